Background: an optimization exercise with open tools, aiming at small area, a short achievable clock period and few clock cycles per item. Do not read the settings as production practice. At most, simulation tests tie the RTL to the original design; equivalence was not proved. Order is by start time. A run may have started before the one above it ended, and the first run may already hold edits. The series may have gaps, and a smaller design here may also do less where the tests do not look. For run 3, only the layout was checked, not whether the RTL still works. Power is estimated from default activity; no workload was simulated.

===== design/flow/constraint.sdc =====
create_clock -name core_clock -period 10.0 [get_ports {clk}]
set_input_delay 2.0000 -clock core_clock [delete_from_list [all_inputs] [get_ports {clk}]]
set_output_delay 2.0000 -clock core_clock [all_outputs]
set_load 0.01 [all_outputs]

===== design/flow/config.mk =====
export PLATFORM = sky130hd
export DESIGN_NAME = cpu_top
export DESIGN_NICKNAME = cpu_top
export VERILOG_FILES = /design/flow/design.v
export SDC_FILE = /design/flow/constraint.sdc
export NUM_CORES = 4
export LEC_CHECK = 0
export CAP_MARGIN = 20
export CORE_MARGIN = 2
export CORE_UTILIZATION = 40
export PLACE_DENSITY = 0.6
export SLEW_MARGIN = 20

===== design/flow/run.sh =====
#!/bin/bash
# synth_recipe.tcl (not shown) runs the flow's synth.tcl, then flattens the netlist and writes it again
# the make line also repeats each setting of config.mk as NAME=value (left out here)
make -C /OpenROAD-flow-scripts/flow DESIGN_CONFIG=/design/flow/config.mk WORK_HOME=/design/flow/orfs CLKGATE_MAP_FILE= SYNTH_SCRIPT=/design/flow/synth_recipe.tcl finish

===== design/flow/design.v =====
`timescale 1ns/10ps
module int_alu (
    input  logic [3:0]  op,
    input  logic [31:0] a,
    input  logic [31:0] b,
    output logic [31:0] result
);
    localparam logic [3:0] ALU_ADD    = 4'd0;
    localparam logic [3:0] ALU_SUB    = 4'd1;
    localparam logic [3:0] ALU_SLL    = 4'd2;
    localparam logic [3:0] ALU_SLT    = 4'd3;
    localparam logic [3:0] ALU_SLTU   = 4'd4;
    localparam logic [3:0] ALU_XOR    = 4'd5;
    localparam logic [3:0] ALU_SRL    = 4'd6;
    localparam logic [3:0] ALU_SRA    = 4'd7;
    localparam logic [3:0] ALU_OR     = 4'd8;
    localparam logic [3:0] ALU_AND    = 4'd9;
    localparam logic [3:0] ALU_PASS_B = 4'd10;
    logic [4:0] shamt;
    assign shamt = b[4:0];
    always_comb begin
        case (op)
            ALU_ADD:    result = a + b;
            ALU_SUB:    result = a - b;
            ALU_SLL:    result = a << shamt;
            ALU_SLT:    result = {31'd0, $signed(a) < $signed(b)};
            ALU_SLTU:   result = {31'd0, a < b};
            ALU_XOR:    result = a ^ b;
            ALU_SRL:    result = a >> shamt;
            ALU_SRA:    result = $unsigned($signed(a) >>> shamt);
            ALU_OR:     result = a | b;
            ALU_AND:    result = a & b;
            ALU_PASS_B: result = b;
            default:    result = 32'd0;
        endcase
    end
endmodule
`timescale 1ns/10ps
module int_regfile (
    input  logic        clk,
    input  logic        we,
    input  logic [4:0]  waddr,
    input  logic [31:0] wdata,
    input  logic [4:0]  raddr1,
    input  logic [4:0]  raddr2,
    output logic [31:0] rdata1,
    output logic [31:0] rdata2
);
    logic [31:0] regs [31:1];
    always_ff @(posedge clk) begin
        if (we && (waddr != 5'd0)) begin
            regs[waddr] <= wdata;
        end
    end
    assign rdata1 = (raddr1 == 5'd0) ? 32'd0 : regs[raddr1];
    assign rdata2 = (raddr2 == 5'd0) ? 32'd0 : regs[raddr2];
endmodule
`timescale 1ns/10ps
module inst_decode (
    input  logic [31:0] inst,
    output logic [3:0]  alu_op,
    output logic [4:0]  rd,
    output logic [4:0]  rs1,
    output logic [4:0]  rs2,
    output logic [31:0] imm,
    output logic        use_imm,
    output logic        reg_write,
    output logic        illegal
);
    localparam logic [6:0] OPC_OP     = 7'b0110011;
    localparam logic [6:0] OPC_OP_IMM = 7'b0010011;
    localparam logic [6:0] OPC_LUI    = 7'b0110111;
    localparam logic [3:0] ALU_ADD    = 4'd0;
    localparam logic [3:0] ALU_SUB    = 4'd1;
    localparam logic [3:0] ALU_SLL    = 4'd2;
    localparam logic [3:0] ALU_SLT    = 4'd3;
    localparam logic [3:0] ALU_SLTU   = 4'd4;
    localparam logic [3:0] ALU_XOR    = 4'd5;
    localparam logic [3:0] ALU_SRL    = 4'd6;
    localparam logic [3:0] ALU_SRA    = 4'd7;
    localparam logic [3:0] ALU_OR     = 4'd8;
    localparam logic [3:0] ALU_AND    = 4'd9;
    localparam logic [3:0] ALU_PASS_B = 4'd10;
    logic [6:0]  opcode;
    logic [2:0]  funct3;
    logic        alt;
    logic [31:0] imm_i;
    logic [31:0] imm_u;
    logic [3:0]  op_rr;
    logic [3:0]  op_ri;
    assign opcode = inst[6:0];
    assign funct3 = inst[14:12];
    assign alt    = inst[30];
    assign imm_i  = {{20{inst[31]}}, inst[31:20]};
    assign imm_u  = {inst[31:12], 12'h000};
    always_comb begin
        case (funct3)
            3'd0: begin
                op_rr = alt ? ALU_SUB : ALU_ADD;
                op_ri = ALU_ADD;
            end
            3'd1: begin
                op_rr = ALU_SLL;
                op_ri = ALU_SLL;
            end
            3'd2: begin
                op_rr = ALU_SLT;
                op_ri = ALU_SLT;
            end
            3'd3: begin
                op_rr = ALU_SLTU;
                op_ri = ALU_SLTU;
            end
            3'd4: begin
                op_rr = ALU_XOR;
                op_ri = ALU_XOR;
            end
            3'd5: begin
                op_rr = alt ? ALU_SRA : ALU_SRL;
                op_ri = alt ? ALU_SRA : ALU_SRL;
            end
            3'd6: begin
                op_rr = ALU_OR;
                op_ri = ALU_OR;
            end
            default: begin
                op_rr = ALU_AND;
                op_ri = ALU_AND;
            end
        endcase
    end
    always_comb begin
        alu_op    = ALU_ADD;
        rd        = inst[11:7];
        rs1       = inst[19:15];
        rs2       = inst[24:20];
        imm       = imm_i;
        use_imm   = 1'b0;
        reg_write = 1'b0;
        illegal   = 1'b0;
        case (opcode)
            OPC_OP: begin
                alu_op    = op_rr;
                reg_write = 1'b1;
            end
            OPC_OP_IMM: begin
                alu_op    = op_ri;
                use_imm   = 1'b1;
                reg_write = 1'b1;
            end
            OPC_LUI: begin
                alu_op    = ALU_PASS_B;
                imm       = imm_u;
                use_imm   = 1'b1;
                reg_write = 1'b1;
            end
            default: begin
                illegal = 1'b1;
            end
        endcase
    end
endmodule
`timescale 1ns/10ps
module inst_fetch #(
    parameter logic [31:0] RESET_PC = 32'h0000_1000
) (
    input  logic        clk,
    input  logic        reset,
    output logic [31:0] araddr,
    output logic        arvalid,
    input  logic        arready,
    input  logic [31:0] rdata,
    input  logic        rvalid,
    output logic        rready,
    input  logic        full,
    output logic        push,
    output logic [31:0] entry_pc,
    output logic [31:0] entry_inst
);
    localparam logic [1:0] FETCH_IDLE = 2'd0;
    localparam logic [1:0] FETCH_ADDR = 2'd1;
    localparam logic [1:0] FETCH_DATA = 2'd2;
    logic [1:0]  state;
    logic [31:0] pc;
    always_ff @(posedge clk) begin
        if (reset) begin
            state <= FETCH_IDLE;
            pc    <= RESET_PC;
        end else begin
            case (state)
                FETCH_IDLE: begin
                    if (!full) begin
                        state <= FETCH_ADDR;
                    end
                end
                FETCH_ADDR: begin
                    if (arready) begin
                        state <= FETCH_DATA;
                    end
                end
                FETCH_DATA: begin
                    if (rvalid) begin
                        state <= FETCH_IDLE;
                        pc    <= pc + 32'd4;
                    end
                end
                default: begin
                    state <= FETCH_IDLE;
                end
            endcase
        end
    end
    assign araddr  = pc;
    assign arvalid = (state == FETCH_ADDR);
    assign rready  = (state == FETCH_DATA);
    assign push       = rready && rvalid;
    assign entry_pc   = pc;
    assign entry_inst = rdata;
endmodule
`timescale 1ns/10ps
module inst_queue #(
    parameter int QUEUE_DEPTH = 4
) (
    input  logic        clk,
    input  logic        reset,
    input  logic        push,
    input  logic [63:0] entry,
    output logic        full,
    output logic        valid,
    output logic [63:0] head,
    input  logic        pop
);
    localparam int PTR_W = $clog2(QUEUE_DEPTH);
    localparam int CNT_W = PTR_W + 1;
    logic [63:0]      mem [QUEUE_DEPTH];
    logic [PTR_W-1:0] wr_ptr;
    logic [PTR_W-1:0] rd_ptr;
    logic [CNT_W-1:0] count;
    logic             do_pop;
    assign do_pop = pop && valid;
    always_ff @(posedge clk) begin
        if (push) begin
            mem[wr_ptr] <= entry;
        end
    end
    always_ff @(posedge clk) begin
        if (reset) begin
            wr_ptr <= '0;
            rd_ptr <= '0;
            count  <= '0;
        end else begin
            if (push) begin
                wr_ptr <= wr_ptr + 1'b1;
            end
            if (do_pop) begin
                rd_ptr <= rd_ptr + 1'b1;
            end
            if (push && !do_pop) begin
                count <= count + 1'b1;
            end else if (do_pop && !push) begin
                count <= count - 1'b1;
            end
        end
    end
    assign full  = (count == CNT_W'(QUEUE_DEPTH));
    assign valid = (count != '0);
    assign head  = mem[rd_ptr];
endmodule
`timescale 1ns/10ps
module exec_stage (
    input  logic        clk,
    input  logic        reset,
    input  logic        valid,
    input  logic [63:0] head,
    output logic        pop,
    output logic        retire_valid,
    output logic [31:0] retire_pc,
    output logic [4:0]  retire_rd,
    output logic [31:0] retire_value,
    output logic        retire_write,
    output logic        retire_illegal
);
    logic [31:0] head_pc;
    logic [31:0] head_inst;
    logic [3:0]  dec_alu_op;
    logic [4:0]  dec_rd;
    logic [4:0]  dec_rs1;
    logic [4:0]  dec_rs2;
    logic [31:0] dec_imm;
    logic        dec_use_imm;
    logic        dec_reg_write;
    logic        dec_illegal;
    logic [31:0] rs1_val;
    logic [31:0] rs2_val;
    logic [31:0] op_b;
    logic [31:0] alu_out;
    logic        wr_en;
    assign head_pc   = head[63:32];
    assign head_inst = head[31:0];
    inst_decode u_decode (
        .inst      (head_inst),
        .alu_op    (dec_alu_op),
        .rd        (dec_rd),
        .rs1       (dec_rs1),
        .rs2       (dec_rs2),
        .imm       (dec_imm),
        .use_imm   (dec_use_imm),
        .reg_write (dec_reg_write),
        .illegal   (dec_illegal)
    );
    int_regfile u_regfile (
        .clk    (clk),
        .we     (wr_en),
        .waddr  (dec_rd),
        .wdata  (alu_out),
        .raddr1 (dec_rs1),
        .raddr2 (dec_rs2),
        .rdata1 (rs1_val),
        .rdata2 (rs2_val)
    );
    int_alu u_alu (
        .op     (dec_alu_op),
        .a      (rs1_val),
        .b      (op_b),
        .result (alu_out)
    );
    assign pop   = valid;
    assign op_b  = dec_use_imm ? dec_imm : rs2_val;
    assign wr_en = valid && dec_reg_write;
    always_ff @(posedge clk) begin
        if (reset) begin
            retire_valid <= 1'b0;
        end else begin
            retire_valid <= valid;
        end
        if (valid) begin
            retire_pc      <= head_pc;
            retire_rd      <= dec_rd;
            retire_value   <= dec_illegal ? 32'd0 : alu_out;
            retire_write   <= dec_reg_write;
            retire_illegal <= dec_illegal;
        end
    end
endmodule
`timescale 1ns/10ps
module cpu_top #(
    parameter logic [31:0] RESET_PC    = 32'h0000_1000,
    parameter int          QUEUE_DEPTH = 4
) (
    input  logic        clk,
    input  logic        reset,
    output logic [31:0] ar_addr,
    output logic        ar_valid,
    input  logic        ar_ready,
    input  logic [31:0] r_data,
    input  logic        r_valid,
    output logic        r_ready,
    output logic        retire_valid,
    output logic [31:0] retire_pc,
    output logic [4:0]  retire_rd,
    output logic [31:0] retire_value,
    output logic        retire_write,
    output logic        retire_illegal
);
    logic        q_full;
    logic        q_push;
    logic        q_valid;
    logic        q_pop;
    logic [31:0] q_in_pc;
    logic [31:0] q_in_inst;
    logic [63:0] q_head;
    inst_fetch #(
        .RESET_PC (RESET_PC)
    ) u_fetch (
        .clk        (clk),
        .reset      (reset),
        .araddr     (ar_addr),
        .arvalid    (ar_valid),
        .arready    (ar_ready),
        .rdata      (r_data),
        .rvalid     (r_valid),
        .rready     (r_ready),
        .full       (q_full),
        .push       (q_push),
        .entry_pc   (q_in_pc),
        .entry_inst (q_in_inst)
    );
    inst_queue #(
        .QUEUE_DEPTH (QUEUE_DEPTH)
    ) u_queue (
        .clk   (clk),
        .reset (reset),
        .push  (q_push),
        .entry ({q_in_pc, q_in_inst}),
        .full  (q_full),
        .valid (q_valid),
        .head  (q_head),
        .pop   (q_pop)
    );
    exec_stage u_exec (
        .clk            (clk),
        .reset          (reset),
        .valid          (q_valid),
        .head           (q_head),
        .pop            (q_pop),
        .retire_valid   (retire_valid),
        .retire_pc      (retire_pc),
        .retire_rd      (retire_rd),
        .retire_value   (retire_value),
        .retire_write   (retire_write),
        .retire_illegal (retire_illegal)
    );
endmodule

==> impl_results.rst, run 1 <==
.. list-table::
   :header-rows: 1

   * - Metric
     - Value
   * - Horiz. Die Dim
     - roughly 420 um
   * - Count of boundary I/O pins
     - 142
   * - Average vias per placed instance
     - 6.45
   * - Top cells by area, synth
     - edfxtp_1 (56%), mux4_2 (9.2%), mux2i_1 (9.1%)
   * - Part of the Yosys area used for sequential elements
     - 0.573
   * - Final slew viol count
     - 0
   * - Crit path max fanout
     - 44
   * - Number of storage elements in the synthesis netlist
     - approximately 1400
   * - Count of buffers from port buffering
     - roughly 140
   * - Proportion of layout cells with a drive suffix above 1
     - 0.150
   * - Buffers inserted during post-CTS setup optimization
     - 0
   * - Clock skew
     - 0.0295 ns
   * - Setup slack of the critical path after layout
     - 1.11 ns
   * - Total overflow reported by the global router
     - 0
   * - Aggregate negative setup slack
     - 0 ns
   * - Pin count of the biggest net entering global routing
     - approximately 120
   * - Y dimension of the die
     - between 400 and 500 um
   * - Number of antenna violations at the first check in global routing
     - 12
   * - Area share of the largest cell type after synthesis
     - 0.561
   * - Worst Setup End Kind
     - flop
   * - Endpoints failing hold
     - 0
   * - Std-Cell Rows
     - ~150
   * - Critical path data arrival time
     - around 9.4 ns
   * - Post-DRT Antenna Nets
     - 0
   * - Period utilization
     - 0.889
   * - Leading register cell type out of synthesis
     - edfxtp_1
   * - Transition time of the tightest slew-check pin
     - ~1.2 ns
   * - Element type at the critical path start
     - flop
   * - Worst Setup Path Type
     - flop to flop
   * - Num Clock Sinks
     - between 1000 and 1500
   * - Number of iterations in the first detailed-routing pass
     - 6
   * - Routed wire length
     - 254 mm
   * - Via count of the first global-routing pass
     - a little under 50000
   * - Setup slack after placement
     - between 1 and 1.5 ns
   * - Worst Hold Class
     - flop to flop
   * - Routed vias
     - roughly 50000
   * - Post-synth EDFFs
     - 1309
   * - CTS tree
     - built
   * - Cell with the most instances after synthesis
     - edfxtp_1
   * - Ys Warns
     - 6
   * - Net count of the finished layout
     - about 5400
   * - Tot GR Track Use
     - 0.278
   * - Number of DRC markers after the initial detailed-route iteration
     - between 6000 and 7000
   * - Worst relative slew slack
     - 0.201
   * - Count of maximum capacitance violations
     - 0
   * - Synth cell count leaders
     - edfxtp_1 (1309), mux2i_1 (635), nand2_1 (518)
   * - Fraction of registers with async set or reset after synthesis
     - 0
   * - DRC violation count after routing
     - 0
   * - Distinct cell type count of the synthesized netlist
     - around 110
   * - Syn_area_per_cell
     - between 10 and 15 um^2
   * - Clock buffers created by TritonCTS
     - approximately 150
   * - Die area
     - around 180000 um^2
   * - First-pass GRT wire length
     - approximately 360 mm
   * - Biggest area consumer among synthesized cells
     - edfxtp_1
   * - Number of buffers inserted by hold repair at cts
     - 0
   * - Time the worst path needs with I/O delays and setup
     - around 8.9 ns
   * - Post-CTS Resized
     - 0
   * - Core box area
     - ~170000 um^2
   * - Outcome
     - no timing/DRC/antenna violations
   * - Placer's final routability congestion estimate
     - about 1.0
   * - Final setup violating endpoints
     - 0
   * - Endpoint required time on the critical path
     - around 11 ns
   * - Effective utilization at floorplan
     - 0.403
   * - H-tree lvl count
     - 4
   * - Worst-path clk slew
     - 0.06 ns
   * - Maximum clock frequency
     - 113 MHz
   * - Number of instances in the synthesized netlist
     - approximately 5200
   * - Dpl hpwl
     - 165 mm
   * - Clock latency on the worst-skew pair
     - 0.81 ns
   * - Syn Std Cell Area
     - 70000 um^2
   * - CTS max path bufs
     - 3
   * - Area growth from synthesis to layout
     - 12.5%
   * - Cell at the root of the clock tree
     - clkbuf_16
   * - Setup repair after global routing missed its margin
     - false
   * - Routed length per placed instance
     - around 33 um
-- cell type report --
type	instances	area [um^2]
fill	15700	95000
sequential	1351	40200
multi-input combinational	3355	28000
clock buffer	184	3830
tap	2325	2910
timing repair buffer	299	2800
clock inverter	79	701
inverter	110	420
antenna	7	17.5
-- state kept, by name, indices dropped and copies added, names as in the netlist, 3 cells and up, named ones only --
name,cells
u_exec.retire_value,32
u_queue.count,3
u_exec.u_regfile.regs,992
u_queue.mem,248
u_exec.retire_pc,30
u_fetch.pc,30
u_exec.retire_rd,5
-- routing by layer --
| metal | up-vias | track usage | routed length, um |
|---|---|---|---|
| met4 | 16 | 0.126 | 13100 |
| met3 | 599 | 0.0569 | 24700 |
| met1 | 25400 | 0.382 | 103000 |
| met5 | - | 0 | 119 |
| li1 | 20600 | - | - |
| met2 | 3099 | 0.425 | 113000 |
-- worst paths after layout --
check / from / end / slack (ns) / cells past startpoint
min reg2reg: u_fetch.state[1]$_SDFFE_PP0P_ / u_fetch.state[0]$_SDFFE_PP0P_ / 0.48 / 1
min: u_fetch.state[1]$_SDFFE_PP0P_ / u_fetch.state[0]$_SDFFE_PP0P_ / 0.48 / 1
max reg2reg: flop / u_exec.u_regfile.regs[21][17]$_DFFE_PP_ / 1.11 / 19
max: flop / u_exec.u_regfile.regs[21][17]$_DFFE_PP_ / 1.11 / 19
-- kinds of logic (layout without fill, tap and decap cells) --
logic type | Yosys count | after routing | share of synthesized area
AOI/OAI and AO/OA | 981 | 981 | 0.0991
DFF | 1351 | 1351 | 0.573
other | 1 | 11 | 0.0000536
and+or+nand+nor | 1275 | 1275 | 0.0821
xor gates and xnor gates | 42 | 42 | 0.00525
muxes | 944 | 944 | 0.186
adders and majority gates | 109 | 109 | 0.0197
buffers and inverters | 473 | 672 | 0.0340
-- worst max-delay path, cell delays in order, from the launching register on --
cell and delay, ns:
dfxtp_4 0.83, mux4_4 1.15, nand2b_2 0.84, o22ai_1 0.19, o21ai_1 0.26, nand4_1 0.62
ha_1 0.72, nand2b_1 0.14, a21oi_1 0.08, o311ai_0 0.34, buf_4 0.19, a21oi_1 0.12
o311a_1 0.40, or2_2 0.35, a21o_1 0.19, a21oi_1 0.19, o21ai_0 0.11, a2111oi_1 0.98
nand3_1 0.45, buf_4 0.36
-- per-stage QoR --
| stage | cell area (um^2) | cells | utilization | hold WS (ns) |
|---|---|---|---|---|
| 6_report | 78800 | 7710 | 0.453 | 0.476 |
| 5_1_grt | 78800 | 7703 | 0.453 | 0.501 |
| 4_1_cts | 78700 | 7701 | 0.453 | 0.458 |
| 2_1_floorplan | 70000 | 5179 | - | 0.414 |
| 3_5_place_dp | 74200 | 7438 | 0.427 | 0.448 |
| 3_3_place_gp | 74200 | 7438 | 0.427 | 0.423 |
-- cells in the final DEF, fill, tap and decap left out, types with 55 or more instances in the layout --
master | Yosys | routed
nand2_1 | 518 | 515
mux4_2 | 286 | 279
buf_4 | 35 | 146
mux2i_1 | 635 | 635
edfxtp_1 | 1309 | 1309
o21ai_0 | 135 | 134
a211oi_1 | 122 | 122
ha_1 | 107 | 107
a21oi_1 | 179 | 177
nor2_1 | 307 | 275
inv_1 | 103 | 103
nor3_1 | 67 | 66
nand3_1 | 153 | 153
clkbuf_16 | 0 | 146
a32oi_1 | 64 | 64
o22ai_1 | 55 | 55
clkdlybuf4s50_1 | 0 | 137
Testbench counts, summed over its fixed seeds: cycles 38,597, insts 8,000.
Power of run 1 is left out: the tool's default activity adds up to more than one toggle a clock period on the data nets, which glitch-free logic cannot reach.
==> run 2: changes to the inputs <==
==> design/flow/design.v (replaced) <==
`timescale 1ns/10ps
module int_alu (
    input  logic        sub,
    input  logic        arith,
    input  logic [7:0]  sel,
    input  logic [31:0] a,
    input  logic [31:0] b,
    output logic [31:0] result
);
    logic [31:0] bx;
    logic [32:0] sum;
    logic        lt;
    logic        ltu;
    logic [4:0]  shamt;
    logic [31:0] sll;
    logic [31:0] srx;
    assign bx    = sub ? ~b : b;
    assign sum   = {1'b0, a} + {1'b0, bx} + {32'd0, sub};
    assign ltu   = !sum[32];
    assign lt    = (a[31] ^ b[31]) ? a[31] : sum[31];
    assign shamt = b[4:0];
    assign sll   = a << shamt;
    assign srx   = $unsigned($signed({arith && a[31], a}) >>> shamt);
    always_comb begin
        result = ({32{sel[0]}} & sum[31:0])
               | ({32{sel[1]}} & sll)
               | ({32{sel[2]}} & {31'd0, lt})
               | ({32{sel[3]}} & {31'd0, ltu})
               | ({32{sel[4]}} & (a ^ b))
               | ({32{sel[5]}} & srx)
               | ({32{sel[6]}} & (a | b))
               | ({32{sel[7]}} & (a & b));
    end
endmodule
`timescale 1ns/10ps
module int_regfile (
    input  logic        clk,
    input  logic        we,
    input  logic [4:0]  waddr,
    input  logic [31:0] wdata,
    input  logic [4:0]  raddr1,
    input  logic [4:0]  raddr2,
    output logic [31:0] rdata1,
    output logic [31:0] rdata2
);
    logic [31:0] regs [31:1];
    always_ff @(posedge clk) begin
        if (we && (waddr != 5'd0)) begin
            regs[waddr] <= wdata;
        end
    end
    assign rdata1 = (raddr1 == 5'd0) ? 32'd0 : regs[raddr1];
    assign rdata2 = (raddr2 == 5'd0) ? 32'd0 : regs[raddr2];
endmodule
`timescale 1ns/10ps
module inst_decode (
    input  logic [31:0] inst,
    output logic [4:0]  rd,
    output logic [4:0]  rs1,
    output logic [4:0]  rs2,
    output logic [31:0] imm,
    output logic        use_rs1,
    output logic        use_rs2,
    output logic        sub,
    output logic        arith,
    output logic [7:0]  sel,
    output logic        illegal
);
    localparam logic [6:0] OPC_OP     = 7'b0110011;
    localparam logic [6:0] OPC_OP_IMM = 7'b0010011;
    localparam logic [6:0] OPC_LUI    = 7'b0110111;
    logic is_op;
    logic is_imm;
    logic is_lui;
    logic alu;
    assign is_op  = (inst[6:0] == OPC_OP);
    assign is_imm = (inst[6:0] == OPC_OP_IMM);
    assign is_lui = (inst[6:0] == OPC_LUI);
    assign alu    = is_op || is_imm;
    assign rd      = inst[11:7];
    assign rs1     = inst[19:15];
    assign rs2     = inst[24:20];
    assign use_rs1 = alu;
    assign use_rs2 = is_op;
    assign illegal = !(alu || is_lui);
    always_comb begin
        if (is_imm)      imm = {{20{inst[31]}}, inst[31:20]};
        else if (is_lui) imm = {inst[31:12], 12'h000};
        else             imm = 32'd0;
    end
    always_comb begin
        sel = 8'd0;
        if (alu) sel[inst[14:12]] = 1'b1;
        else     sel[0] = 1'b1;
    end
    assign sub   = alu && ((is_op && inst[14:12] == 3'd0 && inst[30]) ||
                           inst[14:12] == 3'd2 || inst[14:12] == 3'd3);
    assign arith = inst[30];
endmodule
`timescale 1ns/10ps
module inst_fetch #(
    parameter logic [31:0] RESET_PC = 32'h0000_1000
) (
    input  logic        clk,
    input  logic        reset,
    output logic [31:0] araddr,
    output logic        arvalid,
    input  logic        arready,
    output logic        rready
);
    logic [31:2] pc;
    always_ff @(posedge clk) begin
        if (reset) begin
            arvalid <= 1'b0;
            pc      <= RESET_PC[31:2];
        end else begin
            arvalid <= 1'b1;
            if (arvalid && arready) begin
                pc <= pc + 30'd1;
            end
        end
    end
    assign araddr = {pc, 2'b00};
    assign rready = 1'b1;
endmodule
`timescale 1ns/10ps
module inst_queue (
    input  logic        clk,
    input  logic        reset,
    input  logic [31:0] rdata,
    input  logic        rvalid,
    output logic        valid,
    output logic [31:0] inst
);
    always_ff @(posedge clk) begin
        if (reset) begin
            valid <= 1'b0;
        end else begin
            valid <= rvalid;
        end
        inst <= rdata;
    end
endmodule
`timescale 1ns/10ps
module exec_stage #(
    parameter logic [31:0] RESET_PC = 32'h0000_1000
) (
    input  logic        clk,
    input  logic        reset,
    input  logic        valid,
    input  logic [31:0] inst,
    output logic        retire_valid,
    output logic [31:0] retire_pc,
    output logic [4:0]  retire_rd,
    output logic [31:0] retire_value,
    output logic        retire_write,
    output logic        retire_illegal
);
    logic [4:0]  dec_rd;
    logic [4:0]  dec_rs1;
    logic [4:0]  dec_rs2;
    logic [31:0] dec_imm;
    logic        dec_use_rs1;
    logic        dec_use_rs2;
    logic        dec_sub;
    logic        dec_arith;
    logic [7:0]  dec_sel;
    logic        dec_illegal;
    logic [31:0] rs1_val;
    logic [31:0] rs2_val;
    logic [31:0] opa;
    logic [31:0] opb;
    logic        x_valid;
    logic        x_we;
    logic [4:0]  x_rd;
    logic        x_illegal;
    logic        x_sub;
    logic        x_arith;
    logic [7:0]  x_sel;
    logic [31:0] x_a;
    logic [31:0] x_b;
    logic [31:0] x_result;
    logic [31:2] ret_pc;
    inst_decode u_decode (
        .inst    (inst),
        .rd      (dec_rd),
        .rs1     (dec_rs1),
        .rs2     (dec_rs2),
        .imm     (dec_imm),
        .use_rs1 (dec_use_rs1),
        .use_rs2 (dec_use_rs2),
        .sub     (dec_sub),
        .arith   (dec_arith),
        .sel     (dec_sel),
        .illegal (dec_illegal)
    );
    int_regfile u_regfile (
        .clk    (clk),
        .we     (x_we),
        .waddr  (x_rd),
        .wdata  (x_result),
        .raddr1 (dec_rs1),
        .raddr2 (dec_rs2),
        .rdata1 (rs1_val),
        .rdata2 (rs2_val)
    );
    always_comb begin
        if (!dec_use_rs1)                    opa = 32'd0;
        else if (x_we && x_rd == dec_rs1)    opa = x_result;
        else                                 opa = rs1_val;
        if (!dec_use_rs2)                    opb = dec_imm;
        else if (x_we && x_rd == dec_rs2)    opb = x_result;
        else                                 opb = rs2_val;
    end
    always_ff @(posedge clk) begin
        if (reset) begin
            x_valid <= 1'b0;
            x_we    <= 1'b0;
        end else begin
            x_valid <= valid;
            x_we    <= valid && !dec_illegal && (dec_rd != 5'd0);
        end
        x_rd      <= dec_rd;
        x_illegal <= dec_illegal;
        x_sub     <= dec_sub;
        x_arith   <= dec_arith;
        x_sel     <= dec_sel;
        x_a       <= opa;
        x_b       <= opb;
    end
    int_alu u_alu (
        .sub    (x_sub),
        .arith  (x_arith),
        .sel    (x_sel),
        .a      (x_a),
        .b      (x_b),
        .result (x_result)
    );
    always_ff @(posedge clk) begin
        if (reset) begin
            retire_valid <= 1'b0;
            ret_pc       <= RESET_PC[31:2] - 30'd1;
        end else begin
            retire_valid <= x_valid;
            if (x_valid) begin
                ret_pc <= ret_pc + 30'd1;
            end
        end
        retire_rd      <= x_rd;
        retire_value   <= x_result;
        retire_write   <= !x_illegal;
        retire_illegal <= x_illegal;
    end
    assign retire_pc = {ret_pc, 2'b00};
endmodule
`timescale 1ns/10ps
module cpu_top #(
    parameter logic [31:0] RESET_PC    = 32'h0000_1000,
    parameter int          QUEUE_DEPTH = 4
) (
    input  logic        clk,
    input  logic        reset,
    output logic [31:0] ar_addr,
    output logic        ar_valid,
    input  logic        ar_ready,
    input  logic [31:0] r_data,
    input  logic        r_valid,
    output logic        r_ready,
    output logic        retire_valid,
    output logic [31:0] retire_pc,
    output logic [4:0]  retire_rd,
    output logic [31:0] retire_value,
    output logic        retire_write,
    output logic        retire_illegal
);
    logic        f_valid;
    logic [31:0] f_inst;
    inst_fetch #(
        .RESET_PC (RESET_PC)
    ) u_fetch (
        .clk     (clk),
        .reset   (reset),
        .araddr  (ar_addr),
        .arvalid (ar_valid),
        .arready (ar_ready),
        .rready  (r_ready)
    );
    inst_queue u_queue (
        .clk    (clk),
        .reset  (reset),
        .rdata  (r_data),
        .rvalid (r_valid),
        .valid  (f_valid),
        .inst   (f_inst)
    );
    exec_stage #(
        .RESET_PC (RESET_PC)
    ) u_exec (
        .clk            (clk),
        .reset          (reset),
        .valid          (f_valid),
        .inst           (f_inst),
        .retire_valid   (retire_valid),
        .retire_pc      (retire_pc),
        .retire_rd      (retire_rd),
        .retire_value   (retire_value),
        .retire_write   (retire_write),
        .retire_illegal (retire_illegal)
    );
endmodule
==> impl_results.rst, run 2 <==
.. list-table::
   :header-rows: 1

   * - Metric
     - Value
   * - Via count of the first global-routing pass
     - 37500 (-22%)
   * - Syn_area_per_cell
     - 15.5 um^2 (+15%)
   * - Max FFs per register
     - 992 (unchanged)
   * - Register ranked first by flip-flop count
     - u_exec.u_regfile.regs
   * - Number of DRC markers after the initial detailed-route iteration
     - 4864 (-26%)
   * - Syn Std Cell Area
     - 60100 um^2 (-14%)
   * - Placed cell count
     - 5845 (-21%)
   * - Multiplexer fraction of the synthesized cell area
     - 0.256 (+0.0692)
   * - Number of antenna violations at the first check in global routing
     - 6 (-6)
   * - Proportion of layout cells with a drive suffix above 1
     - 0.240 (+0.0896)
   * - Setup repair after global routing missed its margin
     - false
   * - Time the worst path needs with I/O delays and setup
     - 5.04 ns (-3.85 ns)
   * - Aggregate negative setup slack
     - 0 ns (unchanged)
   * - Worst Setup End Kind
     - flop
   * - Total overflow reported by the global router
     - 0 (unchanged)
   * - Count of maximum capacitance violations
     - 0 (unchanged)
   * - Distinct cell type count of the synthesized netlist
     - 83 (-21%)
   * - CTS max path bufs
     - 3 (unchanged)
   * - Area growth from synthesis to layout
     - 13.4%
   * - Critical path data arrival time
     - 5.38 ns (-4.02 ns)
   * - Reg-to-Reg Start
     - u_exec.x_b[0]$_DFF_P_
   * - Effective utilization at floorplan
     - 0.402 (-0.000916)
   * - Compound-gate portion of the synthesized area
     - 0.0631 (-0.0360)
   * - Commonest cells after routing, fill and taps aside
     - edfxtp_1 (992), mux4_2 (565), mux2i_1 (213), nor2_1 (207), a21oi_1 (205)
   * - Timing startpoint of the critical path
     - u_exec.x_b[0]$_DFF_P_
   * - Dominant combinational cell family by area after synthesis
     - multiplexers
   * - Adder and majority gate portion of the synthesized area
     - 0.0218 (+0.00208)
   * - Number of instances in the synthesized netlist
     - 3869 (-25%)
   * - Number of storage elements in the synthesis netlist
     - 1208 (-11%)
   * - Element type at the critical path start
     - flop
   * - Final setup violating endpoints
     - 0 (unchanged)
   * - Outcome
     - no timing/DRC/antenna violations
   * - Endpoints failing hold
     - 0 (unchanged)
   * - Fraction of registers with async set or reset after synthesis
     - 0 (unchanged)
   * - Most common library cell in the layout ignoring fill and taps
     - edfxtp_1
   * - Number of buffers inserted by hold repair at cts
     - 0 (unchanged)
   * - Count of boundary I/O pins
     - 142 (unchanged)
   * - Transition time of the tightest slew-check pin
     - 1.09 ns (-0.102 ns)
   * - Maximum clock frequency
     - 199 MHz (+76%)
   * - Core box area
     - 150000 um^2 (-14%)
   * - Clock buffers created by TritonCTS
     - 134 (-7.6%)
   * - First-pass GRT wire length
     - 277 mm (-23%)
   * - Clock latency on the worst-skew pair
     - 0.79 ns (-0.02 ns)
   * - Simple-gate portion of the synthesized area
     - 0.0474 (-0.0347)
   * - Final Hold Slack
     - 0.342 ns (-0.134 ns)
   * - Routed vias
     - 38000 (-24%)
   * - Hold_sp
     - u_queue.inst[10]$_DFF_P_
   * - Pin count of the biggest net entering global routing
     - 98 (-16%)
   * - Dpl hpwl
     - 118 mm (-28%)
   * - Horiz. Die Dim
     - 392 um (-7.3%)
   * - Count of non-filler cells in the finished layout
     - 6090 (-21%)
   * - Std-Cell Rows
     - 142 (-7.2%)
   * - Critical path, cell by cell
     - mux2i_1, inv_1, fa_1, a211oi_1, o211ai_1, a221oi_1, o211ai_1, nand2_1, xnor2_1, a211oi_1, inv_1
   * - Buffers inserted during post-CTS setup optimization
     - 0 (unchanged)
   * - Net count of the finished layout
     - 4105 (-24%)
   * - Y dimension of the die
     - 392 um (-7.3%)
   * - Count of buffers from port buffering
     - 136 (-0.73%)
   * - Clock skew
     - 0.0303 ns (+0.000818 ns)
   * - Standby leakage power
     - roughly 0.023 uW
   * - Number of iterations in the first detailed-routing pass
     - 6 (unchanged)
   * - Biggest area consumer among synthesized cells
     - edfxtp_1
   * - Highest cell delay on the worst timing path
     - 0.68 ns (-0.47 ns)
   * - Synth cell count leaders
     - edfxtp_1 (992), mux4_2 (565), nor2_1 (229)
   * - Period utilization
     - 0.504 (-0.385)
   * - Worst Setup Path Type
     - flop to flop
   * - Part of the Yosys area used for sequential elements
     - 0.567 (-0.00602)
   * - Xor/xnor cell area share of the yosys netlist
     - 0.0165 (+0.0112)
   * - H-tree lvl count
     - 4 (unchanged)
   * - Worst relative slew slack
     - 0.272 (+0.0710)
   * - Cell at the root of the clock tree
     - clkbuf_16
   * - DRC violation count after routing
     - 0 (unchanged)
   * - Top cells by area, synth
     - edfxtp_1 (50%), mux4_2 (21%), dfxtp_1 (7.2%)
   * - Area share of the largest cell type after synthesis
     - 0.495 (-0.0659)
   * - Placer's final routability congestion estimate
     - 0.988 (-1.1%)
   * - Total design power
     - ~11000 uW
   * - Routed length per placed instance
     - 32.4 um (-1.4%)
   * - Die area
     - 153000 um^2 (-14%)
   * - Cell with the most instances after synthesis
     - edfxtp_1
   * - Post-CTS Resized
     - 0 (unchanged)
   * - Num Clock Sinks
     - 1208 (-11%)
   * - Worst ir drop on vdd
     - roughly 0.17 mV
   * - Ys Warns
     - 6 (unchanged)
   * - Final slew viol count
     - 0 (unchanged)
   * - Average vias per placed instance
     - 6.24 (-3.2%)
   * - Post-DRT Antenna Nets
     - 0 (unchanged)
   * - Finished Core Util
     - 0.456 (+0.00239)
   * - CTS tree
     - built
   * - Tot GR Track Use
     - 0.256 (-0.0217)
   * - Crit path max fanout
     - 36 (-18%)
   * - Slowest-stage cell, CP
     - dfxtp_4
   * - Leading register cell type out of synthesis
     - edfxtp_1
   * - Pwr per Cell Area
     - roughly 160 nW/um^2
   * - Routed wire length
     - 197 mm (-22%)
   * - Worst-path clk slew
     - 0.06 ns (about the same)
   * - Post-synth EDFFs
     - 992 (-24%)
   * - Worst Hold Class
     - flop to flop
   * - Endpoint required time on the critical path
     - 10.34 ns (-0.17 ns)
==> run 2: changes by cell type after synthesis, moves of 113 or more <==
cell / delta
mux2i_1: -422
nand2_1: -320
edfxtp_1: -317
mux4_2: +279
dfxtp_1: +174
nand3_1: -113
==> run 2: worst paths after layout <==
path	slack, ns	cells past startpoint	end
min reg2reg	0.34	0	u_exec.x_rd[3]$_DFF_P_
min	0.34	0	u_exec.x_rd[3]$_DFF_P_
max	4.96	11	u_exec.u_regfile.regs[1][18]$_DFFE_PP_
max reg2reg	4.96	11	u_exec.u_regfile.regs[1][18]$_DFFE_PP_
==> run 2: final cells by class <==
| cell class | count | area (um^2) |
|---|---|---|
| fill | 13000 | 81400 |
| sequential | 1208 | 34200 |
| multi-input combinational | 2278 | 24600 |
| clock buffer | 182 | 3810 |
| tap | 2016 | 2520 |
| timing repair buffer | 233 | 2150 |
| clock inverter | 62 | 548 |
| inverter | 110 | 413 |
| antenna | 1 | 2.50 |
==> run 2: cells by family (layout without fill, tap and decap cells) <==
| kind of cell | count (synthesis) | in the layout |
|---|---|---|
| XOR/XNOR | 113 | 113 |
| multiplexers | 821 | 821 |
| AND/OR/NAND/NOR | 631 | 631 |
| AO/OA/AOI/OAI | 604 | 604 |
| adder cells (fa/ha/maj) | 104 | 104 |
| flip-flops | 1208 | 1208 |
| buffers and inverters | 386 | 587 |
| other | 2 | 6 |
==> run 2: report_power, final <==
part,switching [uW],internal (uW),total [uW]
clock,2070,2860,4930
combinational,371,320,691
sequential,54.5,5410,5470
==> run 2: worst max-delay path: cells and delay by family, from the launching register on <==
kind	cells	cell delay, ns
xor+xnor	1	0.06
flops	1	0.68
buf+inv	2	0.71
fa+ha+maj	1	0.46
mux	1	0.39
compound gates	5	2.16
simple gates	1	0.12
==> run 2: routing by layer <==
layer  GRT usage  part of all wire  vias up
met5           0           0.00020        -
li1            -                 -    15800
met1       0.353              0.41    19800
met3      0.0648             0.098      371
met4      0.0897             0.034        6
met2       0.396              0.46     2077
==> run 2: through the flow <==
step | setup WS (ns) | instance area, um^2
floorplan | 5.67 | 60100
global placement | 4.69 | 63800
detailed placement | 5.08 | 63800
CTS | 5.06 | 68200
global route | 4.71 | 68200
finish | 4.96 | 68200
Testbench counts for the RTL of run 2, summed over its fixed seeds: cycles 11,280, insts 8,000.
==> run 3: changes to the inputs <==
--- a/design/flow/design.v
+++ b/design/flow/design.v
@@ -5,20 +5,17 @@
     input  logic [7:0]  sel,
     input  logic [31:0] a,
     input  logic [31:0] b,
+    input  logic [4:0]  shamt,
     output logic [31:0] result
 );
-    logic [31:0] bx;
     logic [32:0] sum;
     logic        lt;
     logic        ltu;
-    logic [4:0]  shamt;
     logic [31:0] sll;
     logic [31:0] srx;
-    assign bx    = sub ? ~b : b;
-    assign sum   = {1'b0, a} + {1'b0, bx} + {32'd0, sub};
+    assign sum   = {1'b0, a} + {1'b0, b} + {32'd0, sub};
     assign ltu   = !sum[32];
-    assign lt    = (a[31] ^ b[31]) ? a[31] : sum[31];
-    assign shamt = b[4:0];
+    assign lt    = (a[31] ^ !b[31]) ? a[31] : sum[31];
     assign sll   = a << shamt;
     assign srx   = $unsigned($signed({arith && a[31], a}) >>> shamt);
     always_comb begin
@@ -179,6 +176,8 @@
     logic [7:0]  x_sel;
     logic [31:0] x_a;
     logic [31:0] x_b;
+    logic [4:0]  x_sh;
+    logic        dec_shift;
     logic [31:0] x_result;
     logic [31:2] ret_pc;
     inst_decode u_decode (
@@ -204,6 +203,7 @@
         .rdata1 (rs1_val),
         .rdata2 (rs2_val)
     );
+    assign dec_shift = dec_sel[1] || dec_sel[5];
     always_comb begin
         if (!dec_use_rs1)                    opa = 32'd0;
         else if (x_we && x_rd == dec_rs1)    opa = x_result;
@@ -226,7 +226,8 @@
         x_arith   <= dec_arith;
         x_sel     <= dec_sel;
         x_a       <= opa;
-        x_b       <= opb;
+        x_b       <= dec_sub ? ~opb : opb;
+        x_sh      <= dec_shift ? opb[4:0] : 5'd0;
     end
     int_alu u_alu (
         .sub    (x_sub),
@@ -234,6 +235,7 @@
         .sel    (x_sel),
         .a      (x_a),
         .b      (x_b),
+        .shamt  (x_sh),
         .result (x_result)
     );
     always_ff @(posedge clk) begin
==> design/flow/flow/run.sh (new file) <==
#!/bin/bash
set -euo pipefail
MARGIN=${MARGIN:-6.5}
bash standard.sh SETUP_SLACK_MARGIN=$MARGIN finish > flow_standard.log 2>&1
==> design/flow/standard.sh (new file) <==
#!/bin/bash
# synth_recipe.tcl (not shown) runs the flow's synth.tcl, then flattens the netlist and writes it again
# the make line also repeats each setting of config.mk as NAME=value (left out here)
make -C /OpenROAD-flow-scripts/flow DESIGN_CONFIG=/design/flow/config.mk WORK_HOME=/design/flow/orfs CLKGATE_MAP_FILE= SYNTH_SCRIPT=/design/flow/synth_recipe.tcl "${@:-finish}"
removed: design/flow/run.sh
==> impl_results.rst, run 3 <==
.. list-table::
   :header-rows: 1

   * - Metric
     - Value
   * - Standby leakage power
     - 0.0237 uW (+4.7%)
   * - Worst relative slew slack
     - 0.199 (-0.0724)
   * - Fill cells
     - 12800 (-1.6%)
   * - Fraction of registers with async set or reset after synthesis
     - 0 (unchanged)
   * - Count of non-filler cells in the finished layout
     - 6296 (+3.4%)
   * - Final slew viol count
     - 0 (unchanged)
   * - Met2 track utilization from global routing
     - 0.411 (+0.0151)
   * - DRC violation count after routing
     - 0 (unchanged)
   * - Tot GR Track Use
     - 0.267 (+0.0106)
   * - Pin count of the biggest net entering global routing
     - 70 (-29%)
   * - Setup slack of the critical path after layout
     - 5.79 ns (+0.825 ns)
   * - Std-Cell Rows
     - 142 (unchanged)
   * - Area growth from synthesis to layout
     - 18.8%
   * - Library cell appearing most often on the critical path
     - o21ai_1
   * - First-pass GRT wire length
     - 296 mm (+6.8%)
   * - Routed vias
     - 40500 (+6.6%)
   * - Register ranked first by flip-flop count
     - u_exec.u_regfile.regs
   * - Placer's final routability congestion estimate
     - 0.982 (-0.63%)
   * - Biggest area consumer among synthesized cells
     - edfxtp_1
   * - Element type at the critical path start
     - flop
   * - Number of storage elements in the synthesis netlist
     - 1213 (+0.41%)
   * - Clock latency on the worst-skew pair
     - 0.78 ns (about the same)
   * - Number of iterations in the first detailed-routing pass
     - 7 (+1)
   * - Syn Std Cell Area
     - 60600 um^2 (+0.82%)
   * - Proportion of layout cells with a drive suffix above 1
     - 0.325 (+0.0853)
   * - Top cells by area, synth
     - edfxtp_1 (49%), mux4_2 (21%), dfxtp_1 (7.3%)
   * - Number of instances in the synthesized netlist
     - 3938 (+1.8%)
   * - Slowest-stage cell, CP
     - dfxtp_4
   * - Via count of the first global-routing pass
     - 39200 (+4.4%)
   * - Endpoint required time on the critical path
     - 10.62 ns (+0.28 ns)
   * - Setup slack after placement
     - 5.33 ns (+0.256 ns)
   * - Count of buffers from port buffering
     - 136 (unchanged)
   * - Part of the Yosys area used for sequential elements
     - 0.564 (-0.00296)
   * - Maximum clock frequency
     - 238 MHz (+20%)
   * - Net count of the finished layout
     - 4277 (+4.2%)
   * - Worst-path clk slew
     - 0.06 ns (about the same)
   * - Pwr per Cell Area
     - 157 nW/um^2 (-3.4%)
   * - Final setup violating endpoints
     - 0 (unchanged)
   * - Cell with the most instances after synthesis
     - edfxtp_1
   * - Ys Warns
     - 6 (unchanged)
   * - Busiest layer in global routing
     - met2
   * - Worst Setup Path Type
     - flop to flop
   * - Cell at the root of the clock tree
     - clkbuf_16
   * - Most common library cell in the layout ignoring fill and taps
     - edfxtp_1
   * - Global-route met1 utilization
     - 0.373 (+0.0204)
   * - Clock buffers created by TritonCTS
     - 137 (+2.2%)
   * - Placed cell count
     - 5903 (+0.99%)
   * - Time the worst path needs with I/O delays and setup
     - 4.21 ns (-0.825 ns)
   * - Finished Core Util
     - 0.480 (+0.0240)
   * - Die area
     - 155000 um^2 (+0.81%)
   * - Commonest cells after routing, fill and taps aside
     - edfxtp_1 (992), mux4_2 (576), nor2_1 (264), mux2i_1 (211), a21oi_1 (200)
   * - Syn_area_per_cell
     - 15.4 um^2 (-0.95%)
   * - Total overflow reported by the global router
     - 0 (unchanged)
   * - Average vias per placed instance
     - 6.43 (+3.1%)
   * - Worst Setup End Kind
     - flop
   * - Count of maximum capacitance violations
     - 0 (unchanged)
   * - Synth cell count leaders
     - edfxtp_1 (992), mux4_2 (576), nor2_1 (293)
   * - Number of DRC markers after the initial detailed-route iteration
     - 6063 (+25%)
   * - Clock skew
     - 0.0336 ns (+0.00333 ns)
   * - Highest cell delay on the worst timing path
     - 0.39 ns (-0.29 ns)
   * - Horiz. Die Dim
     - 393 um (+0.41%)
   * - Routed wire length
     - 212 mm (+7.5%)
   * - Transition time of the tightest slew-check pin
     - 1.20 ns (+0.107 ns)
   * - Global routing met3 resource utilization
     - 0.0563 (-0.00852)
   * - Critical path, cell by cell
     - inv_1, ha_4, nand2_2, nor4_2, o21ai_1, and3_4, a2111oi_4, o21ai_1, a21oi_1, o21a_1, nor2_4, fa_2, a222oi_1, o211ai_1, a31oi_1, nand4_1, buf_12, a211o_1, nor2b_1
   * - H-tree lvl count
     - 4 (unchanged)
   * - Routed length per placed instance
     - 33.7 um (+4.0%)
   * - Aggregate negative setup slack
     - 0 ns (unchanged)
   * - Endpoints failing hold
     - 0 (unchanged)
   * - Critical path data arrival time
     - 4.83 ns (-0.55 ns)
   * - Period utilization
     - 0.421 (-0.0825)
   * - Distinct cell type count of the synthesized netlist
     - 81 (-2.4%)
   * - Post-synth EDFFs
     - 992 (unchanged)
   * - CTS max path bufs
     - 3 (unchanged)
   * - Worst ir drop on vdd
     - 0.175 mV (+3.4%)
   * - Core box area
     - 150000 um^2 (+0.36%)
   * - Crit path max fanout
     - 7 (-81%)
   * - Area share of the largest cell type after synthesis
     - 0.491 (-0.00403)
   * - Setup repair after global routing missed its margin
     - true
   * - CTS tree
     - built
   * - Number of antenna violations at the first check in global routing
     - 5 (-1)
   * - Dpl hpwl
     - 120 mm (+1.6%)
   * - Outcome
     - no timing/DRC/antenna violations
   * - Worst Hold Class
     - flop to flop
   * - Num Clock Sinks
     - 1213 (+0.41%)
   * - Post-DRT Antenna Nets
     - 0 (unchanged)
   * - Leading register cell type out of synthesis
     - edfxtp_1
   * - Y dimension of the die
     - 393 um (+0.41%)
   * - Max FFs per register
     - 992 (unchanged)
   * - Count of boundary I/O pins
     - 142 (unchanged)
   * - Effective utilization at floorplan
     - 0.404 (+0.00186)
-- run 3: cell types whose count changed in the layout (fill, tap and decap cells not counted), moves of 23 or more --
| cell | before | now |
|---|---|---|
| buf_4 | 92 | 164 |
| clkdlybuf4s15_2 | 0 | 26 |
| clkdlybuf4s50_1 | 135 | 33 |
| dfxtp_1 | 201 | 121 |
| dfxtp_2 | 5 | 63 |
| dfxtp_4 | 10 | 37 |
| dlygate4sd2_1 | 0 | 57 |
| ha_1 | 103 | 47 |
| inv_1 | 107 | 84 |
| nand2_1 | 197 | 169 |
| nor2_1 | 207 | 264 |
| xnor2_1 | 30 | 60 |
| xor2_1 | 83 | 34 |
-- run 3: power breakdown --
| part | internal, uW | total [uW] | switching (uW) | leakage [uW] |
|---|---|---|---|---|
| sequential | 5430 | 5470 | 42.1 | 0.0107 |
| clock | 2910 | 5050 | 2140 | 0.00219 |
| combinational | 362 | 803 | 441 | 0.0108 |
| total | 8700 | 11300 | 2620 | 0.0237 |
-- run 3: logic make-up (layout without fill, tap and decap cells) --
| family | Yosys count | in the layout | share of synthesized area |
|---|---|---|---|
| AOI/OAI and AO/OA | 602 | 602 | 0.0642 |
| xor gates and xnor gates | 95 | 95 | 0.0137 |
| adders and majority gates | 75 | 75 | 0.0159 |
| buffers and inverters | 402 | 735 | 0.0290 |
| DFF | 1213 | 1213 | 0.564 |
| muxes | 843 | 843 | 0.260 |
| other | 2 | 7 | 0.000124 |
| and+or+nand+nor | 706 | 710 | 0.0526 |
-- run 3: what timing repair did --
item | 4_1_cts | 5_1_grt
endpoints found under the setup margin | 1104 | 530
setup buffers | 67 | 46
gates resized for setup | 432 | 115
cloned | 16 | 11
pin swaps | 30 | 39
hold buffers | 0 | 0
hold endpoints to repair | 0 | 0
-- run 3: final timing paths --
path,from,endpoint,slack [ns],cells after the start
setup / recovery,u_exec.x_b[10]$_DFF_P_,u_exec.x_sh[0]$_SDFF_PN0_,5.79,19
hold / removal,u_queue.inst[9]$_DFF_P_,u_exec.x_rd[2]$_DFF_P_,0.34,0
setup reg to reg,u_exec.x_b[10]$_DFF_P_,u_exec.x_sh[0]$_SDFF_PN0_,5.79,19
hold reg to reg,u_queue.inst[9]$_DFF_P_,u_exec.x_rd[2]$_DFF_P_,0.34,0
-- run 3: layer usage --
layer	wire, um	vias to the layer above
met5	13	-
met4	8670	2
met3	23100	447
met2	97000	2456
met1	83600	21200
li1	-	16400
-- run 3: through the flow --
step | instance area [um^2] | total power [uW] | hold slack, ns
4_1_cts | 71000 | 11400 | 0.350
3_3_place_gp | 64600 | 6300 | 0.329
3_5_place_dp | 64600 | 6310 | 0.333
2_1_floorplan | 60900 | 6060 | 0.323
6_report | 72000 | 11300 | 0.342
5_1_grt | 72000 | 11600 | 0.349
-- run 3: cell type report --
cell class | count | area (um^2) | share of cell area
sequential | 1213 | 34400 | 0.478
timing repair buffer | 374 | 4050 | 0.0562
multi-input combinational | 2330 | 26000 | 0.361
tap | 2016 | 2520 | 0.0350
clock buffer | 188 | 3850 | 0.0535
clock inverter | 63 | 657 | 0.00912
timing repair inverter | 7 | 62.6 | 0.000869
inverter | 103 | 430 | 0.00598
antenna | 2 | 5.00 | 0.0000695
-- run 3: worst max-delay path, delay by kind of cell (launching register included) --
family	cells	cell delay [ns]
adders and majority gates	2	0.64
and+or+nand+nor	6	0.94
DFF	1	0.39
AOI/OAI and AO/OA	9	1.78
buffers and inverters	2	0.30
==> run 4: changes to the inputs <==
--- a/design/flow/design.v
+++ b/design/flow/design.v
@@ -13,7 +13,24 @@
     logic        ltu;
     logic [31:0] sll;
     logic [31:0] srx;
-    assign sum   = {1'b0, a} + {1'b0, b} + {32'd0, sub};
+    logic [31:0] g [6];
+    logic [31:0] p [6];
+    logic [32:0] c;
+    assign g[0] = (a & b) | {31'd0, (a[0] ^ b[0]) & sub};
+    assign p[0] = a ^ b;
+    for (genvar l = 0; l < 5; l++) begin : g_lvl
+        for (genvar i = 0; i < 32; i++) begin : g_bit
+            if (i >= (1 << l)) begin : g_merge
+                assign g[l+1][i] = g[l][i] | (p[l][i] & g[l][i - (1 << l)]);
+                assign p[l+1][i] = p[l][i] & p[l][i - (1 << l)];
+            end else begin : g_pass
+                assign g[l+1][i] = g[l][i];
+                assign p[l+1][i] = p[l][i];
+            end
+        end
+    end
+    assign c   = {g[5], sub};
+    assign sum = {c[32], p[0] ^ c[31:0]};
     assign ltu   = !sum[32];
     assign lt    = (a[31] ^ !b[31]) ? a[31] : sum[31];
     assign sll   = a << shamt;
@@ -102,8 +119,7 @@
     input  logic        reset,
     output logic [31:0] araddr,
     output logic        arvalid,
-    input  logic        arready,
-    output logic        rready
+    input  logic        arready
 );
     logic [31:2] pc;
     always_ff @(posedge clk) begin
@@ -118,7 +134,6 @@
         end
     end
     assign araddr = {pc, 2'b00};
-    assign rready = 1'b1;
 endmodule
 `timescale 1ns/10ps
 module inst_queue (
@@ -126,16 +141,48 @@
     input  logic        reset,
     input  logic [31:0] rdata,
     input  logic        rvalid,
+    output logic        rready,
+    input  logic        go,
     output logic        valid,
     output logic [31:0] inst
 );
+    localparam logic [6:0] OPC_OP     = 7'b0110011;
+    localparam logic [6:0] OPC_OP_IMM = 7'b0010011;
+    localparam logic [6:0] OPC_LUI    = 7'b0110111;
+    logic [31:0] q1;
+    logic        v1;
+    logic        take;
+    logic        free;
+    logic        q0_wr;
+    logic        q1_dep;
+    assign take = rvalid && rready;
+    assign free = go || !valid;
+    assign q0_wr  = (inst[6:0] == OPC_OP || inst[6:0] == OPC_OP_IMM ||
+                     inst[6:0] == OPC_LUI) && (inst[11:7] != 5'd0);
+    assign q1_dep = q0_wr &&
+                    (((q1[6:0] == OPC_OP || q1[6:0] == OPC_OP_IMM) &&
+                      q1[19:15] == inst[11:7]) ||
+                     (q1[6:0] == OPC_OP && q1[24:20] == inst[11:7]));
     always_ff @(posedge clk) begin
         if (reset) begin
-            valid <= 1'b0;
+            valid  <= 1'b0;
+            v1     <= 1'b0;
+            rready <= 1'b0;
         end else begin
-            valid <= rvalid;
+            if (free) begin
+                valid <= v1 || take;
+                v1    <= v1 && take;
+            end else begin
+                v1    <= v1 || take;
+            end
+            rready <= !(go && v1 && take && q1_dep);
+        end
+        if (free) begin
+            inst <= v1 ? q1 : rdata;
+        end
+        if (free || !v1) begin
+            q1 <= rdata;
         end
-        inst <= rdata;
     end
 endmodule
 `timescale 1ns/10ps
@@ -146,6 +193,7 @@
     input  logic        reset,
     input  logic        valid,
     input  logic [31:0] inst,
+    output logic        go,
     output logic        retire_valid,
     output logic [31:0] retire_pc,
     output logic [4:0]  retire_rd,
@@ -163,9 +211,11 @@
     logic        dec_arith;
     logic [7:0]  dec_sel;
     logic        dec_illegal;
+    logic        byp1;
+    logic        byp2;
+    logic [31:0] opa;
     logic [31:0] rs1_val;
     logic [31:0] rs2_val;
-    logic [31:0] opa;
     logic [31:0] opb;
     logic        x_valid;
     logic        x_we;
@@ -177,8 +227,8 @@
     logic [31:0] x_a;
     logic [31:0] x_b;
     logic [4:0]  x_sh;
-    logic        dec_shift;
     logic [31:0] x_result;
+    logic        w_we;
     logic [31:2] ret_pc;
     inst_decode u_decode (
         .inst    (inst),
@@ -195,30 +245,29 @@
     );
     int_regfile u_regfile (
         .clk    (clk),
-        .we     (x_we),
-        .waddr  (x_rd),
-        .wdata  (x_result),
+        .we     (w_we),
+        .waddr  (retire_rd),
+        .wdata  (retire_value),
         .raddr1 (dec_rs1),
         .raddr2 (dec_rs2),
         .rdata1 (rs1_val),
         .rdata2 (rs2_val)
     );
-    assign dec_shift = dec_sel[1] || dec_sel[5];
-    always_comb begin
-        if (!dec_use_rs1)                    opa = 32'd0;
-        else if (x_we && x_rd == dec_rs1)    opa = x_result;
-        else                                 opa = rs1_val;
-        if (!dec_use_rs2)                    opb = dec_imm;
-        else if (x_we && x_rd == dec_rs2)    opb = x_result;
-        else                                 opb = rs2_val;
-    end
+    assign byp1 = w_we && (retire_rd == dec_rs1);
+    assign byp2 = w_we && (retire_rd == dec_rs2);
+    assign opa  = ({32{dec_use_rs1 && !byp1}} & rs1_val) |
+                  ({32{dec_use_rs1 &&  byp1}} & retire_value);
+    assign opb  = ({32{dec_use_rs2 && !byp2}} & rs2_val) |
+                  ({32{dec_use_rs2 &&  byp2}} & retire_value) | dec_imm;
+    assign go = valid && !(x_we && ((dec_use_rs1 && x_rd == dec_rs1) ||
+                                    (dec_use_rs2 && x_rd == dec_rs2)));
     always_ff @(posedge clk) begin
         if (reset) begin
             x_valid <= 1'b0;
             x_we    <= 1'b0;
         end else begin
-            x_valid <= valid;
-            x_we    <= valid && !dec_illegal && (dec_rd != 5'd0);
+            x_valid <= go;
+            x_we    <= go && !dec_illegal && (dec_rd != 5'd0);
         end
         x_rd      <= dec_rd;
         x_illegal <= dec_illegal;
@@ -227,7 +276,7 @@
         x_sel     <= dec_sel;
         x_a       <= opa;
         x_b       <= dec_sub ? ~opb : opb;
-        x_sh      <= dec_shift ? opb[4:0] : 5'd0;
+        x_sh      <= opb[4:0];
     end
     int_alu u_alu (
         .sub    (x_sub),
@@ -241,9 +290,11 @@
     always_ff @(posedge clk) begin
         if (reset) begin
             retire_valid <= 1'b0;
+            w_we         <= 1'b0;
             ret_pc       <= RESET_PC[31:2] - 30'd1;
         end else begin
             retire_valid <= x_valid;
+            w_we         <= x_we;
             if (x_valid) begin
                 ret_pc <= ret_pc + 30'd1;
             end
@@ -277,6 +328,7 @@
 );
     logic        f_valid;
     logic [31:0] f_inst;
+    logic        f_go;
     inst_fetch #(
         .RESET_PC (RESET_PC)
     ) u_fetch (
@@ -284,14 +336,15 @@
         .reset   (reset),
         .araddr  (ar_addr),
         .arvalid (ar_valid),
-        .arready (ar_ready),
-        .rready  (r_ready)
+        .arready (ar_ready)
     );
     inst_queue u_queue (
         .clk    (clk),
         .reset  (reset),
         .rdata  (r_data),
         .rvalid (r_valid),
+        .rready (r_ready),
+        .go     (f_go),
         .valid  (f_valid),
         .inst   (f_inst)
     );
@@ -302,6 +355,7 @@
         .reset          (reset),
         .valid          (f_valid),
         .inst           (f_inst),
+        .go             (f_go),
         .retire_valid   (retire_valid),
         .retire_pc      (retire_pc),
         .retire_rd      (retire_rd),
==> design/flow/flow/run.sh (replaced) <==
#!/bin/bash
set -euo pipefail
bash standard.sh "BUFFER_PORTS_ARGS=-buffer_cell sky130_fd_sc_hd__buf_4" \
    SETUP_SLACK_MARGIN=6.5 TNS_END_PERCENT=5 finish > flow_standard.log 2>&1
==> impl_results.rst, run 4 <==
.. list-table::
   :header-rows: 1

   * - Metric
     - Value
   * - Outcome
     - no timing/DRC/antenna violations
   * - Horiz. Die Dim
     - 397 um (+0.91%)
   * - Adder and majority gate portion of the synthesized area
     - 0.0157 (-0.000124)
   * - Combinational fraction of design power
     - 0.058 (-0.013)
   * - Switching Share
     - 0.225 (-0.00622)
   * - Standby leakage power
     - 0.0236 uW (-0.46%)
   * - Clock buffers created by TritonCTS
     - 139 (+1.5%)
   * - Via count of the first global-routing pass
     - 37600 (-4.1%)
   * - Xor/xnor cell area share of the yosys netlist
     - 0.0176 (+0.00387)
   * - Design Area, Final
     - 70300 um^2 (-2.4%)
   * - Worst Setup End Kind
     - output port
   * - Count of boundary I/O pins
     - 142 (unchanged)
   * - Int Power
     - 8900 uW (+2.3%)
   * - Setup repair after global routing missed its margin
     - true
   * - Die area
     - 158000 um^2 (+1.8%)
   * - Period utilization
     - 0.365 (-0.0561)
   * - Commonest cells after routing, fill and taps aside
     - edfxtp_1 (1056), mux4_2 (611), buf_4 (215), mux2i_1 (196), nor2_1 (181)
   * - Std-Cell Rows
     - 144 (+1.4%)
   * - Average vias per placed instance
     - 6.32 (-1.8%)
   * - Worst Hold Class
     - flop to flop
   * - Worst relative slew slack
     - 0.175 (-0.0241)
   * - Register ranked first by flip-flop count
     - u_exec.u_regfile.regs
   * - Number of DRC markers after the initial detailed-route iteration
     - 5281 (-13%)
   * - Endpoint required time on the critical path
     - 8.00 ns (-2.62 ns)
   * - First-pass GRT wire length
     - 275 mm (-7.1%)
   * - Dominant combinational cell family by area after synthesis
     - multiplexers
   * - Worst ir drop on vdd
     - 0.117 mV (-33%)
   * - Count of maximum capacitance violations
     - 0 (unchanged)
   * - Fraction of registers with async set or reset after synthesis
     - 0 (unchanged)
   * - Number of antenna violations at the first check in global routing
     - 5 (unchanged)
   * - Max FFs per register
     - 992 (unchanged)
   * - DRC violation count after routing
     - 0 (unchanged)
   * - Final Hold Slack
     - 0.368 ns (+0.0256 ns)
   * - Post-synth EDFFs
     - 1056 (+6.5%)
   * - Number of instances in the synthesized netlist
     - 3817 (-3.1%)
   * - Pin count of the biggest net entering global routing
     - 124 (+77%)
   * - Finished Core Util
     - 0.457 (-0.0223)
   * - Simple-gate portion of the synthesized area
     - 0.0401 (-0.0125)
   * - CTS tree
     - built
   * - Tot GR Track Use
     - 0.244 (-0.0228)
   * - Net count of the finished layout
     - 4043 (-5.5%)
   * - Area growth from synthesis to layout
     - 13.8%
   * - Top cells by area, synth
     - edfxtp_1 (51%), mux4_2 (22%), dfxtp_1 (6.5%)
   * - Critical path data arrival time
     - 1.65 ns (-3.18 ns)
   * - Final slew viol count
     - 0 (unchanged)
   * - Total overflow reported by the global router
     - 0 (unchanged)
   * - H-tree lvl count
     - 4 (unchanged)
   * - Cell at the root of the clock tree
     - clkbuf_16
   * - Number of iterations in the first detailed-routing pass
     - 5 (-2)
   * - Clock network power share
     - 0.443 (-0.003)
   * - Leading register cell type out of synthesis
     - edfxtp_1
   * - Post-place instance area
     - 65300 um^2 (+1.1%)
   * - Area share of the largest cell type after synthesis
     - 0.514 (+0.0222)
   * - Proportion of layout cells with a drive suffix above 1
     - 0.307 (-0.0177)
   * - Element type at the critical path start
     - flop
   * - Post-DRT Antenna Nets
     - 0 (unchanged)
   * - Setup slack of the critical path after layout
     - 6.35 ns (+0.561 ns)
   * - Setup slack after placement
     - 5.75 ns (+0.415 ns)
   * - Power dissipated by switching net loads
     - 2590 uW (-1.2%)
   * - Distinct cell type count of the synthesized netlist
     - 63 (-22%)
   * - Clock skew
     - 0.0265 ns (-0.00707 ns)
   * - Most common library cell in the layout ignoring fill and taps
     - edfxtp_1
   * - Aggregate negative setup slack
     - 0 ns (unchanged)
   * - Sequential group share of total power
     - 0.499 (+0.016)
   * - Routed length per placed instance
     - 31.9 um (-5.4%)
   * - Core box area
     - 154000 um^2 (+2.4%)
   * - Ys Warns
     - 8 (+2)
   * - Biggest area consumer among synthesized cells
     - edfxtp_1
   * - Y dimension of the die
     - 397 um (+0.91%)
   * - Synth cell count leaders
     - edfxtp_1 (1056), mux4_2 (611), nor2_1 (205)
   * - Worst Setup Path Type
     - flop to output port
   * - Syn_area_per_cell
     - 16.2 um^2 (+5.1%)
   * - Routed wire length
     - 194 mm (-8.5%)
   * - CTS max path bufs
     - 3 (unchanged)
   * - Final setup violating endpoints
     - 0 (unchanged)
   * - Effective utilization at floorplan
     - 0.402 (-0.00208)
   * - Time the worst path needs with I/O delays and setup
     - 3.65 ns (-0.561 ns)
   * - Total inserted antenna cells
     - 0 (-2)
   * - Syn Std Cell Area
     - 61700 um^2 (+1.8%)
   * - Part of the Yosys area used for sequential elements
     - 0.579 (+0.0148)
   * - Compound-gate portion of the synthesized area
     - 0.0561 (-0.00815)
   * - Num Clock Sinks
     - 1258 (+3.7%)
   * - Maximum clock frequency
     - 274 MHz (+15%)
   * - Routed vias
     - 38500 (-5.0%)
   * - Count of buffers from port buffering
     - 137 (+0.74%)
   * - Pwr per Cell Area
     - 163 nW/um^2 (+4.0%)
   * - Crit path max fanout
     - 34 (+27)
   * - Transition time of the tightest slew-check pin
     - 1.24 ns (+0.0357 ns)
   * - Dpl hpwl
     - 111 mm (-7.3%)
   * - Clock latency on the worst-skew pair
     - 0.80 ns (+0.02 ns)
   * - Multiplexer fraction of the synthesized cell area
     - 0.266 (+0.00586)
   * - Endpoints failing hold
     - 0 (unchanged)
   * - Worst-path clk slew
     - 0.06 ns (about the same)
   * - Placer's final routability congestion estimate
     - 0.979 (-0.38%)
   * - Cell with the most instances after synthesis
     - edfxtp_1
   * - Number of storage elements in the synthesis netlist
     - 1258 (+3.7%)
## run 4: changes by cell type after synthesis, moves of 35 or more
cell      before   now
nor2_1       293   205
mux4_2       576   611
a211oi_1      34    83
a21oi_1      206   163
o21ai_0      113   159
xor2_1        35    91
edfxtp_1     992  1056
## run 4: layer usage
metal	track usage	routed length, um	vias to the layer above
li1	-	-	15700
met1	0.342	79700	20500
met2	0.375	89100	1891
met3	0.0541	18100	374
met4	0.0866	7360	0
met5	0	0	-
## run 4: kinds of logic after synthesis
family,count (synthesis)
xor+xnor,124
mux,869
fa+ha+maj,76
simple gates,550
compound gates,557
buf+inv,382
other cells,1
flops,1258
## run 4: path summary, 6_finish.rpt
check                                                startpoint                       endpoint  slack [ns]  cells after the start
worst min-delay path                   u_exec.x_illegal$_DFF_P_  u_exec.retire_illegal$_DFF_P_        0.37                      0
worst min register to register         u_exec.x_illegal$_DFF_P_  u_exec.retire_illegal$_DFF_P_        0.37                      0
worst max-delay path            u_exec.retire_value[20]$_DFF_P_               retire_value[20]        6.35                      2
worst max register to register                             flop          u_exec.x_a[5]$_DFF_P_        6.41                      8
## run 4: stage by stage
step                total power (uW)  instances
floorplan                       6280       3820
global route                   11800       6093
CTS                            11600       6088
finish                         11500       6093
global placement                6500       5826
detailed placement              6500       5826
## run 4: what timing repair did
action,4_1_cts,5_1_grt
setup buffers,3,3
gates resized for setup,74,30
pin swaps,0,2
hold buffers,0,0
cloned,1,1
setup endpoints to repair,117,85
## run 4: worst max-delay path, cell delays in order, from the launching register on
cell	delay (ns)
dfxtp_1	0.32
clkbuf_8	0.28
buf_4	0.19
## run 4: layout make-up
class / instances / area (um^2)
clock inverters: 74 / 722
fillers: 13200 / 83400
clock buffers: 184 / 3770
well taps: 2044 / 2560
multi-input cells: 2180 / 24700
inverters: 91 / 342
flip-flops and latches: 1258 / 35900
repair buffers: 262 / 2300
## run 4: power by group through the flow
| stage | registers [uW] | logic [uW] | clock network, uW |
|---|---|---|---|
| 2_1_floorplan | 5800 | 479 | 0 |
| 3_3_place_gp | 5850 | 647 | 0 |
| 3_5_place_dp | 5850 | 649 | 0 |
| 4_1_cts | 5740 | 667 | 5160 |
| 5_1_grt | 5740 | 709 | 5350 |
| 6_report | 5740 | 669 | 5080 |
Testbench counts for the RTL of run 4, summed over its fixed seeds: cycles 11,485, insts 8,000.
==> run 5: changes to the inputs <==
--- a/design/flow/design.v
+++ b/design/flow/design.v
@@ -63,8 +63,23 @@
             regs[waddr] <= wdata;
         end
     end
-    assign rdata1 = (raddr1 == 5'd0) ? 32'd0 : regs[raddr1];
-    assign rdata2 = (raddr2 == 5'd0) ? 32'd0 : regs[raddr2];
+    logic [31:0] file [32];
+    logic [31:0] grp1 [8];
+    logic [31:0] grp2 [8];
+    always_comb begin
+        file[0] = 32'd0;
+        for (int i = 1; i < 32; i++) begin
+            file[i] = regs[i];
+        end
+        rdata1 = 32'd0;
+        rdata2 = 32'd0;
+        for (int g = 0; g < 8; g++) begin
+            grp1[g] = file[4 * g + 32'(raddr1[1:0])];
+            grp2[g] = file[4 * g + 32'(raddr2[1:0])];
+            rdata1  = rdata1 | ({32{raddr1[4:2] == 3'(g)}} & grp1[g]);
+            rdata2  = rdata2 | ({32{raddr2[4:2] == 3'(g)}} & grp2[g]);
+        end
+    end
 endmodule
 `timescale 1ns/10ps
 module inst_decode (
==> design/flow/flow/run.sh (replaced) <==
#!/bin/bash
set -euo pipefail
bash standard.sh "BUFFER_PORTS_ARGS=-buffer_cell sky130_fd_sc_hd__buf_4" \
    SETUP_SLACK_MARGIN=6.9 finish > flow_standard.log 2>&1
--- a/design/flow/config.mk
+++ b/design/flow/config.mk
@@ -7,6 +7,9 @@
 export LEC_CHECK = 0
 export CAP_MARGIN = 20
 export CORE_MARGIN = 2
-export CORE_UTILIZATION = 40
-export PLACE_DENSITY = 0.6
+export CORE_UTILIZATION = 70
+export CTS_CLUSTER_DIAMETER = 100
+export CTS_CLUSTER_SIZE = 20
+export PLACE_DENSITY = 0.8
 export SLEW_MARGIN = 20
+export TNS_END_PERCENT = 5
==> impl_results.rst, run 5 <==
.. list-table::
   :header-rows: 1

   * - Metric
     - Value
   * - Outcome
     - no timing/DRC/antenna violations
   * - Placed cell count
     - 5026 (-14%)
   * - Net count of the finished layout
     - 4189 (+3.6%)
   * - Xor/xnor cell area share of the yosys netlist
     - 0.0187 (+0.00116)
   * - Simple-gate portion of the synthesized area
     - 0.0520 (+0.0118)
   * - Count of buffers from port buffering
     - 137 (unchanged)
   * - Pin count of the biggest net entering global routing
     - 88 (-29%)
   * - Routed vias
     - 45000 (+17%)
   * - Y dimension of the die
     - 299 um (-25%)
   * - Slowest-stage cell, CP
     - edfxtp_1
   * - Placer's final routability congestion estimate
     - 1.03 (+5.0%)
   * - Standby leakage power
     - 0.0229 uW (-2.8%)
   * - Area share of the largest cell type after synthesis
     - 0.522 (+0.00857)
   * - Worst ir drop on vdd
     - 0.172 mV (+47%)
   * - Syn Std Cell Area
     - 60700 um^2 (-1.6%)
   * - Routed wire length
     - 230 mm (+18%)
   * - Most common library cell in the layout ignoring fill and taps
     - edfxtp_1
   * - Proportion of layout cells with a drive suffix above 1
     - 0.307 (about the same)
   * - DRC violation count after routing
     - 0 (unchanged)
   * - Count of non-filler cells in the finished layout
     - 5296 (-13%)
   * - Number of instances in the synthesized netlist
     - 3918 (+2.6%)
   * - Worst Setup Path Type
     - flop to flop
   * - CP Buf/Inv Count
     - 1 (-1)
   * - Register ranked first by flip-flop count
     - u_exec.u_regfile.regs
   * - Part of the Yosys area used for sequential elements
     - 0.585 (+0.00637)
   * - Average vias per placed instance
     - 8.50 (+35%)
   * - Number of iterations in the first detailed-routing pass
     - 12 (+7)
   * - Horiz. Die Dim
     - 299 um (-25%)
   * - Endpoint required time on the critical path
     - 10.52 ns (+2.52 ns)
   * - Maximum clock frequency
     - 287 MHz (+4.6%)
   * - CTS max path bufs
     - 3 (unchanged)
   * - Total overflow reported by the global router
     - 0 (unchanged)
   * - Highest cell delay on the worst timing path
     - 0.92 ns (+0.60 ns)
   * - Setup slack of the critical path after layout
     - 6.51 ns (+0.160 ns)
   * - Final setup violating endpoints
     - 0 (unchanged)
   * - Finished Core Util
     - 0.789 (+0.332)
   * - H-tree lvl count
     - 3 (-1)
   * - Commonest cells after routing, fill and taps aside
     - edfxtp_1 (1056), mux4_2 (508), buf_4 (275), a22oi_1 (247), nor2_1 (230)
   * - Design Area, Final
     - 68100 um^2 (-3.1%)
   * - CTS tree
     - built
   * - Synth cell count leaders
     - edfxtp_1 (1056), mux4_2 (508), nor2_1 (269)
   * - Worst Hold Class
     - flop to flop
   * - Critical path, cell by cell
     - and3b_4, buf_4, a22oi_1, and4_1, o21ai_0
   * - Crit path max fanout
     - 21 (-38%)
   * - Ys Warns
     - 11 (+3)
   * - Multiplexer fraction of the synthesized cell area
     - 0.218 (-0.0479)
   * - Transition time of the tightest slew-check pin
     - 1.25 ns (+0.0104 ns)
   * - Clock skew
     - 0.0352 ns (+0.00869 ns)
   * - Count of boundary I/O pins
     - 142 (unchanged)
   * - Cell at the root of the clock tree
     - clkbuf_16
   * - Final slew viol count
     - 0 (unchanged)
   * - Period utilization
     - 0.349 (-0.0160)
   * - Tot GR Track Use
     - 0.504 (+0.260)
   * - Adder and majority gate portion of the synthesized area
     - 0.0160 (+0.000262)
   * - Dpl hpwl
     - 117 mm (+5.1%)
   * - Time the worst path needs with I/O delays and setup
     - 3.49 ns (-0.160 ns)
   * - Top cells by area, synth
     - edfxtp_1 (52%), mux4_2 (19%), dfxtp_1 (6.3%)
   * - Leading register cell type out of synthesis
     - edfxtp_1
   * - Element type at the critical path start
     - flop
   * - Critical path data arrival time
     - 4.01 ns (+2.36 ns)
   * - Worst Setup End Kind
     - flop
   * - Max FFs per register
     - 992 (unchanged)
   * - Worst relative slew slack
     - 0.161 (-0.0146)
   * - Setup slack after placement
     - 5.93 ns (+0.175 ns)
   * - Number of DRC markers after the initial detailed-route iteration
     - 9924 (+88%)
   * - Compound-gate portion of the synthesized area
     - 0.0804 (+0.0243)
   * - Routed length per placed instance
     - 43.4 um (+36%)
   * - Post-place instance area
     - 63200 um^2 (-3.2%)
   * - Fill cells
     - 4526 (-66%)
   * - Number of storage elements in the synthesis netlist
     - 1248 (-0.79%)
   * - Largest delay contributor family on the critical path
     - simple AND/OR/NAND/NOR gates
   * - Pwr per Cell Area
     - 141 nW/um^2 (-14%)
   * - Cell with the most instances after synthesis
     - edfxtp_1
   * - Worst-path clk slew
     - 0.09 ns (+0.03 ns)
   * - Distinct cell type count of the synthesized netlist
     - 74 (+17%)
   * - Core box area
     - 86300 um^2 (-44%)
   * - Setup repair after global routing missed its margin
     - true
   * - Fraction of registers with async set or reset after synthesis
     - 0 (unchanged)
   * - Syn_area_per_cell
     - 15.5 um^2 (-4.2%)
   * - Number of antenna violations at the first check in global routing
     - 17 (+12)
   * - Std-Cell Rows
     - 108 (-25%)
   * - Biggest area consumer among synthesized cells
     - edfxtp_1
   * - Aggregate negative setup slack
     - 0 ns (unchanged)
   * - Die area
     - 89100 um^2 (-43%)
   * - Post-synth EDFFs
     - 1056 (unchanged)
   * - Area growth from synthesis to layout
     - 12.2%
   * - Endpoints failing hold
     - 0 (unchanged)
   * - Clock latency on the worst-skew pair
     - 0.71 ns (-0.09 ns)
   * - Clock buffers created by TritonCTS
     - 73 (-47%)
   * - First-pass GRT wire length
     - 313 mm (+14%)
   * - Via count of the first global-routing pass
     - 43400 (+16%)
   * - Count of maximum capacitance violations
     - 0 (unchanged)
   * - Post-DRT Antenna Nets
     - 0 (unchanged)
   * - Dominant combinational cell family by area after synthesis
     - multiplexers
   * - Num Clock Sinks
     - 1248 (-0.79%)
   * - Effective utilization at floorplan
     - 0.703 (+0.302)
-- run 5: final cells by class --
type / instances / area [um^2] / share of cell area
sequential: 1248 / 35800 / 0.525
multi-input combinational: 2246 / 24100 / 0.353
timing repair buffer: 382 / 4150 / 0.0609
clock buffer: 117 / 2010 / 0.0296
tap: 1155 / 1450 / 0.0212
inverter: 127 / 477 / 0.00700
clock inverter: 10 / 165 / 0.00242
antenna: 11 / 27.5 / 0.000404
-- run 5: layer usage --
metal / up-vias / part of all wire / track usage
met4: 16 / 0.092 / 0.323
met5: - / 0.0015 / 0
met3: 1535 / 0.20 / 0.248
met1: 21800 / 0.29 / 0.620
met2: 5539 / 0.42 / 0.715
li1: 16200 / - / -
-- run 5: worst reg2reg max path, stage by stage (launching register included) --
cell and delay (ns):
edfxtp_1 0.92, and3b_4 0.73, buf_4 0.61, a22oi_1 0.18, and4_1 0.32, o21ai_0 0.56
-- run 5: what timing repair did --
| action | in CTS | in global routing |
|---|---|---|
| pin swaps | 7 | 16 |
| setup endpoints to repair | 213 | 221 |
| setup buffers | 75 | 29 |
| hold buffers | 0 | 0 |
| hold endpoints to repair | 0 | 0 |
| cloned | 21 | 7 |
| gates resized for setup | 206 | 96 |
-- run 5: power by group --
group	switching, uW	total, uW	internal [uW]
Clock	1810	3230	1420
Combinational	448	767	319
Sequential	35.5	5630	5600
-- run 5: cells by family (layout without fill, tap and decap cells) --
family / Yosys count / in the layout
simple gates: 645 / 645
flops: 1248 / 1248
xor+xnor: 130 / 130
fa+ha+maj: 76 / 76
other cells: 1 / 15
compound gates: 716 / 716
mux: 675 / 675
buf+inv: 427 / 636
-- run 5: final timing paths --
path | end | cells past startpoint | start | slack, ns
min | u_exec.retire_illegal$_DFF_P_ | 0 | u_exec.x_illegal$_DFF_P_ | 0.37
min reg2reg | u_exec.retire_illegal$_DFF_P_ | 0 | u_exec.x_illegal$_DFF_P_ | 0.37
max reg2reg | u_exec.x_a[0]$_DFF_P_ | 5 | u_queue.inst[19]$_DFFE_PP_ | 6.51
max | u_exec.x_a[0]$_DFF_P_ | 5 | u_queue.inst[19]$_DFFE_PP_ | 6.51
-- run 5: per-stage QoR --
step / hold WS, ns / power, uW
2_1_floorplan: 0.331 / 6170
3_3_place_gp: 0.351 / 6380
3_5_place_dp: 0.367 / 6390
4_1_cts: 0.375 / 9490
5_1_grt: 0.389 / 9750
6_report: 0.373 / 9630
Testbench counts for the RTL of run 5, summed over its fixed seeds: cycles 11,485, insts 8,000.
==> run 6: changes to the inputs <==
--- a/design/flow/config.mk
+++ b/design/flow/config.mk
@@ -7,9 +7,9 @@
 export LEC_CHECK = 0
 export CAP_MARGIN = 20
 export CORE_MARGIN = 2
-export CORE_UTILIZATION = 70
+export CORE_UTILIZATION = 60
 export CTS_CLUSTER_DIAMETER = 100
 export CTS_CLUSTER_SIZE = 20
-export PLACE_DENSITY = 0.8
+export PLACE_DENSITY = 0.72
 export SLEW_MARGIN = 20
 export TNS_END_PERCENT = 5
==> impl_results.rst, run 6 <==
.. list-table::
   :header-rows: 1

   * - Metric
     - Value
   * - Clock latency on the worst-skew pair
     - 0.69 ns (-0.02 ns)
   * - Ys Warns
     - 11 (unchanged)
   * - Combinational fraction of design power
     - 0.076 (-0.004)
   * - DRC violation count after routing
     - 0 (unchanged)
   * - Effective utilization at floorplan
     - 0.606 (-0.0969)
   * - Std-Cell Rows
     - 116 (+7.4%)
   * - Maximum clock frequency
     - 299 MHz (+4.5%)
   * - Number of buffers inserted by hold repair at cts
     - 0 (unchanged)
   * - Max FFs per register
     - 992 (unchanged)
   * - Horiz. Die Dim
     - 322 um (+7.9%)
   * - Largest delay contributor family on the critical path
     - flip-flops
   * - Syn_area_per_cell
     - 15.5 um^2 (unchanged)
   * - Area growth from synthesis to layout
     - 12.4%
   * - Busiest layer in global routing
     - met2
   * - Standby leakage power
     - 0.0229 uW (-0.18%)
   * - Final slew viol count
     - 0 (unchanged)
   * - Aggregate negative setup slack
     - 0 ns (unchanged)
   * - Highest cell delay on the worst timing path
     - 0.38 ns (-0.54 ns)
   * - First-pass GRT wire length
     - 286 mm (-8.8%)
   * - Biggest area consumer among synthesized cells
     - edfxtp_1
   * - Fraction of registers with async set or reset after synthesis
     - 0 (unchanged)
   * - Cell at the root of the clock tree
     - clkbuf_16
   * - Total overflow reported by the global router
     - 0 (unchanged)
   * - Leading register cell type out of synthesis
     - edfxtp_1
   * - Final setup violating endpoints
     - 0 (unchanged)
   * - Switching Share
     - 0.228 (-0.0102)
   * - Worst ir drop on vdd
     - 0.116 mV (-33%)
   * - Most common library cell in the layout ignoring fill and taps
     - edfxtp_1
   * - Post-place instance area
     - 63500 um^2 (+0.40%)
   * - Number of instances in the synthesized netlist
     - 3918 (unchanged)
   * - Fill cells
     - 6685 (+48%)
   * - Number of iterations in the first detailed-routing pass
     - 9 (-3)
   * - Pwr per Cell Area
     - 140 nW/um^2 (-0.61%)
   * - Power dissipated by switching net loads
     - 2180 uW (-4.7%)
   * - Pin count of the biggest net entering global routing
     - 100 (+14%)
   * - Critical path data arrival time
     - 1.34 ns (-2.67 ns)
   * - Routed vias
     - 41400 (-7.9%)
   * - Distinct cell type count of the synthesized netlist
     - 74 (unchanged)
   * - Num Clock Sinks
     - 1248 (unchanged)
   * - Commonest cells after routing, fill and taps aside
     - edfxtp_1 (1056), mux4_2 (508), buf_4 (268), a22oi_1 (248), nor2_1 (231)
   * - Dpl hpwl
     - 110 mm (-5.9%)
   * - Syn Std Cell Area
     - 60700 um^2 (unchanged)
   * - Count of boundary I/O pins
     - 142 (unchanged)
   * - Tot GR Track Use
     - 0.392 (-0.112)
   * - Number of DRC markers after the initial detailed-route iteration
     - 7307 (-26%)
   * - CTS max path bufs
     - 3 (unchanged)
   * - Average vias per placed instance
     - 7.66 (-9.9%)
   * - Met2 track utilization from global routing
     - 0.574 (-0.142)
   * - Crit path max fanout
     - 2 (-90%)
   * - Core box area
     - 100000 um^2 (+16%)
   * - Clock buffers created by TritonCTS
     - 74 (+1.4%)
   * - Period utilization
     - 0.334 (-0.0150)
   * - Setup slack after placement
     - 5.72 ns (-0.202 ns)
   * - Area share of the largest cell type after synthesis
     - 0.522 (unchanged)
   * - Post-DRT Antenna Nets
     - 0 (unchanged)
   * - Synth cell count leaders
     - edfxtp_1 (1056), mux4_2 (508), nor2_1 (269)
   * - Routed wire length
     - 205 mm (-11%)
   * - CTS tree
     - built
   * - Global-route met1 utilization
     - 0.514 (-0.106)
   * - Transition time of the tightest slew-check pin
     - 1.06 ns (-0.184 ns)
   * - Setup slack of the critical path after layout
     - 6.66 ns (+0.150 ns)
   * - Clock skew
     - 0.0283 ns (-0.00694 ns)
   * - Proportion of layout cells with a drive suffix above 1
     - 0.301 (-0.00602)
   * - Slowest-stage cell, CP
     - dfxtp_4
   * - Top cells by area, synth
     - edfxtp_1 (52%), mux4_2 (19%), dfxtp_1 (6.3%)
   * - Number of antenna violations at the first check in global routing
     - 16 (-1)
   * - Net count of the finished layout
     - 4177 (-0.29%)
   * - Global routing met3 resource utilization
     - 0.149 (-0.0986)
   * - H-tree lvl count
     - 3 (unchanged)
   * - Register ranked first by flip-flop count
     - u_exec.u_regfile.regs
   * - Y dimension of the die
     - 322 um (+7.9%)
   * - Worst-path clk slew
     - 0.09 ns (about the same)
   * - Sequential group share of total power
     - 0.587 (+0.002)
   * - Clock network power share
     - 0.337 (+0.002)
   * - Placer's final routability congestion estimate
     - 0.965 (-6.1%)
   * - Design Area, Final
     - 68300 um^2 (+0.21%)
   * - Finished Core Util
     - 0.682 (-0.107)
   * - Worst Setup Path Type
     - flop to output port
   * - Worst Hold Class
     - flop to flop
   * - Setup repair after global routing missed its margin
     - true
   * - Worst Setup End Kind
     - output port
   * - Element type at the critical path start
     - flop
   * - Via count of the first global-routing pass
     - 39600 (-8.8%)
   * - Outcome
     - no timing/DRC/antenna violations
   * - Post-synth EDFFs
     - 1056 (unchanged)
   * - Cell with the most instances after synthesis
     - edfxtp_1
   * - Die area
     - 104000 um^2 (+16%)
   * - Worst relative slew slack
     - 0.290 (+0.130)
   * - Endpoints failing hold
     - 0 (unchanged)
   * - Int Power
     - 7400 uW (+0.93%)
   * - CP Buf/Inv Count
     - 2 (+1)
   * - Count of maximum capacitance violations
     - 0 (unchanged)
   * - Part of the Yosys area used for sequential elements
     - 0.585 (unchanged)
   * - Time the worst path needs with I/O delays and setup
     - 3.34 ns (-0.150 ns)
   * - Number of storage elements in the synthesis netlist
     - 1248 (unchanged)
   * - Count of buffers from port buffering
     - 137 (unchanged)
   * - Critical path, cell by cell
     - buf_12, buf_8
   * - Endpoint required time on the critical path
     - 8.00 ns (-2.52 ns)
   * - Routed length per placed instance
     - 37.9 um (-13%)
==> run 6: cell count changes in the layout (fill, tap and decap cells not counted), sizes merged <==
cell | before | now
bufinv | 0 | 2
clkbuf | 124 | 121
clkinvlp | 2 | 0
diode | 11 | 2
bufbuf | 21 | 27
buf | 354 | 336
inv | 131 | 129
==> run 6: repair_timing <==
item	in CTS	in global routing
setup buffers	66	9
pin swaps	16	4
gates resized for setup	259	47
endpoints found under the setup margin	232	293
hold endpoints to repair	0	0
gates cloned	27	6
==> run 6: final timing paths <==
| kind | endpoint | slack [ns] | depth (start not counted) | start |
|---|---|---|---|---|
| setup / recovery | retire_value[24] | 6.66 | 2 | u_exec.retire_value[24]$_DFF_P_ |
| hold / removal | u_exec.retire_illegal$_DFF_P_ | 0.36 | 0 | u_exec.x_illegal$_DFF_P_ |
| hold reg to reg | u_exec.retire_illegal$_DFF_P_ | 0.36 | 0 | u_exec.x_illegal$_DFF_P_ |
| setup reg to reg | u_exec.x_b[3]$_DFF_P_ | 6.70 | 8 | u_queue.inst[22]$_DFFE_PP_ |
==> run 6: power by group through the flow <==
stage | registers (uW) | logic [uW] | clock network [uW]
after floorplan | 5750 | 417 | 0
after global placement | 5760 | 631 | 0
after detailed placement | 5760 | 636 | 0
after CTS | 5630 | 690 | 3230
after global routing | 5630 | 752 | 3420
final | 5630 | 732 | 3230
==> run 6: routing by layer <==
metal  wire length (um)  up-vias
met5                101        -
met4              12400       16
met3              34000      705
met2              90500     3704
met1              68300    20900
li1                   -    16200
==> run 6: area by class of cell <==
type                       count  area, um^2  area share
timing repair buffer         369        4140      0.0606
sequential                  1248       35800       0.524
multi-input combinational   2246       24000       0.352
clock buffer                 115        2070      0.0303
tap                         1298        1620      0.0238
inverter                     127         479     0.00702
antenna                        2        5.00   0.0000733
clock inverter                 8         135     0.00198
==> run 6: cell families (layout without fill, tap and decap cells) <==
group / count (synthesis) / count (layout) / synth area share
mux: 675 / 675 / 0.218
other cells: 1 / 6 / 0.0000618
fa+ha+maj: 76 / 76 / 0.0160
compound gates: 716 / 716 / 0.0804
xor+xnor: 130 / 130 / 0.0187
flops: 1248 / 1248 / 0.585
simple gates: 645 / 645 / 0.0520
buf+inv: 427 / 619 / 0.0293
==> run 6: per-stage QoR <==
step | std cells | total power, uW | hold WS (ns)
6_report | 5413 | 9590 | 0.364
4_1_cts | 5396 | 9550 | 0.368
5_1_grt | 5411 | 9800 | 0.381
2_1_floorplan | 3921 | 6170 | 0.331
3_3_place_gp | 5180 | 6390 | 0.350
3_5_place_dp | 5180 | 6390 | 0.357
==> run 7: changes to the inputs <==
==> design/flow/flow/run.sh (replaced) <==
#!/bin/bash
set -euo pipefail
bash standard.sh "BUFFER_PORTS_ARGS=-buffer_cell sky130_fd_sc_hd__buf_2" \
    SETUP_SLACK_MARGIN=6.9 finish > flow_standard.log 2>&1
==> impl_results.rst, run 7 <==
.. list-table::
   :header-rows: 1

   * - Metric
     - Value
   * - Crit path max fanout
     - 24 (+22)
   * - Routed wire length
     - 206 mm (+0.29%)
   * - Std-Cell Rows
     - 116 (unchanged)
   * - Hold_sp
     - u_exec.x_illegal$_DFF_P_
   * - Slowest-stage cell, CP
     - edfxtp_1
   * - Standby leakage power
     - 0.0229 uW (about the same)
   * - Die area
     - 104000 um^2 (unchanged)
   * - Tot GR Track Use
     - 0.397 (+0.00497)
   * - Finished Core Util
     - 0.679 (-0.00239)
   * - Post-DRT Antenna Nets
     - 0 (unchanged)
   * - Setup repair after global routing missed its margin
     - true
   * - Placer's final routability congestion estimate
     - 1.02 (+5.6%)
   * - Worst Hold Class
     - flop to flop
   * - Maximum clock frequency
     - 288 MHz (-3.8%)
   * - Count of boundary I/O pins
     - 142 (unchanged)
   * - Dpl hpwl
     - 109 mm (-0.99%)
   * - Number of antenna violations at the first check in global routing
     - 15 (-1)
   * - DRC violation count after routing
     - 0 (unchanged)
   * - Net count of the finished layout
     - 4185 (+0.19%)
   * - Core box area
     - 100000 um^2 (unchanged)
   * - First-pass GRT wire length
     - 288 mm (+0.78%)
   * - Total overflow reported by the global router
     - 0 (unchanged)
   * - Aggregate negative setup slack
     - 0 ns (unchanged)
   * - Max FFs per register
     - 992 (unchanged)
   * - Distinct cell type count of the synthesized netlist
     - 74 (unchanged)
   * - Top cells by area, synth
     - edfxtp_1 (52%), mux4_2 (19%), dfxtp_1 (6.3%)
   * - Time the worst path needs with I/O delays and setup
     - 3.47 ns (+0.131 ns)
   * - Period utilization
     - 0.347 (+0.0131)
   * - Most common library cell in the layout ignoring fill and taps
     - edfxtp_1
   * - Effective utilization at floorplan
     - 0.606 (unchanged)
   * - Final slew viol count
     - 0 (unchanged)
   * - Post-synth EDFFs
     - 1056 (unchanged)
   * - Syn_area_per_cell
     - 15.5 um^2 (unchanged)
   * - Horiz. Die Dim
     - 322 um (unchanged)
   * - Area share of the largest cell type after synthesis
     - 0.522 (unchanged)
   * - Num Clock Sinks
     - 1248 (unchanged)
   * - Proportion of layout cells with a drive suffix above 1
     - 0.301 (about the same)
   * - Number of buffers inserted by hold repair at cts
     - 0 (unchanged)
   * - Clock skew
     - 0.0429 ns (+0.0146 ns)
   * - Area growth from synthesis to layout
     - 12.0%
   * - Synth cell count leaders
     - edfxtp_1 (1056), mux4_2 (508), nor2_1 (269)
   * - Final setup violating endpoints
     - 0 (unchanged)
   * - Hold-critical path endpoint
     - u_exec.retire_illegal$_DFF_P_
   * - Pwr per Cell Area
     - 140 nW/um^2 (-0.23%)
   * - Crit path depth
     - 7 (+5)
   * - CP Buf/Inv Count
     - 1 (-1)
   * - Average vias per placed instance
     - 7.67 (+0.16%)
   * - Ys Warns
     - 11 (unchanged)
   * - Total design power
     - 9530 uW (-0.58%)
   * - Endpoints failing hold
     - 0 (unchanged)
   * - CTS max path bufs
     - 3 (unchanged)
   * - Final Hold Slack
     - 0.360 ns (-0.00434 ns)
   * - Count of buffers from port buffering
     - 137 (unchanged)
   * - Critical path, cell by cell
     - nor2_4, buf_4, a22o_1, a211oi_1, a31oi_1, a221o_1, xor2_1
   * - Cell depth of the worst min-delay path
     - 0 (unchanged)
   * - Reg-to-Reg Start
     - u_queue.inst[24]$_DFFE_PP_
   * - Clock latency on the worst-skew pair
     - 0.69 ns (about the same)
   * - Largest delay contributor family on the critical path
     - compound AO/OA/AOI/OAI gates
   * - Worst-case reg-to-reg path depth
     - 7 (-1)
   * - Worst ir drop on vdd
     - 0.129 mV (+11%)
   * - Clock buffers created by TritonCTS
     - 73 (-1.4%)
   * - Worst Setup Path Type
     - flop to flop
   * - Number of DRC markers after the initial detailed-route iteration
     - 7802 (+6.8%)
   * - Reg2Reg Capture Point
     - u_exec.x_b[1]$_DFF_P_
   * - Biggest area consumer among synthesized cells
     - edfxtp_1
   * - Worst Setup End Kind
     - flop
   * - Via count of the first global-routing pass
     - 39700 (+0.14%)
   * - Y dimension of the die
     - 322 um (unchanged)
   * - Pin count of the biggest net entering global routing
     - 73 (-27%)
   * - Count of maximum capacitance violations
     - 0 (unchanged)
   * - H-tree lvl count
     - 3 (unchanged)
   * - Part of the Yosys area used for sequential elements
     - 0.585 (unchanged)
   * - Worst relative slew slack
     - 0.232 (-0.0584)
   * - Number of instances in the synthesized netlist
     - 3918 (unchanged)
   * - Leading register cell type out of synthesis
     - edfxtp_1
   * - Commonest cells after routing, fill and taps aside
     - edfxtp_1 (1056), mux4_2 (508), a22oi_1 (248), nor2_1 (231), buf_4 (157)
   * - Design Area, Final
     - 68000 um^2 (-0.35%)
   * - Cell at the root of the clock tree
     - clkbuf_16
   * - CTS tree
     - built
   * - Endpoint required time on the critical path
     - 10.54 ns (+2.54 ns)
   * - Syn Std Cell Area
     - 60700 um^2 (unchanged)
   * - Post-place instance area
     - 63100 um^2 (-0.63%)
   * - Transition time of the tightest slew-check pin
     - 1.15 ns (+0.0901 ns)
   * - Number of storage elements in the synthesis netlist
     - 1248 (unchanged)
   * - Routed vias
     - 41700 (+0.57%)
   * - Worst-case register-to-register setup slack
     - 6.53 ns (-0.17 ns)
   * - Number of iterations in the first detailed-routing pass
     - 8 (-1)
   * - Highest cell delay on the worst timing path
     - 0.74 ns (+0.36 ns)
   * - Routed length per placed instance
     - 37.9 um (-0.12%)
   * - Cell with the most instances after synthesis
     - edfxtp_1
   * - Outcome
     - no timing/DRC/antenna violations
   * - Register ranked first by flip-flop count
     - u_exec.u_regfile.regs
   * - Fraction of registers with async set or reset after synthesis
     - 0 (unchanged)
   * - Worst-path clk slew
     - 0.09 ns (about the same)
   * - Critical path data arrival time
     - 4.01 ns (+2.67 ns)
   * - Element type at the critical path start
     - flop
run 7: cell counts after synthesis:
No cell type changed its count.
run 7: area by class of cell:
cell class	count	area [um^2]
repair buffers	378	3970
clock buffers	124	2070
flip-flops and latches	1248	35800
diodes	3	7.51
inverters	127	483
fillers	6675	32100
clock inverters	11	116
multi-input cells	2246	24000
well taps	1298	1620
run 7: worst max path at each step:
stage                                       end  slack (ns)                             from
finish                    u_exec.x_b[1]$_DFF_P_        6.53       u_queue.inst[24]$_DFFE_PP_
global route             u_exec.x_b[19]$_DFF_P_        6.55        u_queue.inst[6]$_DFFE_PP_
CTS                            retire_value[24]        6.66  u_exec.retire_value[24]$_DFF_P_
detailed placement       u_exec.x_a[10]$_DFF_P_        5.66       u_queue.inst[16]$_DFFE_PP_
global placement         u_exec.x_a[10]$_DFF_P_        5.64       u_queue.inst[16]$_DFFE_PP_
floorplan           u_fetch.pc[29]$_SDFFE_PP0P_        6.55                         ar_ready
run 7: through the flow:
| step | std cells | setup slack [ns] |
|---|---|---|
| 3_5_place_dp | 5173 | 5.66 |
| 6_report | 5435 | 6.53 |
| 4_1_cts | 5423 | 6.66 |
| 3_3_place_gp | 5173 | 5.64 |
| 5_1_grt | 5432 | 6.55 |
| 2_1_floorplan | 3921 | 6.55 |
run 7: repair_timing:
item                       CTS  global route
gates resized for setup    258            43
setup buffers               84             9
gates cloned                31             0
setup endpoints to repair  326           364
pin swaps                    9             4
run 7: kinds of logic (layout without fill, tap and decap cells):
group,after synthesis,after routing,synth area share
AND/OR/NAND/NOR,645,645,0.0520
adder cells (fa/ha/maj),76,76,0.0160
AO/OA/AOI/OAI,716,716,0.0804
other,1,7,0.0000618
flip-flops,1248,1248,0.585
XOR/XNOR,130,130,0.0187
buffers and inverters,427,640,0.0293
multiplexers,675,675,0.218
run 7: layer usage:
metal  vias to the layer above  global-route usage  share of wire
met2                      3892               0.574           0.44
met3                       728               0.144           0.17
met4                        18               0.191          0.056
li1                      16200                   -              -
met5                         -                   0        0.00063
met1                     20900               0.538           0.34
run 7: power by group:
| group | total [uW] | internal [uW] | switching [uW] | leakage [uW] |
|---|---|---|---|---|
| clock | 3190 | 1440 | 1750 | 0.00104 |
| sequential | 5630 | 5600 | 35.6 | 0.0116 |
| combinational | 715 | 312 | 403 | 0.0102 |
==> run 8: changes to the inputs <==
==> design/flow/flow/run.sh (replaced) <==
#!/bin/bash
set -euo pipefail
bash standard.sh "BUFFER_PORTS_ARGS=-buffer_cell sky130_fd_sc_hd__buf_4" \
    SETUP_SLACK_MARGIN=7.1 finish > flow_standard.log 2>&1
==> impl_results.rst, run 8 <==
.. list-table::
   :header-rows: 1

   * - Metric
     - Value
   * - Outcome
     - no timing/DRC/antenna violations
   * - Average vias per placed instance
     - 7.77 (+1.4%)
   * - Final setup violating endpoints
     - 0 (unchanged)
   * - Number of antenna violations at the first check in global routing
     - 15 (unchanged)
   * - Aggregate negative setup slack
     - 0 ns (unchanged)
   * - Clock buffers created by TritonCTS
     - 72 (-1.4%)
   * - Num Clock Sinks
     - 1248 (unchanged)
   * - Distinct cell type count of the synthesized netlist
     - 74 (unchanged)
   * - Transition time of the tightest slew-check pin
     - 1.08 ns (-0.0696 ns)
   * - Synth cell count leaders
     - edfxtp_1 (1056), mux4_2 (508), nor2_1 (269)
   * - Clock latency on the worst-skew pair
     - 0.69 ns (about the same)
   * - Critical path, cell by cell
     - buf_12, buf_8
   * - Core box area
     - 100000 um^2 (unchanged)
   * - Routed vias
     - 42500 (+1.8%)
   * - CTS tree
     - built
   * - Leading register cell type out of synthesis
     - edfxtp_1
   * - Number of DRC markers after the initial detailed-route iteration
     - 7939 (+1.8%)
   * - DR WL met3
     - 36.7 mm (+4.8%)
   * - Cell with the most instances after synthesis
     - edfxtp_1
   * - Routed length per placed instance
     - 39.1 um (+3.1%)
   * - Top cells by area, synth
     - edfxtp_1 (52%), mux4_2 (19%), dfxtp_1 (6.3%)
   * - Biggest area consumer among synthesized cells
     - edfxtp_1
   * - Routed wire length
     - 213 mm (+3.6%)
   * - Standby leakage power
     - 0.0232 uW (+1.3%)
   * - Syn_area_per_cell
     - 15.5 um^2 (unchanged)
   * - Time the worst path needs with I/O delays and setup
     - 3.34 ns (-0.130 ns)
   * - Top routing layer in use
     - met5
   * - Post-synth EDFFs
     - 1056 (unchanged)
   * - Highest cell delay on the worst timing path
     - 0.38 ns (-0.36 ns)
   * - Routed length on met2
     - 92.8 mm (+3.1%)
   * - Most common library cell in the layout ignoring fill and taps
     - edfxtp_1
   * - Register ranked first by flip-flop count
     - u_exec.u_regfile.regs
   * - Crit path max fanout
     - 2 (-92%)
   * - Pin count of the biggest net entering global routing
     - 80 (+9.6%)
   * - Critical path data arrival time
     - 1.34 ns (-2.67 ns)
   * - Count of maximum capacitance violations
     - 0 (unchanged)
   * - Number of buffers inserted by hold repair at cts
     - 0 (unchanged)
   * - Setup repair after global routing missed its margin
     - true
   * - Period utilization
     - 0.334 (-0.0130)
   * - Fill cells
     - 6608 (-1.0%)
   * - Number of instances in the synthesized netlist
     - 3918 (unchanged)
   * - Total design power
     - 9510 uW (-0.26%)
   * - Count of buffers from port buffering
     - 137 (unchanged)
   * - Area growth from synthesis to layout
     - 13.2%
   * - Number of iterations in the first detailed-routing pass
     - 8 (unchanged)
   * - Final Hold Slack
     - 0.357 ns (-0.00296 ns)
   * - H-tree lvl count
     - 3 (unchanged)
   * - Cell at the root of the clock tree
     - clkbuf_16
   * - Endpoints failing hold
     - 0 (unchanged)
   * - First-pass GRT wire length
     - 297 mm (+3.3%)
   * - Worst-path clk slew
     - 0.09 ns (about the same)
   * - Worst Setup Path Type
     - flop to output port
   * - Met1 wire length
     - 69.5 mm (+0.13%)
   * - Finished Core Util
     - 0.686 (+0.00706)
   * - Tot GR Track Use
     - 0.411 (+0.0146)
   * - Syn Std Cell Area
     - 60700 um^2 (unchanged)
   * - Horiz. Die Dim
     - 322 um (unchanged)
   * - Effective utilization at floorplan
     - 0.606 (unchanged)
   * - Placer's final routability congestion estimate
     - 0.973 (-4.5%)
   * - Element type at the critical path start
     - flop
   * - Post-DRT Antenna Nets
     - 0 (unchanged)
   * - Dpl hpwl
     - 116 mm (+6.8%)
   * - Final slew viol count
     - 0 (unchanged)
   * - Total overflow reported by the global router
     - 0 (unchanged)
   * - Fraction of registers with async set or reset after synthesis
     - 0 (unchanged)
   * - DRC violation count after routing
     - 0 (unchanged)
   * - Worst Setup End Kind
     - output port
   * - Number of storage elements in the synthesis netlist
     - 1248 (unchanged)
   * - Worst Hold Class
     - flop to flop
   * - Pwr per Cell Area
     - 138 nW/um^2 (-1.3%)
   * - Slowest-stage cell, CP
     - dfxtp_4
   * - Y dimension of the die
     - 322 um (unchanged)
   * - Proportion of layout cells with a drive suffix above 1
     - 0.312 (+0.0108)
   * - CTS max path bufs
     - 3 (unchanged)
   * - Clock skew
     - 0.0404 ns (-0.00252 ns)
   * - Endpoint required time on the critical path
     - 8.00 ns (-2.54 ns)
   * - Max FFs per register
     - 992 (unchanged)
   * - Die area
     - 104000 um^2 (unchanged)
   * - Ys Warns
     - 11 (unchanged)
   * - Worst relative slew slack
     - 0.278 (+0.0464)
   * - Commonest cells after routing, fill and taps aside
     - edfxtp_1 (1056), mux4_2 (508), buf_4 (291), a22oi_1 (247), nor2_1 (229)
   * - Worst ir drop on vdd
     - 0.146 mV (+14%)
   * - Area share of the largest cell type after synthesis
     - 0.522 (unchanged)
   * - Count of boundary I/O pins
     - 142 (unchanged)
   * - Net count of the finished layout
     - 4217 (+0.76%)
   * - Maximum clock frequency
     - 299 MHz (+3.9%)
   * - Via count of the first global-routing pass
     - 40400 (+1.8%)
   * - Std-Cell Rows
     - 116 (unchanged)
   * - Part of the Yosys area used for sequential elements
     - 0.585 (unchanged)
run 8: area by class of cell:
cell class	instances	area, um^2	share of cell area
multi-input combinational	2246	24100	0.351
tap	1298	1620	0.0236
clock buffer	121	2050	0.0298
timing repair buffer	411	4650	0.0676
sequential	1248	35800	0.521
clock inverter	5	42.5	0.000619
inverter	127	479	0.00697
antenna	4	10.0	0.000146
run 8: path summary, 6_finish.rpt:
| kind | slack (ns) | end | depth (start not counted) | start |
|---|---|---|---|---|
| worst max register to register | 6.68 | u_exec.x_b[5]$_DFF_P_ | 8 | u_queue.inst[21]$_DFFE_PP_ |
| worst min-delay path | 0.36 | u_exec.retire_illegal$_DFF_P_ | 0 | u_exec.x_illegal$_DFF_P_ |
| worst max-delay path | 6.66 | retire_value[26] | 2 | u_exec.retire_value[26]$_DFF_P_ |
| worst min register to register | 0.36 | u_exec.retire_illegal$_DFF_P_ | 0 | u_exec.x_illegal$_DFF_P_ |
run 8: metrics by stage:
step	worst slack, ns	std cells	cell area [um^2]
floorplan	6.55	3921	60800
global placement	5.79	5180	63500
detailed placement	5.80	5180	63500
CTS	6.65	5432	68400
global route	6.65	5456	68700
finish	6.66	5460	68700
run 8: what timing repair did:
item | CTS | global route
gates resized for setup | 275 | 42
setup buffers | 94 | 22
pin swaps | 18 | 8
endpoints found under the setup margin | 590 | 501
cloned | 32 | 2
run 8: where the power goes:
part / internal [uW] / switching [uW] / leakage, uW
clock: 1410 / 1720 / 0.000997
sequential: 5590 / 36.0 / 0.0117
combinational: 326 / 423 / 0.0105
run 8: routing by layer:
| metal | up-vias | track usage |
|---|---|---|
| li1 | 16200 | - |
| met4 | 16 | 0.228 |
| met5 | - | 0.0153 |
| met1 | 21200 | 0.531 |
| met2 | 4071 | 0.597 |
| met3 | 901 | 0.164 |
run 8: logic make-up after synthesis:
| kind of cell | count (synthesis) | synth area share |
|---|---|---|
| mux | 675 | 0.218 |
| simple gates | 645 | 0.0520 |
| flops | 1248 | 0.585 |
| buf+inv | 427 | 0.0293 |
| compound gates | 716 | 0.0804 |
| other cells | 1 | 0.0000618 |
| xor+xnor | 130 | 0.0187 |
| fa+ha+maj | 76 | 0.0160 |
run 8: worst max-delay path, delay by kind of cell, from the launching register on:
family / cells / cell delay, ns
buf+inv: 2 / 0.27
flops: 1 / 0.38
==> run 9: changes to the inputs <==
--- a/design/flow/config.mk
+++ b/design/flow/config.mk
@@ -12,4 +12,4 @@
 export CTS_CLUSTER_SIZE = 20
 export PLACE_DENSITY = 0.72
 export SLEW_MARGIN = 20
-export TNS_END_PERCENT = 5
+export TNS_END_PERCENT = 20
==> impl_results.rst, run 9 <==
.. list-table::
   :header-rows: 1

   * - Metric
     - Value
   * - Hold_sp
     - u_exec.x_illegal$_DFF_P_
   * - Synth cell count leaders
     - edfxtp_1 (1056), mux4_2 (508), nor2_1 (269)
   * - Worst Hold Class
     - flop to flop
   * - Number of antenna violations at the first check in global routing
     - 27 (+12)
   * - CP Buf/Inv Count
     - 1 (-1)
   * - H-tree lvl count
     - 3 (unchanged)
   * - Clock buffers created by TritonCTS
     - 73 (+1.4%)
   * - Crit path max fanout
     - 17 (+15)
   * - Finished Core Util
     - 0.695 (+0.00923)
   * - Routed vias
     - 42800 (+0.72%)
   * - Final slew viol count
     - 0 (unchanged)
   * - Setup slack after placement
     - 6.06 ns (+0.258 ns)
   * - Reg-to-Reg Start
     - u_exec.w_we$_SDFF_PP0_
   * - Std-Cell Rows
     - 116 (unchanged)
   * - Number of DRC markers after the initial detailed-route iteration
     - 7941 (+0.025%)
   * - Worst Setup End Kind
     - flop
   * - Max FFs per register
     - 992 (unchanged)
   * - Endpoint required time on the critical path
     - 10.32 ns (+2.32 ns)
   * - Int Power
     - 7340 uW (about the same)
   * - Cell depth of the worst min-delay path
     - 0 (unchanged)
   * - Period utilization
     - 0.336 (+0.00236)
   * - Effective utilization at floorplan
     - 0.606 (unchanged)
   * - Register cell area after layout
     - 35900 um^2 (+0.31%)
   * - Total overflow reported by the global router
     - 0 (unchanged)
   * - Transition time of the tightest slew-check pin
     - 1.18 ns (+0.0992 ns)
   * - Area share of the largest cell type after synthesis
     - 0.522 (unchanged)
   * - Part of the Yosys area used for sequential elements
     - 0.585 (unchanged)
   * - Final setup violating endpoints
     - 0 (unchanged)
   * - Register ranked first by flip-flop count
     - u_exec.u_regfile.regs
   * - Count of buffers from port buffering
     - 137 (unchanged)
   * - Routed wire length
     - 214 mm (+0.45%)
   * - Time the worst path needs with I/O delays and setup
     - 3.36 ns (+0.0236 ns)
   * - Number of storage elements in the synthesis netlist
     - 1248 (unchanged)
   * - Tot GR Track Use
     - 0.411 (about the same)
   * - Number of buffers inserted by hold repair at cts
     - 0 (unchanged)
   * - Pwr per Cell Area
     - 137 nW/um^2 (-0.89%)
   * - Setup repair after global routing missed its margin
     - true
   * - Slowest-stage cell, CP
     - nor2_4
   * - Power dissipated by switching net loads
     - 2220 uW (+1.9%)
   * - Maximum clock frequency
     - 297 MHz (-0.70%)
   * - Dpl hpwl
     - 114 mm (-1.8%)
   * - Fraction of registers with async set or reset after synthesis
     - 0 (unchanged)
   * - Via count of the first global-routing pass
     - 40400 (-0.099%)
   * - Net count of the finished layout
     - 4266 (+1.2%)
   * - Switching Share
     - 0.232 (+0.00327)
   * - Endpoints failing hold
     - 0 (unchanged)
   * - Average vias per placed instance
     - 7.76 (-0.14%)
   * - First-pass GRT wire length
     - 297 mm (-0.12%)
   * - Multi-input gate area
     - 24200 um^2 (+0.41%)
   * - Y dimension of the die
     - 322 um (unchanged)
   * - Highest cell delay on the worst timing path
     - 1.13 ns (+0.75 ns)
   * - Syn Std Cell Area
     - 60700 um^2 (unchanged)
   * - Die area
     - 104000 um^2 (unchanged)
   * - Ys Warns
     - 11 (unchanged)
   * - Setup slack of the critical path after layout
     - 6.64 ns (-0.0236 ns)
   * - Top cells by area, synth
     - edfxtp_1 (52%), mux4_2 (19%), dfxtp_1 (6.3%)
   * - Standby leakage power
     - 0.0235 uW (+1.6%)
   * - Clock latency on the worst-skew pair
     - 0.71 ns (+0.02 ns)
   * - Placer's final routability congestion estimate
     - 1.01 (+3.8%)
   * - Timing startpoint of the critical path
     - u_exec.w_we$_SDFF_PP0_
   * - Worst Setup Path Type
     - flop to flop
   * - Syn_area_per_cell
     - 15.5 um^2 (unchanged)
   * - CTS max path bufs
     - 3 (unchanged)
   * - Post-place instance area
     - 63500 um^2 (about the same)
   * - Num Clock Sinks
     - 1248 (unchanged)
   * - Biggest area consumer among synthesized cells
     - edfxtp_1
   * - Proportion of layout cells with a drive suffix above 1
     - 0.331 (+0.0193)
   * - Cell with the most instances after synthesis
     - edfxtp_1
   * - Post-DRT Antenna Nets
     - 0 (unchanged)
   * - Count of boundary I/O pins
     - 142 (unchanged)
   * - Cell at the root of the clock tree
     - clkbuf_16
   * - Number of instances in the synthesized netlist
     - 3918 (unchanged)
   * - Count of maximum capacitance violations
     - 0 (unchanged)
   * - Largest delay contributor family on the critical path
     - simple AND/OR/NAND/NOR gates
   * - Final Hold Slack
     - 0.368 ns (+0.0113 ns)
   * - Pin count of the biggest net entering global routing
     - 70 (-13%)
   * - Distinct cell type count of the synthesized netlist
     - 74 (unchanged)
   * - Clock skew
     - 0.0302 ns (-0.0101 ns)
   * - CTS tree
     - built
   * - DRC violation count after routing
     - 0 (unchanged)
   * - Outcome
     - no timing/DRC/antenna violations
   * - Post-synth EDFFs
     - 1056 (unchanged)
   * - Area growth from synthesis to layout
     - 14.7%
   * - Clock network power share
     - 0.331 (+0.002)
   * - Design Area, Final
     - 69700 um^2 (+1.3%)
   * - Sequential group share of total power
     - 0.588 (-0.004)
   * - Commonest cells after routing, fill and taps aside
     - edfxtp_1 (1056), mux4_2 (508), buf_4 (287), a22oi_1 (245), nor2_1 (229)
   * - Element type at the critical path start
     - flop
   * - Worst-case reg-to-reg path depth
     - 3 (-5)
   * - Most common library cell in the layout ignoring fill and taps
     - edfxtp_1
   * - Horiz. Die Dim
     - 322 um (unchanged)
   * - Number of iterations in the first detailed-routing pass
     - 9 (+1)
   * - Worst ir drop on vdd
     - 0.140 mV (-4.1%)
   * - Leading register cell type out of synthesis
     - edfxtp_1
   * - Critical path data arrival time
     - 3.69 ns (+2.35 ns)
   * - Routed length per placed instance
     - 38.9 um (-0.41%)
   * - Crit path depth
     - 3 (+1)
   * - Core box area
     - 100000 um^2 (unchanged)
   * - Combinational fraction of design power
     - 0.081 (+0.002)
   * - Critical path, cell by cell
     - nand3b_1, nor2_4, buf_4
   * - Worst-path clk slew
     - 0.09 ns (about the same)
   * - Aggregate negative setup slack
     - 0 ns (unchanged)
   * - Worst relative slew slack
     - 0.210 (-0.0680)
   * - Fill cells
     - 6426 (-2.8%)
-- run 9: changes by cell type in the layout (fill, tap and decap cells not counted), sizes merged --
cell,previous run,this run
clkinv,1,4
clkinvlp,1,0
clkbuf,123,118
inv,130,132
diode,4,3
buf,377,426
-- run 9: power groups by stage --
| stage | Clock (uW) | Sequential, uW | Combinational [uW] |
|---|---|---|---|
| floorplan | 0 | 5750 | 418 |
| global placement | 0 | 5770 | 625 |
| detailed placement | 0 | 5770 | 629 |
| CTS | 3160 | 5630 | 736 |
| global route | 3340 | 5620 | 786 |
| finish | 3160 | 5620 | 771 |
-- run 9: cell type report --
cell class              instances  share of cell area
flip-flops and latches       1248               0.515
multi-input cells            2246               0.347
repair buffers                459              0.0765
clock buffers                 117              0.0289
well taps                    1298              0.0233
inverters                     127             0.00688
clock inverters                 9             0.00162
diodes                          3            0.000108
-- run 9: metrics by stage --
| step | total power (uW) | instances |
|---|---|---|
| final | 9550 | 5507 |
| after global routing | 9740 | 5504 |
| after CTS | 9520 | 5442 |
| after detailed placement | 6390 | 5175 |
| after global placement | 6390 | 5175 |
| after floorplan | 6170 | 3921 |
-- run 9: metal layers --
| metal | routed length, um | GRT usage | vias up |
|---|---|---|---|
| li1 | - | - | 16300 |
| met1 | 70100 | 0.537 | 21400 |
| met2 | 92300 | 0.588 | 4108 |
| met3 | 37000 | 0.171 | 935 |
| met4 | 14600 | 0.225 | 36 |
| met5 | 480 | 0.0139 | - |
-- run 9: kinds of logic (layout without fill, tap and decap cells) --
| logic type | count (synthesis) | after routing | share of synthesized area |
|---|---|---|---|
| buffers and inverters | 427 | 712 | 0.0293 |
| and+or+nand+nor | 645 | 645 | 0.0520 |
| adders and majority gates | 76 | 76 | 0.0160 |
| other | 1 | 7 | 0.0000618 |
| muxes | 675 | 675 | 0.218 |
| DFF | 1248 | 1248 | 0.585 |
| AOI/OAI and AO/OA | 716 | 716 | 0.0804 |
| xor gates and xnor gates | 130 | 130 | 0.0187 |
-- run 9: what timing repair did --
action	4_1_cts	5_1_grt
setup endpoints to repair	417	426
pin swaps	22	14
gates resized for setup	328	137
gates cloned	34	1
setup buffers	107	61
-- run 9: final timing paths --
check / to / slack [ns]
setup reg to reg: u_exec.u_regfile.regs[14][13]$_DFFE_PP_ / 6.64
hold / removal: u_exec.retire_illegal$_DFF_P_ / 0.37
hold reg to reg: u_exec.retire_illegal$_DFF_P_ / 0.37
setup / recovery: u_exec.u_regfile.regs[14][13]$_DFFE_PP_ / 6.64
==> run 10: changes to the inputs <==
==> design/flow/flow/run.sh (replaced) <==
#!/bin/bash
set -euo pipefail
bash standard.sh "BUFFER_PORTS_ARGS=-buffer_cell sky130_fd_sc_hd__buf_4" \
    SETUP_SLACK_MARGIN=6.9 finish > flow_standard.log 2>&1
--- a/design/flow/config.mk
+++ b/design/flow/config.mk
@@ -8,8 +8,8 @@
 export CAP_MARGIN = 20
 export CORE_MARGIN = 2
 export CORE_UTILIZATION = 60
-export CTS_CLUSTER_DIAMETER = 100
-export CTS_CLUSTER_SIZE = 20
+export CTS_CLUSTER_DIAMETER = 80
+export CTS_CLUSTER_SIZE = 25
 export PLACE_DENSITY = 0.72
 export SLEW_MARGIN = 20
-export TNS_END_PERCENT = 20
+export TNS_END_PERCENT = 5
==> impl_results.rst, run 10 <==
.. list-table::
   :header-rows: 1

   * - Metric
     - Value
   * - Outcome
     - no timing/DRC/antenna violations
   * - Routed vias
     - 41200 (-3.7%)
   * - H-tree lvl count
     - 2 (-1)
   * - Fill cells
     - 6681 (+4.0%)
   * - Maximum clock frequency
     - 295 MHz (-0.74%)
   * - Count of boundary I/O pins
     - 142 (unchanged)
   * - Endpoint required time on the critical path
     - 8.00 ns (-2.32 ns)
   * - Design Area, Final
     - 68000 um^2 (-2.3%)
   * - Worst-case register-to-register setup slack
     - 6.73 ns (+0.09 ns)
   * - Sequential group share of total power
     - 0.603 (+0.015)
   * - Worst Hold Class
     - flop to flop
   * - Leading register cell type out of synthesis
     - edfxtp_1
   * - Final setup violating endpoints
     - 0 (unchanged)
   * - Worst-path clk slew
     - 0.10 ns (about the same)
   * - CTS max path bufs
     - 3 (unchanged)
   * - Critical path data arrival time
     - 1.39 ns (-2.30 ns)
   * - Pin count of the biggest net entering global routing
     - 100 (+43%)
   * - Number of DRC markers after the initial detailed-route iteration
     - 7517 (-5.3%)
   * - Pwr per Cell Area
     - 137 nW/um^2 (about the same)
   * - Setup repair after global routing missed its margin
     - true
   * - Clock skew
     - 0.0378 ns (+0.00756 ns)
   * - Register ranked first by flip-flop count
     - u_exec.u_regfile.regs
   * - Area share of the largest cell type after synthesis
     - 0.522 (unchanged)
   * - Fraction of registers with async set or reset after synthesis
     - 0 (unchanged)
   * - Num Clock Sinks
     - 1248 (unchanged)
   * - Routed wire length
     - 204 mm (-4.9%)
   * - Count of maximum capacitance violations
     - 0 (unchanged)
   * - Die area
     - 104000 um^2 (unchanged)
   * - Horiz. Die Dim
     - 322 um (unchanged)
   * - Number of iterations in the first detailed-routing pass
     - 8 (-1)
   * - Cell at the root of the clock tree
     - clkbuf_16
   * - Std-Cell Rows
     - 116 (unchanged)
   * - Setup slack of the critical path after layout
     - 6.61 ns (-0.0249 ns)
   * - Standby leakage power
     - 0.0228 uW (-3.3%)
   * - Cell with the most instances after synthesis
     - edfxtp_1
   * - Element type at the critical path start
     - flop
   * - Worst ir drop on vdd
     - 0.150 mV (+7.0%)
   * - Ys Warns
     - 11 (unchanged)
   * - Number of instances in the synthesized netlist
     - 3918 (unchanged)
   * - Proportion of layout cells with a drive suffix above 1
     - 0.301 (-0.0306)
   * - Distinct cell type count of the synthesized netlist
     - 74 (unchanged)
   * - Total overflow reported by the global router
     - 0 (unchanged)
   * - Endpoints failing hold
     - 0 (unchanged)
   * - Combinational fraction of design power
     - 0.078 (-0.003)
   * - Top cells by area, synth
     - edfxtp_1 (52%), mux4_2 (19%), dfxtp_1 (6.3%)
   * - Average vias per placed instance
     - 7.61 (-2.0%)
   * - Area growth from synthesis to layout
     - 12.0%
   * - Setup slack after placement
     - 5.72 ns (-0.333 ns)
   * - Number of buffers inserted by hold repair at cts
     - 0 (unchanged)
   * - Worst Setup Path Type
     - flop to output port
   * - Count of buffers from port buffering
     - 137 (unchanged)
   * - Via count of the first global-routing pass
     - 39100 (-3.1%)
   * - Syn Std Cell Area
     - 60700 um^2 (unchanged)
   * - Post-DRT Antenna Nets
     - 0 (unchanged)
   * - Net count of the finished layout
     - 4168 (-2.3%)
   * - Tot GR Track Use
     - 0.389 (-0.0226)
   * - Biggest area consumer among synthesized cells
     - edfxtp_1
   * - Worst Setup End Kind
     - output port
   * - Most common library cell in the layout ignoring fill and taps
     - edfxtp_1
   * - Transition time of the tightest slew-check pin
     - 1.12 ns (-0.0593 ns)
   * - Switching Share
     - 0.232 (about the same)
   * - First-pass GRT wire length
     - 284 mm (-4.4%)
   * - Effective utilization at floorplan
     - 0.606 (unchanged)
   * - Clock latency on the worst-skew pair
     - 0.73 ns (+0.02 ns)
   * - Core box area
     - 100000 um^2 (unchanged)
   * - Dpl hpwl
     - 110 mm (-3.7%)
   * - Time the worst path needs with I/O delays and setup
     - 3.39 ns (+0.0249 ns)
   * - Worst relative slew slack
     - 0.252 (+0.0414)
   * - Number of storage elements in the synthesis netlist
     - 1248 (unchanged)
   * - Number of antenna violations at the first check in global routing
     - 14 (-48%)
   * - Synth cell count leaders
     - edfxtp_1 (1056), mux4_2 (508), nor2_1 (269)
   * - Max FFs per register
     - 992 (unchanged)
   * - Y dimension of the die
     - 322 um (unchanged)
   * - Int Power
     - 7160 uW (-2.3%)
   * - Commonest cells after routing, fill and taps aside
     - edfxtp_1 (1056), mux4_2 (508), buf_4 (273), a22oi_1 (248), nor2_1 (231)
   * - CTS tree
     - built
   * - Clock buffers created by TritonCTS
     - 60 (-18%)
   * - Post-place instance area
     - 63500 um^2 (about the same)
   * - Post-synth EDFFs
     - 1056 (unchanged)
   * - Part of the Yosys area used for sequential elements
     - 0.585 (unchanged)
   * - Clock network power share
     - 0.318 (-0.013)
   * - Period utilization
     - 0.339 (+0.00249)
   * - Routed length per placed instance
     - 37.7 um (-3.2%)
   * - Final slew viol count
     - 0 (unchanged)
   * - Crit path max fanout
     - 2 (-15)
   * - Placer's final routability congestion estimate
     - 0.965 (-4.5%)
   * - DRC violation count after routing
     - 0 (unchanged)
   * - Aggregate negative setup slack
     - 0 ns (unchanged)
   * - Syn_area_per_cell
     - 15.5 um^2 (unchanged)
   * - Power dissipated by switching net loads
     - 2160 uW (-2.4%)
run 10: cell count changes in the layout (fill, tap and decap cells not counted), moves of 7 or more:
cell       delta
clkbuf_16     -8
dfxtp_4      -37
buf_4        -14
buf_6        -51
dfxtp_1      +32
buf_16        -7
run 10: cell families (layout without fill, tap and decap cells):
family                   count (synthesis)  count (layout)  share of synthesized area
buffers and inverters                  427             615                     0.0293
AO/OA/AOI/OAI                          716             716                     0.0804
multiplexers                           675             675                      0.218
adder cells (fa/ha/maj)                 76              76                     0.0160
XOR/XNOR                               130             130                     0.0187
other                                    1              10                  0.0000618
flip-flops                            1248            1248                      0.585
AND/OR/NAND/NOR                        645             645                     0.0520
run 10: critical path: stages, from the launching register on:
cell,delay (ns)
dfxtp_4,0.38
buf_12,0.15
buf_8,0.12
run 10: metal layers:
layer	up-vias	global-route usage	part of all wire
li1	16100	-	-
met1	20900	0.523	0.34
met2	3527	0.576	0.45
met3	664	0.134	0.16
met4	14	0.181	0.056
met5	-	0	0.00041
run 10: cell type report:
cell class                      count  area, um^2  share of cell area
Sequential cell                  1248       35800               0.526
Multi-Input combinational cell   2246       24000               0.353
Timing Repair Buffer              374        4180              0.0615
Clock buffer                      103        1750              0.0257
Tap cell                         1298        1620              0.0239
Inverter                          127         479             0.00705
Clock inverter                     11         198             0.00291
Antenna cell                        6        15.0            0.000221
run 10: final timing paths:
kind                                                      start                             to  cells past startpoint
worst min register to register         u_exec.x_illegal$_DFF_P_  u_exec.retire_illegal$_DFF_P_                      0
worst min-delay path                   u_exec.x_illegal$_DFF_P_  u_exec.retire_illegal$_DFF_P_                      0
worst max-delay path            u_exec.retire_value[24]$_DFF_P_               retire_value[24]                      2
worst max register to register       u_queue.inst[22]$_DFFE_PP_          u_exec.x_b[3]$_DFF_P_                      8
run 10: through the flow:
step | std cells | hold slack, ns | util | power [uW]
after floorplan | 3921 | 0.331 | - | 6170
after global placement | 5180 | 0.350 | 0.634 | 6390
after detailed placement | 5180 | 0.357 | 0.634 | 6390
after CTS | 5386 | 0.371 | 0.675 | 9290
after global routing | 5407 | 0.381 | 0.679 | 9530
final | 5413 | 0.376 | 0.679 | 9330
run 10: repair_timing:
action	in CTS	in global routing
pin swaps	14	3
cloned	27	6
endpoints found under the setup margin	232	286
setup buffers	65	15
gates resized for setup	252	51
run 10: power groups by stage:
stage                     Sequential [uW]  Clock, uW  Combinational (uW)
final                                5630       2970                 731
after floorplan                      5750          0                 417
after CTS                            5630       2970                 688
after detailed placement             5760          0                 636
after global placement               5760          0                 631
after global routing                 5630       3150                 753

separate check: timing with driven ports:
The flow's constraints put no driver on any port. The routed layouts listed below were extracted and timed again, unchanged, in two steps. Step 1 sets driving cells, clkbuf_16 on the clock port and buf_2 on the other inputs (assumed; they add their load-dependent delay and slew). Step 2 times the ports against the registers' clock, not the clock port: input delays grow and output delays shrink by t, the midpoint of the rising clock arrivals with the driver on. Slacks: ideal / step 1 / step 2; pairs: ideal / step 1.
run	shift t [ns]	setup slack, ns	hold slack, ns	clock arrival spread, ns	cell pins on the clock port's net
run 1	0.877	1.113 / 1.113 / 1.113	0.476 / 0.476 / 0.476	0.030 / 0.029	1
run 2	0.846	4.964 / 4.964 / 4.964	0.342 / 0.342 / 0.342	0.032 / 0.032	1
run 3	0.841	5.790 / 5.790 / 5.790	0.342 / 0.342 / 0.342	0.036 / 0.035	1
run 4	0.876	6.351 / 6.264 / 6.052	0.368 / 0.368 / 0.368	0.030 / 0.030	1
run 5	0.769	6.511 / 6.511 / 6.132	0.373 / 0.373 / 0.373	0.036 / 0.036	1
run 6	0.745	6.661 / 6.592 / 6.231	0.364 / 0.364 / 0.364	0.035 / 0.034	1
run 7	0.742	6.529 / 6.529 / 6.195	0.360 / 0.360 / 0.360	0.049 / 0.050	1
run 8	0.744	6.659 / 6.591 / 6.225	0.357 / 0.357 / 0.357	0.045 / 0.045	1
run 9	0.762	6.636 / 6.576 / 6.248	0.368 / 0.368 / 0.368	0.036 / 0.036	1
run 10	0.799	6.611 / 6.530 / 6.244	0.376 / 0.376 / 0.376	0.049 / 0.049	1
After both steps setup and hold are still met in every run listed. The setup slack of run 8, which loses most, moves by -0.068 ns with the drivers and by -0.434 ns with both steps.
